From an optimization exercise on the open Yosys and OpenROAD flow, aimed at small area, a short achievable clock period and few clock cycles per item; shortcuts taken in it are not production practice. The RTL was checked by simulation tests, not by an equivalence proof against the original design. Order is by start time. A run may have started before the one above it ended, and the first run may already hold edits. The series may have gaps, and a smaller design here may also do less where the tests do not look. Power and IR drop assume default switching activity.

File: flow/run.sh
#!/bin/bash
# synth_recipe.tcl (not shown) runs the flow's synth.tcl, then flattens the netlist and writes it again
# the make line also repeats each setting of config.mk as NAME=value (left out here)
make -C /OpenROAD-flow-scripts/flow DESIGN_CONFIG=/design/flow/config.mk WORK_HOME=/design/flow/orfs CLKGATE_MAP_FILE= SYNTH_SCRIPT=/design/flow/synth_recipe.tcl finish
File: flow/constraint.sdc
create_clock -name core_clock -period 5.0 [get_ports {S_AXI_ACLK}]
set_input_delay 1.0000 -clock core_clock [delete_from_list [all_inputs] [get_ports {S_AXI_ACLK}]]
set_output_delay 1.0000 -clock core_clock [all_outputs]
set_load 0.01 [all_outputs]
File: flow/design.v
`default_nettype none
package dcache_pkg;
	localparam int ADDR_W = 32;
	localparam int DATA_W = 32;
	localparam int STRB_W = DATA_W / 8;
	localparam int BYTE_LSB = 2;
	localparam int LG_WORDS = 6;
	localparam int LG_LINE = 3;
	localparam int LG_LINES = LG_WORDS - LG_LINE;
	localparam int TAG_W = ADDR_W - LG_WORDS - BYTE_LSB;
	localparam int NAUX = 5;
	localparam int LINE_ARLEN = (1 << LG_LINE) - 1;
	localparam int UNCACHED_BIT = 31;
	localparam int RESP_ERR_BIT = 1;
	typedef enum logic [2:0] {
		OP_LW = 3'b000,
		OP_SW = 3'b001,
		OP_LH = 3'b100,
		OP_SH = 3'b101,
		OP_LB = 3'b110,
		OP_SB = 3'b111
	} mem_op_t;
	typedef enum logic [2:0] {
		REQ_NONE,
		REQ_CREAD,
		REQ_UREAD,
		REQ_WRITE,
		REQ_BAD
	} req_kind_t;
	typedef enum logic [1:0] {
		BUS_IDLE,
		BUS_WRITE,
		BUS_READ_SINGLE,
		BUS_READ_LINE
	} bus_state_t;
	function automatic logic [STRB_W-1:0] lane_strb(input mem_op_t op, input logic [BYTE_LSB-1:0] off);
		case (op[2:1])
		2'b10:   lane_strb = 4'b0011 << off;
		2'b11:   lane_strb = 4'b0001 << off;
		default: lane_strb = 4'b1111;
		endcase
	endfunction
	function automatic logic [DATA_W-1:0] lane_data(input mem_op_t op, input logic [DATA_W-1:0] d,
			input logic [BYTE_LSB-1:0] off);
		case (op[2:1])
		2'b10:   lane_data = {16'h0, d[15:0]} << {off, 3'b000};
		2'b11:   lane_data = {24'h0, d[7:0]} << {off, 3'b000};
		default: lane_data = d;
		endcase
	endfunction
	function automatic logic [2:0] op_axsize(input mem_op_t op);
		case (op[2:1])
		2'b10:   op_axsize = 3'd1;
		2'b11:   op_axsize = 3'd0;
		default: op_axsize = 3'd2;
		endcase
	endfunction
	function automatic logic [DATA_W-1:0] lane_extract(input mem_op_t op, input logic [DATA_W-1:0] w,
			input logic [BYTE_LSB-1:0] off);
		logic [DATA_W-1:0] shifted;
		shifted = w >> {off, 3'b000};
		case (op[2:1])
		2'b10:   lane_extract = {16'h0, shifted[15:0]};
		2'b11:   lane_extract = {24'h0, shifted[7:0]};
		default: lane_extract = shifted;
		endcase
	endfunction
endpackage
`default_nettype wire
`timescale 1ns/10ps
`default_nettype none
module axi_dcache (
	input	wire				S_AXI_ACLK,
	input	wire				S_AXI_ARESETN,
	input	wire				i_clear,
	input	wire				i_pipe_stb,
	input	wire dcache_pkg::mem_op_t	i_op,
	input	wire [dcache_pkg::ADDR_W-1:0]	i_addr,
	input	wire [dcache_pkg::DATA_W-1:0]	i_data,
	input	wire [dcache_pkg::NAUX-1:0]	i_oreg,
	output	wire				o_busy,
	output	wire				o_pipe_stalled,
	output	wire				o_valid,
	output	wire				o_err,
	output	wire [dcache_pkg::NAUX-1:0]	o_wreg,
	output	wire [dcache_pkg::DATA_W-1:0]	o_data,
	output	wire				M_AXI_AWVALID,
	input	wire				M_AXI_AWREADY,
	output	wire [dcache_pkg::ADDR_W-1:0]	M_AXI_AWADDR,
	output	wire [2:0]			M_AXI_AWSIZE,
	output	wire				M_AXI_WVALID,
	input	wire				M_AXI_WREADY,
	output	wire [dcache_pkg::DATA_W-1:0]	M_AXI_WDATA,
	output	wire [dcache_pkg::STRB_W-1:0]	M_AXI_WSTRB,
	input	wire				M_AXI_BVALID,
	input	wire [1:0]			M_AXI_BRESP,
	output	wire				M_AXI_ARVALID,
	input	wire				M_AXI_ARREADY,
	output	wire [dcache_pkg::ADDR_W-1:0]	M_AXI_ARADDR,
	output	wire [7:0]			M_AXI_ARLEN,
	output	wire [2:0]			M_AXI_ARSIZE,
	input	wire				M_AXI_RVALID,
	input	wire [dcache_pkg::DATA_W-1:0]	M_AXI_RDATA,
	input	wire				M_AXI_RLAST,
	input	wire [1:0]			M_AXI_RRESP
);
	logic	[7:0]		line_valid;
	logic	[22:0]		line_tag [0:7];
	logic	[31:0]		mem [0:63];
	logic	[31:0]		addr_q;
	logic	[2:0]		op_q;
	logic	[4:0]		oreg_q;
	logic	[31:0]		wdata_q;
	logic	[3:0]		strb_q;
	logic	[31:0]		held_q;		 
	logic			pres_q;		 
	logic			late_q;		 
	logic			run_q;		 
	logic			busy_q;
	logic			fin_valid_q;
	logic			fin_err_q;
	logic			fin_ok_q;
	logic			aw_q, w_q, ar_q;
	logic			st_q;		 
	logic			spec_q;		 
	logic			berr_q;		 
	logic			rd_q;		 
	logic	[2:0]		cnt_q;
	logic			rerr_q;
	logic	[2:0]		in_line;
	logic	[5:0]		in_word;
	logic			in_present;
	logic			in_bad;
	logic			in_store, in_uload, in_hit, in_read;
	logic			accept;
	logic			finish;
	logic			free;
	logic			issue_w, issue_r;
	logic			st_ok;
	logic			r_end, r_bad, r_early;
	logic			fill;
	logic			fill_done;
	logic			fill_byp;
	assign fill = rd_q && !addr_q[31];
	assign r_end = rd_q && M_AXI_RVALID && M_AXI_RLAST;
	assign r_bad = rerr_q || M_AXI_RRESP[1];
	assign r_early = r_end && !late_q;
	assign fill_done = fill && M_AXI_RVALID && M_AXI_RLAST && !r_bad;
	assign fill_byp = fill && M_AXI_RVALID && (in_word == {addr_q[7:5], cnt_q});
	assign in_line = i_addr[7:5];
	assign in_word = i_addr[7:2];
	logic	[7:0]		tag_eq;
	logic	[7:0]		line_ok;
	logic	[63:0]		word_sel;
	logic	[31:0]		rd_word;
	always_comb
	begin
		for (int l = 0; l < 8; l++)
		begin
			tag_eq[l] = (line_tag[l] == i_addr[30:8]);
			line_ok[l] = line_valid[l] || (fill_done && addr_q[7:5] == 3'(l));
		end
	end
	assign in_present = !i_addr[31] && |(tag_eq & line_ok & (8'd1 << in_line));
	assign word_sel = 64'd1 << in_word;
	always_comb
	begin
		rd_word = '0;
		for (int w = 0; w < 64; w++)
			rd_word = rd_word | (mem[w] & {32{word_sel[w]}});
	end
	always_comb
	begin
		case (i_op[2:1])
		2'b10:   in_bad = (i_addr[1:0] == 2'd3);
		2'b11:   in_bad = 1'b0;
		default: in_bad = (i_addr[1:0] != 2'd0);
		endcase
	end
	assign in_store = !in_bad && i_op[0];
	assign in_uload = !in_bad && !i_op[0] && i_addr[31];
	assign in_hit = !in_bad && !i_op[0] && !i_addr[31] && in_present;
	assign in_read = !in_bad && !i_op[0] && (i_addr[31] || !in_present);
	assign st_ok = st_q && !spec_q && M_AXI_BVALID && !M_AXI_BRESP[1];
	assign finish = fin_valid_q || fin_err_q || fin_ok_q || st_ok || r_early;
	assign o_busy = busy_q && !finish;
	assign o_pipe_stalled = o_busy;
	assign accept = i_pipe_stb && !o_busy;
	assign free = !busy_q || fin_valid_q || fin_err_q || fin_ok_q;
	assign issue_w = run_q && free && i_pipe_stb && in_store;
	assign issue_r = run_q && free && i_pipe_stb && in_uload;
	assign o_valid = fin_valid_q || (r_early && !r_bad);
	assign o_err = fin_err_q || (r_early && r_bad);
	assign o_wreg = oreg_q;
	assign o_data = dcache_pkg::lane_extract(dcache_pkg::mem_op_t'(op_q), held_q, addr_q[1:0]);
	always_ff @(posedge S_AXI_ACLK)
	begin
		if (!o_busy)
		begin
			addr_q <= i_addr;
			op_q <= i_op;
			oreg_q <= i_oreg;
			wdata_q <= dcache_pkg::lane_data(i_op, i_data, i_addr[1:0]);
			strb_q <= dcache_pkg::lane_strb(i_op, i_addr[1:0]);
			held_q <= fill_byp ? M_AXI_RDATA : rd_word;
			pres_q <= in_present;
			late_q <= i_addr[31] || (i_addr[4:2] == 3'd7);
		end
		else if (rd_q && M_AXI_RVALID && (addr_q[31] || cnt_q == addr_q[4:2]))
			held_q <= M_AXI_RDATA;
	end
	always_ff @(posedge S_AXI_ACLK)
	begin
		if (!S_AXI_ARESETN)
		begin
			run_q <= 1'b0;
			busy_q <= 1'b0;
			fin_valid_q <= 1'b0;
			fin_err_q <= 1'b0;
			fin_ok_q <= 1'b0;
			aw_q <= 1'b0;
			w_q <= 1'b0;
			ar_q <= 1'b0;
			st_q <= 1'b0;
			spec_q <= 1'b0;
			berr_q <= 1'b0;
			rd_q <= 1'b0;
		end
		else
		begin
			run_q <= 1'b1;
			busy_q <= i_pipe_stb || o_busy;
			fin_valid_q <= (accept && in_hit) || (r_end && late_q && !r_bad);
			fin_err_q <= (accept && in_bad) || berr_q || (r_end && late_q && r_bad);
			fin_ok_q <= st_q && spec_q && M_AXI_BVALID && !M_AXI_BRESP[1];
			if (accept && in_store)
			begin
				aw_q <= !(issue_w && M_AXI_AWREADY);
				w_q <= !(issue_w && M_AXI_WREADY);
				st_q <= 1'b1;
			end
			else
			begin
				if (M_AXI_AWREADY)
					aw_q <= 1'b0;
				if (M_AXI_WREADY)
					w_q <= 1'b0;
				if (M_AXI_BVALID)
					st_q <= 1'b0;
			end
			spec_q <= accept && in_store;
			berr_q <= st_q && M_AXI_BVALID && M_AXI_BRESP[1];
			if (accept && in_read)
			begin
				ar_q <= !(issue_r && M_AXI_ARREADY);
				rd_q <= 1'b1;
			end
			else
			begin
				if (M_AXI_ARREADY)
					ar_q <= 1'b0;
				if (M_AXI_RVALID && M_AXI_RLAST)
					rd_q <= 1'b0;
			end
		end
	end
	always_ff @(posedge S_AXI_ACLK)
	begin
		if (!o_busy)
		begin
			cnt_q <= '0;
			rerr_q <= 1'b0;
		end
		else if (rd_q && M_AXI_RVALID)
		begin
			cnt_q <= cnt_q + 1'b1;
			if (M_AXI_RRESP[1])
				rerr_q <= 1'b1;
		end
	end
	always_ff @(posedge S_AXI_ACLK)
	begin
		if (!S_AXI_ARESETN)
			line_valid <= '0;
		else if (i_clear)
			line_valid <= '0;
		else if (fill)
			line_valid[addr_q[7:5]] <= fill_done;
	end
	always_ff @(posedge S_AXI_ACLK)
	begin
		if (fill)
			line_tag[addr_q[7:5]] <= addr_q[30:8];
	end
	logic	[5:0]	wr_idx;
	logic	[31:0]	wr_val;
	logic	[3:0]	wr_strb;
	logic		restore;
	assign restore = berr_q && pres_q;
	always_comb
	begin
		if (fill)
		begin
			wr_idx = {addr_q[7:5], cnt_q};
			wr_val = M_AXI_RDATA;
			wr_strb = 4'hf;
		end
		else
		begin
			wr_idx = addr_q[7:2];
			wr_val = restore ? held_q : wdata_q;
			wr_strb = ((spec_q && pres_q) || restore) ? strb_q : 4'h0;
		end
	end
	always_ff @(posedge S_AXI_ACLK)
	begin
		for (int k = 0; k < 4; k++)
		begin
			if (wr_strb[k])
				mem[wr_idx][8*k +: 8] <= wr_val[8*k +: 8];
		end
	end
	assign M_AXI_AWVALID = aw_q || issue_w;
	assign M_AXI_WVALID = w_q || issue_w;
	assign M_AXI_ARVALID = ar_q || issue_r;
	assign M_AXI_AWADDR = free ? i_addr : addr_q;
	assign M_AXI_AWSIZE = dcache_pkg::op_axsize(free ? i_op : dcache_pkg::mem_op_t'(op_q));
	assign M_AXI_WDATA = free ? dcache_pkg::lane_data(i_op, i_data, i_addr[1:0]) : wdata_q;
	assign M_AXI_WSTRB = free ? dcache_pkg::lane_strb(i_op, i_addr[1:0]) : strb_q;
	assign M_AXI_ARADDR = free ? i_addr : {addr_q[31:5], addr_q[4:0] & {5{addr_q[31]}}};
	assign M_AXI_ARLEN = free ? 8'd0 : {5'b0, {3{!addr_q[31]}}};
	assign M_AXI_ARSIZE = free ? dcache_pkg::op_axsize(i_op)
		: (addr_q[31] ? dcache_pkg::op_axsize(dcache_pkg::mem_op_t'(op_q)) : 3'd2);
endmodule
`default_nettype wire
File: flow/config.mk
export PLATFORM = sky130hd
export DESIGN_NAME = axi_dcache
export DESIGN_NICKNAME = axi_dcache
export VERILOG_FILES = /design/flow/design.v
export SDC_FILE = /design/flow/constraint.sdc
export NUM_CORES = 4
export LEC_CHECK = 0
export CAP_MARGIN = 20
export CORE_MARGIN = 2
export CORE_UTILIZATION = 40
export SLEW_MARGIN = 20
==> results of run 1 <==
-- power by group --
group          leakage (nW)  internal [W]  total [W]  switching [W]
Sequential             21.5        0.0224     0.0226       0.000271
Clock                  3.45       0.00914     0.0167        0.00757
Combinational          9.65      0.000824    0.00289        0.00206
Total                  34.6        0.0323     0.0422        0.00990
-- cell type report --
class,count,area [µm²],area share [%]
inverter,26,97.6,0.0901
multi-input combinational,2819,19200,17.7
antenna,7,17.5,0.0162
timing repair buffer,815,7440,6.86
clock inverter,136,1140,1.05
sequential,2365,70800,65.3
tap,2992,3740,3.46
clock buffer,276,5910,5.45
-- critical path, cell delays in order, from the launching register on --
cell and delay (ns):
edfxtp_1 0.93, clkinv_1 0.55, o21ai_0 0.65, clkdlybuf4s50_1 0.66
-- cell families (layout without fill, tap and decap cells) --
logic type | after synthesis | in the layout | synth area share [%]
xor gates and xnor gates | 195 | 195 | 1.88
AOI/OAI and AO/OA | 1212 | 1212 | 9.96
buffers and inverters | 399 | 1253 | 2.04
DFF | 2365 | 2365 | 78.0
other | 1 | 14 | 0.00413
and+or+nand+nor | 1317 | 1317 | 7.11
muxes | 81 | 81 | 0.921
adders and majority gates | 7 | 7 | 0.0965
-- cells in the mapped netlist, drive strengths merged (13+ instances only) --
cell    count  area, µm²
nand3      50        255
a21oi      48        240
mux2i      61        611
and3       14       87.6
xnor2     177       1550
nor2      426       1630
mux2       20        225
o21ai      39        195
dfxtp      24        480
nand4b     18        158
o22ai      16        100
inv        23       86.3
edfxtp   2341      70300
and4       21        184
nor4       51        319
a221oi     33        289
nand4     237       1480
nor3       90        450
and2       20        125
a22o       33        289
nand2     313       1170
o22a       13        114
xor2       18        158
buf       205       1130
a22oi     976       7330
clkbuf    168        631
nand2b     22        138
o32a       21        210
-- flip-flops by register name, indices dropped and copies added, names as in the netlist, 2 cells and up --
register / flops
line_valid: 8
oreg_q: 5
held_q: 32
addr_q: 32
op_q: 2
line_tag: 184
mem: 2048
cnt_q: 3
strb_q: 4
wdata_q: 32
-- per-stage QoR --
step / cells / setup TNS, ns / hold slack [ns] / total power, W
4_1_cts: 9427 / 0 / 0.473 / 0.0421
2_1_floorplan: 5583 / -0.0424 / 0.436 / 0.0242
6_report: 9436 / 0 / 0.475 / 0.0422
5_1_grt: 9430 / 0 / 0.500 / 0.0430
3_3_place_gp: 9011 / 0 / 0.455 / 0.0258
3_5_place_dp: 9015 / 0 / 0.465 / 0.0258
-- layer usage --
| metal | global-route usage [%] | part of all wire, % | wire [µm] | vias up |
|---|---|---|---|---|
| met3 | 11.5 | 16 | 60100 | 1198 |
| li1 | - | - | - | 23700 |
| met1 | 41.6 | 35 | 131000 | 31100 |
| met5 | 0 | 0.027 | 102 | - |
| met2 | 46.2 | 42 | 159000 | 5769 |
| met4 | 17.8 | 6.9 | 25800 | 12 |
-- how the worst max path moves through the flow --
stage / slack, ns / start / to / cells after the start
6_report: 0.33 / addr_q[5]$_DFFE_PN_ / M_AXI_ARADDR[5] / 3
5_1_grt: 0.30 / addr_q[5]$_DFFE_PN_ / M_AXI_ARADDR[5] / 3
4_1_cts: 0.31 / addr_q[5]$_DFFE_PN_ / M_AXI_ARADDR[5] / 3
3_5_place_dp: 0.15 / i_addr[6] / held_q[28]$_DFFE_PP_ / 9
3_3_place_gp: 0.11 / i_addr[7] / held_q[28]$_DFFE_PP_ / 9
2_1_floorplan: -0.04 / M_AXI_BVALID / o_pipe_stalled / 4
==> impl.org, run 1 <==
** Status
- The run finished with no timing, DRC or antenna violations.

** Detailed routing
- Routed vias/inst :: around 6.6
- Wires add up to 376,000 µm.
- In the routed design, unresolved DRC markers number 0.
- Residual antenna-violating net count after detailed routing :: 0
- 1st-iter DRT viols :: about 11,000
- DR WL/cell :: around 40 µm
- Initial DRT Pass Iterations :: 6
- Vias post-DR :: 61,800

** Power and ir drop
- Standby leakage power :: 34.6 nW
- For this design the ratio of total power to cell area is 390 nW/µm².
- Worst-case vdd ir drop :: roughly 0.32 mV

** Run
- The tool flagged a number of max-cap violations equal to 0.

** Final layout
- Of the cells placed in the final design, the portion with a size suffix greater than 1 is around 16%.
- Relative to the synthesized area, the layout overhead comes to 19.4%.
- Finished Cell Area :: around 110,000 µm²
- Most common cell after layout, fill and taps aside :: edfxtp_1
- The net count of the finished layout is 6,374.
- After filler insertion, the fill cell instance count of the layout stands at roughly 19,000.
- In the layout the commonest cells are edfxtp_1, a22oi_1, buf_4.
- Once layout is complete, the utilization of the core stands at 48.1%.

** Timing
- For this run, the top clock speed supported by timing is 214 MHz.
- Final worst path period need :: 4.67 ns
- Setup repair after global routing left no endpoint under its margin.
- For the pin with the worst max-slew slack, the measured transition is roughly 1.2 ns.
- Across the routed clock network, the largest skew measured is between 0.07 and 0.08 ns.
- Hold Vio Cnt, Final :: 0
- Final count of pins violating max slew :: 0
- Slew headroom :: 16.6%
- After layout, the worst setup slack is 0.329 ns.
- Share of the cycle needed by the critical path after routing :: 93.4%
- Setup violations remaining at the end of the flow were counted as 0.

** Clock tree
- CTS placed an instance of clkbuf_16 at the clock tree root.
- Post-CTS repair changed the size of 0 cells.
- Counting the buffers created by CTS gives 222.
- Htree depth :: 4
- CTS clk-pin slew, worst paths :: 0.06 ns
- Hold-fix buffer count after cts :: 0
- Buffers added to address setup during post-CTS repair amount to 0.
- The clock reaches the later pin of the worst-skew pair after approximately 0.90 ns.
- TritonCTS clock tree :: built
- Num Clock Sinks :: 2,365
- CTS Buffer Depth :: 3

** Synth
- #FFs+latches synth :: 2,365
- Summing every instance area after synthesis gives 90,800 µm².
- Instance count of the mapped netlist :: about 5,600
- Share of synthesized registers carrying an async set or reset :: 0%
- Number of enable flip-flop cells after synthesis :: 2,341
- Of the synthesized area, sequential elements account for just under 80%.
- After synthesis, the mean cell area works out to 16.3 µm².
- Most used flip-flop cell after synthesis :: edfxtp_1
- The synthesized netlist contains 64 unique library cells.
- Number of warnings printed during yosys synthesis :: 1

** Worst hold path
- Along the worst hold path, the cell count comes to 2.
- For hold timing, the worst endpoint is line_valid[5]$_SDFFE_PP0P_.
- Class of the tightest hold or removal check :: flip-flop to flip-flop
- Hold Path Origin :: line_valid[5]$_SDFFE_PP0P_

** GRT
- The initial antenna violation count came to 19.
- Global-route wire length before repair :: 498,000 µm
- Vias in the first global route :: 57,100
- Global router's overall resource usage :: between 30% and 40%
- Entering global routing, the biggest net connects 65 pins.
- For this run the aggregate overflow at the end of global routing stands at 0.

** Worst setup path
- Reg-to-Reg End :: held_q[15]$_DFFE_PP_
- For the worst flop-to-flop path, the logic depth is 8.
- Endpoint class of the critical path :: primary output
- Data on the critical path arrives at its endpoint at 3.67 ns.
- STA puts the critical path data required time at 4.00 ns.
- Element type at the critical path start :: flip-flop
- R2R Path Start :: rd_q$_SDFFE_PN0P_
- Of all nets on the critical path, the largest fanout is 18.
- Setup slack on the worst flop-to-flop path :: roughly 0.92 ns
- The critical path is of the flip-flop to primary output type.

** Floorplanning
- After floorplanning, the core was sized to cover roughly 230,000 µm².
- The initialized floorplan defines between 150 and 200 standard-cell rows.
- Initial standard-cell utilization of the core :: 40.3%
- The die covers 231,000 µm².
- The die is 480 µm wide.
- Number of placed I/O pins :: 276
- The die is 480 µm tall.

** Place
- At the end of routability-driven placement, the weighted congestion stood at 0.966.
- Number of buffer cells added on primary ports :: about 270
- Timing analysis after detailed placement gives a worst setup slack of 0.146 ns.
- Cell area reported after detailed placement :: 101,000 µm²
- Detailed placement HPWL :: 249,000 µm
Testbench counts, summed over its fixed seeds: cycles 32,576, requests 12,000.
==> run 2: changes to the inputs <==
--- a/flow/config.mk
+++ b/flow/config.mk
@@ -8,4 +8,5 @@
 export CAP_MARGIN = 20
 export CORE_MARGIN = 2
 export CORE_UTILIZATION = 40
+export SETUP_SLACK_MARGIN = 2.0
 export SLEW_MARGIN = 20
==> run 2 against run 1 <==
  * Synthesized cell count unchanged
  * Combinational power increased by 19%
  * Cell count increased by 3.1%
  * Clock skew increased by 0.033 ns
  * Clock power increased by 2%
  * Clock-buffer cell count decreased by 4
  * First-iteration DRC count increased by 11%
  * Still clean on timing, DRC and antenna
  * Core utilization increased by 2.1 points
  * Critical path depth increased by 3
  * Register-to-register slack improved by 0.99 ns
==> impl.org, run 2 <==
** Status
- The run finished with no timing, DRC or antenna violations.

** Detailed routing
- The first detailed-routing pass took 6 iterations.
- 1st-iter DRT viols :: 12,400
- DR WL/cell :: 39.6 µm
- Routed Wire Length :: 385,000 µm
- In the routed design, unresolved DRC markers number 0.
- Residual antenna-violating net count after detailed routing :: 0
- Routed vias/inst :: 6.53
- Vias post-DR :: 63,500

** Timing
- At the pin with the least slew margin, the transition time is between 1 and 1.5 ns.
- For this run, the top clock speed supported by timing is ~290 MHz.
- Maximum clock skew at final layout :: approximately 0.11 ns
- Unrepaired setup endpoints after global routing :: yes
- Slew headroom :: 18.9%
- Final worst path period need :: 3.46 ns
- The worst path uses 69.1% of the clock period.
- The final number of hold-violating endpoints was 0.
- Setup violations remaining at the end of the flow were counted as 0.
- The max-slew violation count came to 0.

** Worst setup path
- Highest fanout seen on the critical path :: 12
- Worst setup startpoint :: addr_q[0]$_DFFE_PN_
- Reg-to-Reg End :: mem[6][13]$_DFFE_PP_
- For the worst flop-to-flop path, the logic depth is 4.
- Endpoint class of the critical path :: primary output
- Worst EP required :: about 4.0 ns
- Crit Path Category :: flip-flop to primary output
- For the worst setup path, the data arrival time is 2.46 ns.
- In this run the critical register-to-register path is launched from addr_q[7]$_DFFE_PN_.
- The worst setup path is launched from a flip-flop.
- In this run the register-to-register setup slack is 1.91 ns.

** Synth
- In the post-synthesis netlist, the cell with the most instances is edfxtp_1.
- Fraction of synthesized cell area taken by the top area cell type :: 77.5%
- Commonest cells in the netlist :: edfxtp_1, a22oi_1, nor2_1, nand2_1, nand4_1
- By area, the combinational part of the netlist is dominated by compound AO/OA/AOI/OAI gates.
- Most used flip-flop cell after synthesis :: edfxtp_1
- Number of warnings printed during yosys synthesis :: 1
- For this run, the register share of the synthesized area comes to between 70% and 80%.
- After synthesis the netlist holds a flip-flop and latch count of 2,365.
- The number of different library cells used by synthesis comes to 64.
- Synthesized area :: around 90,000 µm²
- The synthesized netlist devotes 0.0965% of its cell area to adder and majority cells.
- Of the total synthesized cell area, the portion taken by AND, OR, NAND and NOR gates is 7.11%.
- Instance count of the mapped netlist :: 5,577
- Compound-Gate Fraction of Synth Area :: roughly a tenth
- After Yosys synthesis, XOR and XNOR cells account for 1.88% of the synthesized area.
- Number of enable flip-flop cells after synthesis :: 2,341
- Mean cell area of the mapped netlist :: 16.3 µm²
- Largest area contributor in the synthesized netlist :: edfxtp_1
- In the post-synthesis netlist, the biggest area contributors are edfxtp_1, a22oi_1, xnor2_1.
- In the synthesized netlist, mux cells make up 0.921% of the area.
- In the synthesized netlist the async set-or-reset flop fraction comes to 0%.

** Worst hold path
- The startpoint identified for the worst hold timing path is i_op[2].
- Number of cells on the worst hold path :: 1
- For hold timing, the worst endpoint is op_q[2]$_DFFE_PN_.
- Class of the tightest hold or removal check :: input port to flip-flop

** Floorplanning
- Measured along the x axis, the die boundary spans 480 µm.
- Site row count :: 174
- Core area :: 225,000 µm²
- Initial standard-cell utilization of the core :: 40.3%
- The die covers 231,000 µm².
- Number of placed I/O pins :: 276
- The die is 480 µm tall.

** Clock tree
- CTS Buffer Depth :: 3
- Hold-fix buffer count after cts :: 0
- Clock root buffer master :: clkbuf_16
- Num Clock Sinks :: 2,365
- TritonCTS built the clock tree.
- Clock latency on the worst-skew pair :: 0.91 ns
- Number of CTS-inserted buffers :: about 230
- The H-tree was split into 4 levels.
- Clock-pin slew was measured on the worst setup and hold paths at 0.06 ns.

** GRT
- The via count of the first global-routing pass was a little under 60,000.
- Largest net degree at the start of global routing :: between 60 and 70
- The initial antenna violation count is 19.
- Global-route wire length before repair :: about 510,000 µm
- Overall overflow remaining after global route :: 0
- Global router's overall resource usage :: 32.4%

** Final layout
- The register with the most flip-flops in the final layout is mem.
- The library cells used most frequently in the layout, excluding fill and tap cells, are edfxtp_1, a22oi_1, buf_4.
- Final Net Count :: 6,666
- Final core occ :: 50.3%
- The register with the most flip-flops in the layout has roughly 2,000 of them.
- Compared with the post-synthesis result, the final layout area differs by 24.7%.
- In the final layout, the share of cells above drive strength 1 is 24.9%.
- Finished Cell Area :: 113,000 µm²
- Most common cell after layout, fill and taps aside :: edfxtp_1

** Power and ir drop
- Total power per unit cell area :: 381 nW/µm²
- IR analysis of the VDD net gives a maximum drop of 0.318 mV.
- In this run the static leakage power is 37.3 nW.

** Place
- Placer's final routability congestion estimate :: 0.995
- Detailed placement ended at an HPWL of 250,000 µm.
- Number of buffer cells added on primary ports :: 266
- After detailed placement, the total cell area comes to about 100,000 µm².

** Run
- Max-cap violation count :: 0
-- run 2: cell types whose count changed in the layout (fill, tap and decap cells not counted), sizes merged, moves of 9 or more --
cell	delta
clkdlybuf4s50	-193
dlymetal6s2s	+15
buf	+374
diode	+9
clkbuf	+13
clkdlybuf4s15	+30
dlygate4sd2	+33
-- run 2: cell type report --
class,instances,area [µm²]
Clock buffer,272,5870
Inverter,26,109
Tap cell,2992,3740
Antenna cell,16,40.0
Timing Repair Buffer,1092,10600
Fill cell,18600,112000
Clock inverter,139,1410
Sequential cell,2365,70800
Multi-Input combinational cell,2828,20600
-- run 2: kinds of logic after synthesis --
family | Yosys count
other | 1
buffers and inverters | 399
adder cells (fa/ha/maj) | 7
flip-flops | 2365
multiplexers | 81
AND/OR/NAND/NOR | 1317
AO/OA/AOI/OAI | 1212
XOR/XNOR | 195
-- run 2: per-stage QoR --
stage | setup TNS (ns) | total power, W | instances | hold WS [ns] | worst slack, ns
6_report | 0 | 0.0431 | 9730 | 0.327 | 1.54
5_1_grt | 0 | 0.0439 | 9717 | 0.312 | 1.47
3_3_place_gp | 0 | 0.0258 | 9091 | 0.455 | 0.153
4_1_cts | 0 | 0.0428 | 9646 | 0.312 | 1.51
2_1_floorplan | -0.0406 | 0.0241 | 5583 | 0.436 | -0.0406
3_5_place_dp | 0 | 0.0259 | 9097 | 0.459 | 0.112
-- run 2: per-layer routing --
metal / global-route usage (%) / routed length [µm] / vias up
met5: 0 / 62 / -
met4: 19.7 / 29600 / 10
met3: 9.64 / 56500 / 1309
met2: 47.4 / 165000 / 5674
met1: 42.4 / 134000 / 32200
li1: - / - / 24400
-- run 2: what timing repair did --
item,CTS,global route
setup buffers,128,54
setup endpoints to repair,3221,690
pin swaps,66,55
gates cloned,10,12
gates resized for setup,774,280
-- run 2: worst max-delay path, stage by stage, from the launching register on --
cell	delay, ns
edfxtp_1	0.50
buf_8	0.20
mux2i_1	0.22
nor2_1	0.06
a21oi_1	0.19
a21oi_2	0.07
dlygate4sd2_1	0.30
-- run 2: worst max-delay path by stage --
| stage | end | slack (ns) | depth (start not counted) |
|---|---|---|---|
| finish | o_data[15] | 1.54 | 6 |
| detailed placement | held_q[9]$_DFFE_PP_ | 0.11 | 10 |
| floorplan | o_pipe_stalled | -0.04 | 4 |
| CTS | M_AXI_AWADDR[8] | 1.51 | 7 |
| global placement | held_q[3]$_DFFE_PP_ | 0.15 | 11 |
| global route | o_data[15] | 1.47 | 6 |
-- run 2: report_power, final --
part           total [W]  switching (W)  internal [W]
Combinational    0.00343        0.00233       0.00110
Clock             0.0171        0.00769       0.00941
Sequential        0.0226       0.000238        0.0224
==> run 3: changes to the inputs <==
--- a/flow/design.v
+++ b/flow/design.v
@@ -115,7 +115,7 @@
 	logic	[31:0]		held_q;		 
 	logic			pres_q;		 
 	logic			late_q;		 
-	logic			run_q;		 
+	logic			free_q;		 
 	logic			busy_q;
 	logic			fin_valid_q;
 	logic			fin_err_q;
@@ -134,7 +134,7 @@
 	logic			in_store, in_uload, in_hit, in_read;
 	logic			accept;
 	logic			finish;
-	logic			free;
+	logic			fin_valid_d, fin_err_d, fin_ok_d;
 	logic			issue_w, issue_r;
 	logic			st_ok;
 	logic			r_end, r_bad, r_early;
@@ -186,13 +186,19 @@
 	assign o_busy = busy_q && !finish;
 	assign o_pipe_stalled = o_busy;
 	assign accept = i_pipe_stb && !o_busy;
-	assign free = !busy_q || fin_valid_q || fin_err_q || fin_ok_q;
-	assign issue_w = run_q && free && i_pipe_stb && in_store;
-	assign issue_r = run_q && free && i_pipe_stb && in_uload;
+	assign issue_w = free_q && i_pipe_stb && in_store;
+	assign issue_r = free_q && i_pipe_stb && in_uload;
 	assign o_valid = fin_valid_q || (r_early && !r_bad);
 	assign o_err = fin_err_q || (r_early && r_bad);
 	assign o_wreg = oreg_q;
-	assign o_data = dcache_pkg::lane_extract(dcache_pkg::mem_op_t'(op_q), held_q, addr_q[1:0]);
+	assign o_data = held_q;
+	function automatic logic [31:0] pick(input logic [2:0] op, input logic [31:0] w,
+			input logic [1:0] off);
+		if (op[0])
+			pick = w;
+		else
+			pick = dcache_pkg::lane_extract(dcache_pkg::mem_op_t'(op), w, off);
+	endfunction
 	always_ff @(posedge S_AXI_ACLK)
 	begin
 		if (!o_busy)
@@ -202,18 +208,29 @@
 			oreg_q <= i_oreg;
 			wdata_q <= dcache_pkg::lane_data(i_op, i_data, i_addr[1:0]);
 			strb_q <= dcache_pkg::lane_strb(i_op, i_addr[1:0]);
-			held_q <= fill_byp ? M_AXI_RDATA : rd_word;
 			pres_q <= in_present;
 			late_q <= i_addr[31] || (i_addr[4:2] == 3'd7);
 		end
-		else if (rd_q && M_AXI_RVALID && (addr_q[31] || cnt_q == addr_q[4:2]))
-			held_q <= M_AXI_RDATA;
 	end
+	logic	[31:0]	h_word;
+	logic	[2:0]	h_op;
+	logic	[1:0]	h_off;
+	assign h_word = (!o_busy && !fill_byp) ? rd_word : M_AXI_RDATA;
+	assign h_op = o_busy ? op_q : i_op;
+	assign h_off = o_busy ? addr_q[1:0] : i_addr[1:0];
+	always_ff @(posedge S_AXI_ACLK)
+	begin
+		if (!o_busy || (rd_q && M_AXI_RVALID && (addr_q[31] || cnt_q == addr_q[4:2])))
+			held_q <= pick(h_op, h_word, h_off);
+	end
+	assign fin_valid_d = (accept && in_hit) || (r_end && late_q && !r_bad);
+	assign fin_err_d = (accept && in_bad) || berr_q || (r_end && late_q && r_bad);
+	assign fin_ok_d = st_q && spec_q && M_AXI_BVALID && !M_AXI_BRESP[1];
 	always_ff @(posedge S_AXI_ACLK)
 	begin
 		if (!S_AXI_ARESETN)
 		begin
-			run_q <= 1'b0;
+			free_q <= 1'b0;
 			busy_q <= 1'b0;
 			fin_valid_q <= 1'b0;
 			fin_err_q <= 1'b0;
@@ -228,11 +245,11 @@
 		end
 		else
 		begin
-			run_q <= 1'b1;
 			busy_q <= i_pipe_stb || o_busy;
-			fin_valid_q <= (accept && in_hit) || (r_end && late_q && !r_bad);
-			fin_err_q <= (accept && in_bad) || berr_q || (r_end && late_q && r_bad);
-			fin_ok_q <= st_q && spec_q && M_AXI_BVALID && !M_AXI_BRESP[1];
+			free_q <= !(i_pipe_stb || o_busy) || fin_valid_d || fin_err_d || fin_ok_d;
+			fin_valid_q <= fin_valid_d;
+			fin_err_q <= fin_err_d;
+			fin_ok_q <= fin_ok_d;
 			if (accept && in_store)
 			begin
 				aw_q <= !(issue_w && M_AXI_AWREADY);
@@ -323,13 +340,13 @@
 	assign M_AXI_AWVALID = aw_q || issue_w;
 	assign M_AXI_WVALID = w_q || issue_w;
 	assign M_AXI_ARVALID = ar_q || issue_r;
-	assign M_AXI_AWADDR = free ? i_addr : addr_q;
-	assign M_AXI_AWSIZE = dcache_pkg::op_axsize(free ? i_op : dcache_pkg::mem_op_t'(op_q));
-	assign M_AXI_WDATA = free ? dcache_pkg::lane_data(i_op, i_data, i_addr[1:0]) : wdata_q;
-	assign M_AXI_WSTRB = free ? dcache_pkg::lane_strb(i_op, i_addr[1:0]) : strb_q;
-	assign M_AXI_ARADDR = free ? i_addr : {addr_q[31:5], addr_q[4:0] & {5{addr_q[31]}}};
-	assign M_AXI_ARLEN = free ? 8'd0 : {5'b0, {3{!addr_q[31]}}};
-	assign M_AXI_ARSIZE = free ? dcache_pkg::op_axsize(i_op)
-		: (addr_q[31] ? dcache_pkg::op_axsize(dcache_pkg::mem_op_t'(op_q)) : 3'd2);
+	assign M_AXI_AWADDR = aw_q ? addr_q : i_addr;
+	assign M_AXI_AWSIZE = dcache_pkg::op_axsize(aw_q ? dcache_pkg::mem_op_t'(op_q) : i_op);
+	assign M_AXI_WDATA = w_q ? wdata_q : dcache_pkg::lane_data(i_op, i_data, i_addr[1:0]);
+	assign M_AXI_WSTRB = w_q ? strb_q : dcache_pkg::lane_strb(i_op, i_addr[1:0]);
+	assign M_AXI_ARADDR = ar_q ? {addr_q[31:5], addr_q[4:0] & {5{addr_q[31]}}} : i_addr;
+	assign M_AXI_ARLEN = ar_q ? {5'b0, {3{!addr_q[31]}}} : 8'd0;
+	assign M_AXI_ARSIZE = ar_q ? (addr_q[31] ? dcache_pkg::op_axsize(dcache_pkg::mem_op_t'(op_q)) : 3'd2)
+		: dcache_pkg::op_axsize(i_op);
 endmodule
 `default_nettype wire
--- a/flow/config.mk
+++ b/flow/config.mk
@@ -8,5 +8,7 @@
 export CAP_MARGIN = 20
 export CORE_MARGIN = 2
 export CORE_UTILIZATION = 40
-export SETUP_SLACK_MARGIN = 2.0
+export CTS_CLUSTER_DIAMETER = 80
+export CTS_CLUSTER_SIZE = 30
+export SETUP_SLACK_MARGIN = 1.8
 export SLEW_MARGIN = 20
==> run 3 against run 2 <==
  * First-iteration DRC count fell by 2.3%
  * Cell count up 0.84%
  * Critical endpoint is now held_q[5]$_DFFE_PP_
  * Largest cell class unchanged
  * Worst setup slack gained 0.10 ns
  * Sequential share of layout area fell by 1.1 points
  * Combinational power grew 16%
==> impl.org, run 3 <==
** Status
- The run finished with no timing, DRC or antenna violations.

** Final layout
- The top cell types in the final layout, fill and taps aside, are edfxtp_1, buf_4, a22oi_1.
- Area growth from synthesis to layout :: 25.3%
- Most common cell after layout, fill and taps aside :: edfxtp_1
- The register with the most flip-flops in the layout has 2,048 of them.
- Final core occ :: 50.5%
- Ranked by flip-flop count, first place goes to mem.
- Finished Cell Area :: 115,000 µm²
- For this run, the number of standard cells in the final layout without fillers is 9,812.
- Final Net Count :: just under 7,000
- In the final layout, the share of cells above drive strength 1 is between 20 and 30%.

** GRT
- Initial antenna violation count :: 26
- The via count of the first global-routing pass came to 60,000.
- Entering global routing, the biggest net connects 65 pins.
- Global routing used 33.6% of the available tracks.
- The total overflow left after global routing is 0.
- The first global-routing pass estimated between 500,000 and 600,000 µm of wire.

** Worst setup path
- R2R Path Start :: late_q$_DFFE_PN_
- For the worst flop-to-flop path, the logic depth is 13.
- In this run the critical register-to-register path is captured at held_q[4]$_DFFE_PP_.
- Of all nets on the critical path, the largest fanout is 7.
- Endpoint class of the critical path :: flip-flop
- The worst setup path is launched from an input port.
- Crit Path Category :: input port to flip-flop
- STA puts the critical path data required time at 5.61 ns.
- At the worst endpoint, the arrival time is just under 4 ns.
- Setup slack on the worst flop-to-flop path :: ~1.7 ns

** Floorplanning
- The die is 483 µm wide.
- The die is about 480 µm tall.
- Initial standard-cell utilization of the core :: 40.3%
- Core area :: 228,000 µm²
- Site row count :: roughly 180
- between 200 and 300 I/O pins were placed.
- Die footprint :: 234,000 µm²

** Worst hold path
- The startpoint identified for the worst hold timing path is i_op[1].
- Class of the tightest hold or removal check :: input port to flip-flop
- The worst hold path terminates at op_q[1]$_DFF_P_.
- Number of cells on the worst hold path :: 3

** Synth
- After synthesis, the cell types taking the most area are edfxtp_1, a22oi_1, xnor2_1.
- Most used flip-flop cell after synthesis :: edfxtp_1
- Compound-Gate Fraction of Synth Area :: 9.82%
- Dominant combinational cell family by area after synthesis :: compound AO/OA/AOI/OAI gates
- Simple-gate share of the synthesized area :: 7.76%
- Share of synthesized registers carrying an async set or reset :: 0%
- Number of enable flip-flop cells after synthesis :: approximately 2,300
- Fraction of synthesized cell area taken by the top area cell type :: 76.4%
- Arithmetic-cell share of the synthesized area counting full adders, half adders and majority gates :: 0.0953%
- The biggest area contributor in the post-synthesis netlist is edfxtp_1.
- Averaged over all synthesized cells, the footprint is approximately 16 µm².
- After synthesis the netlist holds a flip-flop and latch count of around 2,400.
- Post-synthesis xor/xnor area fraction :: 1.86%
- Sequential element share of the synthesized area :: 77.0%
- Most common cell in the netlist :: edfxtp_1
- Number of warnings printed during yosys synthesis :: 1
- Synthesis produced approximately 5,600 cells.
- Yosys mapped the design onto 90 distinct sky130hd cell types.
- Proportion of synthesized area in mux cells :: 1.66%
- Commonest cells in the netlist :: edfxtp_1, a22oi_1, nor2_1, clkbuf_1, and3_1
- The mapped netlist covers ~92,000 µm².

** Timing
- The final number of hold-violating endpoints is 0.
- Final count of pins violating max slew :: 0
- Setup violations remaining at the end of the flow were counted as 0.
- Headroom to the max-slew limit came out at 11.9%.
- The worst path uses 67.1% of the clock period.
- Worst Max-Slew Pin Slew :: 1.32 ns
- The tightest hold path in the finished design has a slack of 0.400 ns.
- Maximum clock skew at final layout :: 0.0539 ns
- Static timing analysis puts the maximum clock frequency at 298 MHz.
- Fin worst setup slack :: 1.64 ns
- Setup repair after global routing could not meet its margin everywhere.
- Final worst path period need :: 3.36 ns

** Detailed routing
- Once detail routing completed, the nets flagged for antenna violations numbered 0.
- WL met2 :: about 170,000 µm
- After detailed routing, the number of remaining DRC violations is 0.
- Summed over all nets, wire length on met3 after detailed routing comes to about 64,000 µm.
- The highest metal layer carrying signal wires in the routed design is met5.
- Dividing the detail-routed wire length by the instance count gives 41.6 µm.
- Routed Wire Length :: about 410,000 µm
- Routed vias/inst :: 6.65
- After the first detailed-routing iteration, the DRC count stood at between 10,000 and 15,000.
- Initial DRT Pass Iterations :: 6
- Vias post-DR :: 65,300
- Met1 WL :: around 140,000 µm

** Run
- The tool flagged a number of max-cap violations equal to 0.

** Power and ir drop
- Total power per unit cell area :: 332 nW/µm²
- Sequential fraction of design power :: 58.8%
- Fraction of power consumed by combinational cells :: approximately a tenth
- In this run, the clock network consumes 30.8% of the power.
- Switching part of the total :: 25.8%
- Worst-case vdd ir drop :: 0.318 mV
- The internal power of the cells totals 0.0284 W.
- In this run the power spent charging and discharging nets is 0.00986 W.
- Standby leakage power :: around 38 nW

** Clock tree
- Clock root buffer master :: clkbuf_16
- CTS built an H-tree with a depth of 3.
- Counting along the longest clock path gives a buffer depth of 3.
- TritonCTS clock tree :: built
- The number of hold buffers added after CTS was 0.
- After clock tree synthesis, the clock-pin slew on the worst setup and hold paths is 0.11 ns.
- The tree built by TritonCTS fans out to 2,366 sinks.
- In this run, CTS created clock tree buffers numbering 113.
- For the worst-skew pair, the clock arrives at the later sink with an insertion delay of approximately 0.85 ns.

** Place
- In this run the cell area measured after placement is 104,000 µm².
- Placer's final routability congestion estimate :: 0.985
- Once detailed placement completed, the half-perimeter wirelength came to 267,000 µm.
- Number of buffer cells added on primary ports :: 266
- Before CTS, the worst setup slack after placement is -0.179 ns.
- Including well taps, the total number of placed cells is roughly 9,200.
[run 3: cell count changes after synthesis, moves of 55 or more]
cell / before / now
clkbuf_1: 168 / 223
and3_1: 14 / 205
a2111oi_0: 0 / 56
a22oi_1: 976 / 766
mux2_2: 20 / 92
nor2_1: 412 / 336
nand2_1: 313 / 190
[run 3: area by class of cell]
cell class	count	area, µm²
fillers	18700	113000
flip-flops and latches	2366	70800
multi-input cells	2880	23600
repair buffers	1313	12900
well taps	3009	3760
clock buffers	121	2890
clock inverters	76	1070
inverters	28	130
diodes	19	47.5
[run 3: cell families (layout without fill, tap and decap cells)]
family	Yosys count	count (layout)
compound gates	1177	1177
xor+xnor	195	195
fa+ha+maj	7	7
buf+inv	390	1538
flops	2366	2366
mux	141	141
other cells	1	26
simple gates	1342	1353
[run 3: worst max-delay path by stage]
stage	to	depth (start not counted)	startpoint
after floorplan	mem[0][0]$_DFFE_PP_	4	addr_q[31]$_DFFE_PN_
after global placement	held_q[2]$_DFFE_PP_	14	i_addr[3]
after detailed placement	held_q[2]$_DFFE_PP_	14	i_addr[3]
after CTS	M_AXI_WDATA[16]	8	i_addr[1]
after global routing	held_q[4]$_DFFE_PP_	14	i_addr[3]
final	held_q[5]$_DFFE_PP_	15	i_addr[3]
[run 3: worst max-delay path, stage by stage]
cell and delay [ns]:
buf_8 0.10, buf_12 0.14, buf_12 0.14, buf_6 0.12
nand2b_4 0.13, buf_12 0.15, buf_8 0.12, nor2_4 0.07
buf_12 0.15, a2111oi_4 0.49, nand3_1 0.14, or4_4 0.57
o32ai_4 0.33, o22a_1 0.20, o221ai_2 0.08
[run 3: what timing repair did]
action / in CTS / in global routing
setup buffers: 258 / 108
pin swaps: 123 / 120
endpoints found under the hold margin: 0 / 0
cloned: 21 / 5
gates resized for setup: 744 / 309
endpoints found under the setup margin: 1048 / 637
[run 3: power groups by stage]
stage	Sequential [W]	Combinational [W]	Clock, W
final	0.0225	0.00399	0.0118
after detailed placement	0.0230	0.00321	0
after floorplan	0.0229	0.00127	0
after CTS	0.0225	0.00364	0.0117
after global routing	0.0225	0.00403	0.0124
after global placement	0.0230	0.00318	0
[run 3: layer usage]
metal,track usage [%],vias to the layer above
met5,0,-
met4,19.6,10
met3,12.0,1249
met2,49.1,5922
met1,43.1,33100
li1,-,25000
[run 3: through the flow]
stage	power, W	setup TNS, ns
2_1_floorplan	0.0242	0
3_3_place_gp	0.0262	-0.686
3_5_place_dp	0.0262	-0.415
4_1_cts	0.0378	0
5_1_grt	0.0389	0
6_report	0.0383	0
Testbench counts for the RTL of run 3, summed over its fixed seeds: cycles 32,576, requests 12,000.
==> run 4: changes to the inputs <==
--- a/flow/config.mk
+++ b/flow/config.mk
@@ -5,10 +5,12 @@
 export SDC_FILE = /design/flow/constraint.sdc
 export NUM_CORES = 4
 export LEC_CHECK = 0
+export ABC_CLOCK_PERIOD_IN_PS = 3000
 export CAP_MARGIN = 20
 export CORE_MARGIN = 2
-export CORE_UTILIZATION = 40
+export CORE_UTILIZATION = 60
 export CTS_CLUSTER_DIAMETER = 80
 export CTS_CLUSTER_SIZE = 30
-export SETUP_SLACK_MARGIN = 1.8
+export PLACE_DENSITY = 0.7
+export SETUP_SLACK_MARGIN = 1.5
 export SLEW_MARGIN = 20
==> run 4 against run 3 <==
  * Worst setup slack got worse by 0.27 ns
  * Sequential cell count unchanged
  * First-iteration DRC count up 3.5%
  * Still clean on timing, DRC and antenna
  * Combinational power decreased by 11%
  * Critical endpoint is now mem[12][14]$_DFFE_PP_
  * Global-route usage grew 15 points
==> impl.org, run 4 <==
** Clock tree
- CTS Buffer Depth :: 3
- Hold-fix buffer count after cts :: 0
- The tree is rooted in a clkbuf_16.
- Clock-pin slew was measured on the worst setup and hold paths at about 0.11 ns.
- TritonCTS built the clock tree.
- Htree depth :: 3
- For the worst-skew pair, the clock arrives at the later sink with an insertion delay of 0.80 ns.
- Number of CTS-inserted buffers :: 104
- CTS saw 2,366 sinks.

** Power and ir drop
- Sequential fraction of design power :: 61.1%
- Fraction of power consumed by combinational cells :: a little under a tenth
- The clock network accounts for 29.3% of the total power.
- P_sw :: 0.00920 W
- For this design the static power due to leakage is 36.3 nW.
- Switching part of the total :: 24.9%
- Worst-case vdd ir drop :: 0.379 mV
- In this run the power density over the cells is 339 nW/µm².
- The internal power of the cells totals 0.0278 W.

** Floorplanning
- The initial utilization of the core area, before any placement, comes to 60.5%.
- The die covers 156,000 µm².
- Number of placed I/O pins :: 276
- The die is 395 µm wide.
- Site row count :: 143
- Die Span Y :: 395 µm
- The core region is 152,000 µm².

** Place
- Detailed placement HPWL :: 258,000 µm
- Cell area reported after detailed placement :: approximately 100,000 µm²
- At the end of routability-driven placement, the weighted congestion stood at slightly above 1.
- Number of buffer cells added on primary ports :: 266

** Final layout
- In the final layout, flip-flops and latches occupy 70,800 µm².
- Most used cells in the layout excluding fill and tap cells :: edfxtp_1, a22oi_1, buf_4
- Most common cell after layout, fill and taps aside :: edfxtp_1
- Of the cells placed in the final design, the portion with a size suffix greater than 1 is 23.0%.
- In the final design database the tool counted approximately 6,600 nets.
- Finished Cell Area :: 109,000 µm²
- Area used by multi-input combinational logic :: ~22,000 µm²
- The register with the most flip-flops in the layout has roughly 2,000 of them.
- Relative to the synthesized area, the layout overhead comes to 18.7%.
- Register with the most flip-flops :: mem
- Final core occ :: 71.8%
- After filler insertion, the fill cell instance count of the layout stands at approximately 9,800.

** GRT
- Overall overflow remaining after global route :: 0
- Entering global routing, the biggest net connects 84 pins.
- In the global route stage, overall resource usage came out at between 40 and 50%.
- The via count of the first global-routing pass was between 50,000 and 60,000.
- Global-route wire length before repair :: 509,000 µm
- Initial antenna violation count :: 20

** Synth
- Synthesized area :: 91,900 µm²
- Count of cell types in the netlist :: 90
- After synthesis, the share of flip-flops with an asynchronous set or reset is 0%.
- Number of enable flip-flop cells after synthesis :: 2,339
- The synthesized design contains 2,366 register bits.
- Among all flip-flop cells after synthesis, the most frequent one is edfxtp_1.
- Most common cell in the netlist :: edfxtp_1
- Instance count of the mapped netlist :: 5,619
- The synthesized design spends more area on one cell type than any other, namely edfxtp_1.
- Yosys attributes the largest share of cell area to edfxtp_1, a22oi_1, xnor2_1.
- Mean cell area of the mapped netlist :: 16.4 µm²
- Sequential element share of the synthesized area :: 77.0%
- Number of warnings printed during yosys synthesis :: 1
- In this run the biggest area consumer among cell types represents 76.4% of the synthesized area.
- Commonest cells in the netlist :: edfxtp_1, a22oi_1, nor2_1, clkbuf_1, and3_1

** Timing
- Hold Worst Slack :: approximately 0.48 ns
- Max frequency :: 276 MHz
- The max-slew violation count came to 0.
- Maximum clock skew at final layout :: ~0.048 ns
- The worst path needs 3.63 ns of the cycle, external delays included.
- At the pin with the least slew margin, the transition time is 1.26 ns.
- Slew headroom :: 13.7%
- Share of the cycle needed by the critical path after routing :: ~73%
- Unrepaired setup endpoints after global routing :: yes
- Number of setup violations in the final report :: 0
- Hold Vio Cnt, Final :: 0

** Detailed routing
- 1st-iter DRT viols :: 12,500
- DR WL/cell :: 44.9 µm
- After detailed routing, the number of remaining DRC violations is 0.
- Vias post-DR :: 65,100
- The detail route stage leaves a number of antenna-violating nets equal to 0.
- Using the TritonRoute via totals, the vias-per-cell ratio works out to around 7.6.
- Initial DRT Pass Iterations :: 6
- Wires add up to approximately 390,000 µm.

** Worst setup path
- Counting stages on the worst path, the most repeated cell is buf_4.
- The largest single stage delay on the critical path is approximately 0.69 ns.
- Walking the worst path, the cells encountered are nand2b_1 > o31ai_1 > nand2_4 > buf_4 > nor3_1 > buf_4.
- Setup slack on the worst flop-to-flop path :: 1.37 ns
- STA puts the critical path data required time at approximately 5.5 ns.
- Highest fanout seen on the critical path :: 25
- Measured in cells, the most critical reg-to-reg path has a length of 6.
- The slowest stage of the critical path is the o31ai_1 cell.
- In this run the critical register-to-register path is launched from addr_q[31]$_DFFE_PN_.
- STA classifies the critical path startpoint as a flip-flop.
- Data arrival time of the critical path :: 4.12 ns
- Crit Path Category :: flip-flop to flip-flop
- STA classifies the critical path endpoint as a flip-flop.
- Critical path buffer and inverter count :: 2
- The cell family contributing the most delay on the critical path is simple AND/OR/NAND/NOR gates.
- The endpoint identified for the worst register-to-register timing path is mem[12][14]$_DFFE_PP_.

** Status
- Status :: complete, no violations

** Worst hold path
- Number of cells on the worst hold path :: 2
- The worst hold path terminates at line_valid[5]$_SDFFE_PP0P_.
- Class of the tightest hold or removal check :: flip-flop to flip-flop
- Hold Path Origin :: line_valid[5]$_SDFFE_PP0P_

** Run
- Max-cap violation count :: 0
-- run 4: kinds of logic after synthesis --
logic type / share of synthesized area (%)
AO/OA/AOI/OAI: 9.82
XOR/XNOR: 1.86
multiplexers: 1.66
flip-flops: 77.0
AND/OR/NAND/NOR: 7.76
adder cells (fa/ha/maj): 0.0953
buffers and inverters: 1.81
other: 0.00408
-- run 4: stage by stage --
step	worst slack (ns)	instances	total power [W]	TNS (ns)
after global placement	-0.411	8260	0.0261	-1.45
after global routing	1.34	8592	0.0375	0
after floorplan	0.895	5625	0.0242	0
after CTS	1.32	8549	0.0366	0
final	1.37	8607	0.0370	0
after detailed placement	-0.385	8269	0.0261	-0.953
-- run 4: power groups by stage --
stage | sequential [W] | clock (W) | combinational [W]
2_1_floorplan | 0.0230 | 0 | 0.00122
3_3_place_gp | 0.0230 | 0 | 0.00306
3_5_place_dp | 0.0230 | 0 | 0.00310
4_1_cts | 0.0226 | 0.0107 | 0.00327
5_1_grt | 0.0226 | 0.0113 | 0.00357
6_report | 0.0226 | 0.0108 | 0.00356
-- run 4: per-layer routing --
| layer | part of all wire, % | vias to the layer above | global-route usage [%] |
|---|---|---|---|
| met5 | 0.020 | - | 0 |
| met4 | 7.6 | 12 | 27.8 |
| met3 | 19 | 1462 | 21.0 |
| met2 | 41 | 6986 | 67.9 |
| met1 | 32 | 32200 | 63.8 |
| li1 | - | 24500 | - |
-- run 4: area by class of cell --
class / count / area share (%)
clock inverters: 55 / 0.685
diodes: 15 / 0.0344
repair buffers: 1122 / 9.51
clock buffers: 116 / 2.44
flip-flops and latches: 2366 / 64.8
multi-input cells: 2875 / 20.1
inverters: 28 / 0.102
well taps: 2030 / 2.33
-- run 4: worst max path at each step --
stage                             to  depth (start not counted)            startpoint
5_1_grt         mem[12][9]$_DFFE_PP_                          6  addr_q[31]$_DFFE_PN_
6_report       mem[12][14]$_DFFE_PP_                          6  addr_q[31]$_DFFE_PN_
4_1_cts         mem[8][11]$_DFFE_PP_                          6  addr_q[31]$_DFFE_PN_
2_1_floorplan    mem[0][0]$_DFFE_PP_                          4  addr_q[31]$_DFFE_PN_
3_5_place_dp     held_q[0]$_DFFE_PP_                         12             i_addr[3]
3_3_place_gp     held_q[0]$_DFFE_PP_                         12             i_addr[3]
-- run 4: worst reg2reg max path: cells and delay by family (launching register included) --
family	cells	cell delay (ns)
flip-flops	1	0.52
AND/OR/NAND/NOR	3	1.49
AO/OA/AOI/OAI	1	0.69
buffers and inverters	2	0.65
-- run 4: what timing repair did --
item                                    4_1_cts  5_1_grt
pin swaps                                    40       36
setup buffers                                98       35
resized for setup                           332      153
cloned                                       11        5
endpoints found under the setup margin      324      309
==> run 5: changes to the inputs <==
--- a/flow/design.v
+++ b/flow/design.v
@@ -126,6 +126,9 @@
 	logic			berr_q;		 
 	logic			rd_q;		 
 	logic	[2:0]		cnt_q;
+	logic			fill_q;		 
+	logic	[3:0]		wen_q;		 
+	logic			restore_q;	 
 	logic			rerr_q;
 	logic	[2:0]		in_line;
 	logic	[5:0]		in_word;
@@ -138,15 +141,13 @@
 	logic			issue_w, issue_r;
 	logic			st_ok;
 	logic			r_end, r_bad, r_early;
-	logic			fill;
 	logic			fill_done;
 	logic			fill_byp;
-	assign fill = rd_q && !addr_q[31];
 	assign r_end = rd_q && M_AXI_RVALID && M_AXI_RLAST;
 	assign r_bad = rerr_q || M_AXI_RRESP[1];
 	assign r_early = r_end && !late_q;
-	assign fill_done = fill && M_AXI_RVALID && M_AXI_RLAST && !r_bad;
-	assign fill_byp = fill && M_AXI_RVALID && (in_word == {addr_q[7:5], cnt_q});
+	assign fill_done = fill_q && M_AXI_RVALID && M_AXI_RLAST && !r_bad;
+	assign fill_byp = fill_q && M_AXI_RVALID && (in_word == {addr_q[7:5], cnt_q});
 	assign in_line = i_addr[7:5];
 	assign in_word = i_addr[7:2];
 	logic	[7:0]		tag_eq;
@@ -191,14 +192,7 @@
 	assign o_valid = fin_valid_q || (r_early && !r_bad);
 	assign o_err = fin_err_q || (r_early && r_bad);
 	assign o_wreg = oreg_q;
-	assign o_data = held_q;
-	function automatic logic [31:0] pick(input logic [2:0] op, input logic [31:0] w,
-			input logic [1:0] off);
-		if (op[0])
-			pick = w;
-		else
-			pick = dcache_pkg::lane_extract(dcache_pkg::mem_op_t'(op), w, off);
-	endfunction
+	assign o_data = dcache_pkg::lane_extract(dcache_pkg::mem_op_t'(op_q), held_q, addr_q[1:0]);
 	always_ff @(posedge S_AXI_ACLK)
 	begin
 		if (!o_busy)
@@ -213,15 +207,11 @@
 		end
 	end
 	logic	[31:0]	h_word;
-	logic	[2:0]	h_op;
-	logic	[1:0]	h_off;
 	assign h_word = (!o_busy && !fill_byp) ? rd_word : M_AXI_RDATA;
-	assign h_op = o_busy ? op_q : i_op;
-	assign h_off = o_busy ? addr_q[1:0] : i_addr[1:0];
 	always_ff @(posedge S_AXI_ACLK)
 	begin
 		if (!o_busy || (rd_q && M_AXI_RVALID && (addr_q[31] || cnt_q == addr_q[4:2])))
-			held_q <= pick(h_op, h_word, h_off);
+			held_q <= h_word;
 	end
 	assign fin_valid_d = (accept && in_hit) || (r_end && late_q && !r_bad);
 	assign fin_err_d = (accept && in_bad) || berr_q || (r_end && late_q && r_bad);
@@ -242,6 +232,9 @@
 			spec_q <= 1'b0;
 			berr_q <= 1'b0;
 			rd_q <= 1'b0;
+			fill_q <= 1'b0;
+			wen_q <= 4'h0;
+			restore_q <= 1'b0;
 		end
 		else
 		begin
@@ -271,14 +264,25 @@
 			begin
 				ar_q <= !(issue_r && M_AXI_ARREADY);
 				rd_q <= 1'b1;
+				fill_q <= !i_addr[31];
 			end
 			else
 			begin
 				if (M_AXI_ARREADY)
 					ar_q <= 1'b0;
 				if (M_AXI_RVALID && M_AXI_RLAST)
+				begin
 					rd_q <= 1'b0;
+					fill_q <= 1'b0;
+				end
 			end
+			if (accept && in_store && in_present)
+				wen_q <= dcache_pkg::lane_strb(i_op, i_addr[1:0]);
+			else if (st_q && M_AXI_BVALID && M_AXI_BRESP[1] && pres_q)
+				wen_q <= strb_q;
+			else
+				wen_q <= 4'h0;
+			restore_q <= st_q && M_AXI_BVALID && M_AXI_BRESP[1] && pres_q;
 		end
 	end
 	always_ff @(posedge S_AXI_ACLK)
@@ -301,22 +305,20 @@
 			line_valid <= '0;
 		else if (i_clear)
 			line_valid <= '0;
-		else if (fill)
+		else if (fill_q)
 			line_valid[addr_q[7:5]] <= fill_done;
 	end
 	always_ff @(posedge S_AXI_ACLK)
 	begin
-		if (fill)
+		if (fill_q)
 			line_tag[addr_q[7:5]] <= addr_q[30:8];
 	end
 	logic	[5:0]	wr_idx;
 	logic	[31:0]	wr_val;
 	logic	[3:0]	wr_strb;
-	logic		restore;
-	assign restore = berr_q && pres_q;
 	always_comb
 	begin
-		if (fill)
+		if (fill_q)
 		begin
 			wr_idx = {addr_q[7:5], cnt_q};
 			wr_val = M_AXI_RDATA;
@@ -325,8 +327,8 @@
 		else
 		begin
 			wr_idx = addr_q[7:2];
-			wr_val = restore ? held_q : wdata_q;
-			wr_strb = ((spec_q && pres_q) || restore) ? strb_q : 4'h0;
+			wr_val = restore_q ? held_q : wdata_q;
+			wr_strb = wen_q;
 		end
 	end
 	always_ff @(posedge S_AXI_ACLK)
@@ -340,11 +342,13 @@
 	assign M_AXI_AWVALID = aw_q || issue_w;
 	assign M_AXI_WVALID = w_q || issue_w;
 	assign M_AXI_ARVALID = ar_q || issue_r;
-	assign M_AXI_AWADDR = aw_q ? addr_q : i_addr;
+	logic	[31:0]	a_mux;
+	assign a_mux = (aw_q || ar_q) ? addr_q : i_addr;
+	assign M_AXI_AWADDR = a_mux;
 	assign M_AXI_AWSIZE = dcache_pkg::op_axsize(aw_q ? dcache_pkg::mem_op_t'(op_q) : i_op);
 	assign M_AXI_WDATA = w_q ? wdata_q : dcache_pkg::lane_data(i_op, i_data, i_addr[1:0]);
 	assign M_AXI_WSTRB = w_q ? strb_q : dcache_pkg::lane_strb(i_op, i_addr[1:0]);
-	assign M_AXI_ARADDR = ar_q ? {addr_q[31:5], addr_q[4:0] & {5{addr_q[31]}}} : i_addr;
+	assign M_AXI_ARADDR = {a_mux[31:5], ar_q ? (addr_q[4:0] & {5{addr_q[31]}}) : i_addr[4:0]};
 	assign M_AXI_ARLEN = ar_q ? {5'b0, {3{!addr_q[31]}}} : 8'd0;
 	assign M_AXI_ARSIZE = ar_q ? (addr_q[31] ? dcache_pkg::op_axsize(dcache_pkg::mem_op_t'(op_q)) : 3'd2)
 		: dcache_pkg::op_axsize(i_op);
==> flow/flow/run.sh (new file) <==
#!/bin/bash
# The standard layout, with plain buffers (which timing repair can resize)
# on the ports instead of the delay buffers buffer_ports picks by default.
set -euo pipefail
export BUFFER_PORTS_ARGS="-buffer_cell sky130_fd_sc_hd__buf_2"
bash standard.sh > standard_flow.log 2>&1
==> flow/standard.sh (new file) <==
#!/bin/bash
# synth_recipe.tcl (not shown) runs the flow's synth.tcl, then flattens the netlist and writes it again
# the make line also repeats each setting of config.mk as NAME=value (left out here)
make -C /OpenROAD-flow-scripts/flow DESIGN_CONFIG=/design/flow/config.mk WORK_HOME=/design/flow/orfs CLKGATE_MAP_FILE= SYNTH_SCRIPT=/design/flow/synth_recipe.tcl "${@:-finish}"
==> flow/config.mk (replaced) <==
export PLATFORM = sky130hd
export DESIGN_NAME = axi_dcache
export DESIGN_NICKNAME = axi_dcache
export VERILOG_FILES = /design/flow/design.v
export SDC_FILE = /design/flow/constraint.sdc
export NUM_CORES = 4
export LEC_CHECK = 0
export CAP_MARGIN = 20
export CORE_MARGIN = 2
export CORE_UTILIZATION = 60
export CTS_CLUSTER_DIAMETER = 80
export CTS_CLUSTER_SIZE = 30
export PLACE_DENSITY = 0.7
export SETUP_SLACK_MARGIN = 1.8
export SLEW_MARGIN = 20
removed: flow/run.sh
==> run 5 against run 4 <==
  * Register-to-register slack better by 0.13 ns
  * Cell area is 4.8% lower
  * Sequential share of layout area is 3.4 points higher
  * Total power fell by 2.3%
  * Global-route usage is 3.3 points lower
  * Worst setup slack gained 0.13 ns
  * Maximum frequency increased by 3.8%
  * Sequential cell count grew 5
==> impl.org, run 5 <==
** Final layout
- The register with the most flip-flops in the layout has 2,048 of them.
- Share of post-route cells with drive strength above 1 :: a little under a quarter
- After the last flow step, the layout net total stands at 6,256.
- Area used by multi-input combinational logic :: 19,800 µm²
- mem holds more flip-flops than any other register.
- Number of fill cells in the layout :: just under 10,000
- Non-filler instance count after layout :: 8,218
- Most used cells in the layout excluding fill and tap cells :: edfxtp_1, a22oi_1, buf_4
- Area growth from synthesis to layout :: 14.6%
- Most common cell after layout, fill and taps aside :: edfxtp_1
- Register area :: around 71,000 µm²

** Floorplanning
- Die footprint :: 154,000 µm²
- The initial utilization of the core area, before any placement, comes to 60.5%.
- Site row count :: around 140
- The floorplan step set the die width to 393 µm.
- Die Span Y :: 393 µm
- The total area inside the core boundary comes to between 100,000 and 150,000 µm².
- Number of placed I/O pins :: 276

** Place
- Input and output buffers added on the ports amount to roughly 270.
- The congestion estimate from routability-driven global placement came to 0.992.
- Number of cells in the design after placement :: 7,888
- Detailed placement HPWL :: 226,000 µm

** Timing
- Maximum clock skew at final layout :: 0.0358 ns
- Setup violations remaining at the end of the flow were counted as 0.
- Setup TNS :: 0 ns
- Hold Vio Cnt, Final :: 0
- Slew headroom :: roughly 8.5%
- The max-slew violation count was 0.
- Share of the cycle needed by the critical path after routing :: 69.9%
- Setup repair after global routing could not meet its margin everywhere.
- Max frequency :: roughly 290 MHz
- For the pin with the worst max-slew slack, the measured transition is 1.33 ns.
- Final worst path period need :: 3.50 ns

** Synth
- Counting flops with a built-in enable in the synthesized netlist gives 2,341.
- Share of synthesized registers carrying an async set or reset :: 0%
- Most common cell in the netlist :: edfxtp_1
- Count of cell types in the netlist :: 65
- Most used flip-flop cell after synthesis :: edfxtp_1
- Largest area contributor in the synthesized netlist :: edfxtp_1
- Fraction of synthesized cell area taken by the top area cell type :: between 70% and 80%
- A synthesized cell averages 16.5 µm².
- For this run, the number of Yosys warnings is 1.
- Synthesized area :: 90,700 µm²
- By area the synthesized netlist is led by edfxtp_1, a22oi_1, nor2_1.
- #FFs+latches synth :: 2,371
- After technology mapping, the gate count stands at 5,491.
- Commonest cells in the netlist :: edfxtp_1, a22oi_1, nor2_1, nand2_1, nand4_1
- Sequential element share of the synthesized area :: between 70% and 80%

** Clock tree
- CTS clk-pin slew, worst paths :: 0.12 ns
- Clock root buffer master :: clkbuf_16
- For this design, the sink count on the clock tree is 2,371.
- Counting the buffers created by CTS gives 103.
- CTS Buffer Depth :: 3
- The H-tree was split into 3 levels.
- TritonCTS built the clock tree.
- After clock tree synthesis, the flow added hold-fix buffers numbering 0.
- Clock latency on the worst-skew pair :: around 0.79 ns

** GRT
- Largest net degree at the start of global routing :: 65
- Overall overflow remaining after global route :: 0
- Across every metal layer, demand over resource in global routing totals 45.3%.
- Vias in the first global route :: 56,700
- Initial antenna violation count :: 12
- Global-route wire length before repair :: 467,000 µm

** Worst setup path
- The cell family contributing the most delay on the critical path is simple AND/OR/NAND/NOR gates.
- The critical path starts at fill_q$_SDFFE_PN0P_.
- The worst register-to-register path begins at fill_q$_SDFFE_PN0P_.
- Largest incremental delay on the critical path :: 0.93 ns
- Data arrives at the worst endpoint at 4.00 ns.
- Along the worst path, the maximum fanout reaches 27.
- Crit Path Category :: flip-flop to flip-flop
- Worst EP required :: 5.50 ns
- Cell with the biggest individual delay on the critical path :: nor2_1
- Cell breakdown of the critical path :: mux2i_1 > nand2_2 > nor2_1 > buf_4
- STA classifies the critical path startpoint as a flip-flop.
- STA classifies the critical path endpoint as a flip-flop.
- Critical path buffer and inverter count :: 1
- Cells on worst reg2reg path :: 4
- Logic depth of the worst setup path including buffers :: 4

** Worst hold path
- Hold Path Origin :: i_oreg[2]
- Number of cells on the worst hold path :: 1
- Class of the tightest hold or removal check :: input port to flip-flop

** Power and ir drop
- Of the total power, combinational logic draws 8.1%.
- Internal power contribution :: 0.0274 W
- Switching part of the total :: about a quarter
- Relative contribution of the clock network to total power :: 29.4%
- Total power per unit cell area :: ~350 nW/µm²
- P_sw :: 0.00879 W
- IR analysis of the VDD net gives a maximum drop of between 0.4 and 0.5 mV.
- Summed over all cells, the static leakage comes to roughly 33 nW.
- Sequential cells burn 62.6% of the power.

** Run
- Max-cap violation count :: 0

** Detailed routing
- Met1 WL :: 110,000 µm
- Dividing the detail-routed wire length by the instance count gives 42.9 µm.
- Wires add up to 352,000 µm.
- Detailed routing placed a total of ~150,000 µm of wire on met2.
- The highest layer touched by signal routing is met5.
- Initial DRT Pass Iterations :: 21
- Summing over every cut layer, the via total after detailed routing is 61,500.
- After the first detailed-routing iteration, the DRC count stood at around 13,000.
- Wire segments on met3 add up to ~67,000 µm in the final route.
- Dividing the detail-routed via count by the number of cells gives approximately 7.5.
- The detail route stage leaves a number of antenna-violating nets equal to 0.
- DR DRC count :: 0

** Status
- Status :: complete, no violations
run 5: cell types whose count changed after synthesis, moves of 31 or more:
cell,before,now
a2111oi_0,56,1
a221oi_1,69,34
a22o_1,77,34
a22oi_1,766,982
and3_1,205,7
buf_2,94,63
nand2_1,190,246
nand3_1,92,48
nand4_1,202,235
nor2_1,336,436
nor3_1,85,28
run 5: metrics by stage:
stage / util, % / setup WS [ns] / total power (W) / hold slack [ns] / cell area [µm²]
detailed placement: 65.3 / 0.332 / 0.0255 / 0.446 / 98000
global route: 69.3 / 1.63 / 0.0366 / 0.380 / 104000
global placement: 65.3 / 0.327 / 0.0254 / 0.444 / 97900
finish: 69.3 / 1.50 / 0.0362 / 0.381 / 104000
CTS: 68.6 / 1.64 / 0.0357 / 0.364 / 103000
floorplan: - / 0.231 / 0.0241 / 0.436 / 90900
run 5: path summary, 6_finish.rpt:
path	slack, ns	endpoint
worst min register to register	0.46	line_valid[2]$_SDFFE_PP0P_
worst max register to register	1.50	mem[19][30]$_DFFE_PP_
worst min-delay path	0.38	oreg_q[2]$_DFFE_PN_
worst max-delay path	1.50	mem[19][30]$_DFFE_PP_
run 5: per-layer routing:
metal	GRT usage (%)	up-vias
met4	28.0	16
li1	-	23300
met5	0.957	-
met2	64.0	6701
met3	20.7	1510
met1	57.1	30000
run 5: power by group through the flow:
| stage | sequential, W | combinational (W) | clock [W] |
|---|---|---|---|
| 2_1_floorplan | 0.0229 | 0.00119 | 0 |
| 3_3_place_gp | 0.0231 | 0.00231 | 0 |
| 3_5_place_dp | 0.0231 | 0.00237 | 0 |
| 4_1_cts | 0.0226 | 0.00260 | 0.0105 |
| 5_1_grt | 0.0226 | 0.00294 | 0.0111 |
| 6_report | 0.0226 | 0.00292 | 0.0106 |
run 5: cell type report:
cell class | instances | share of cell area, %
clock inverters | 54 | 0.631
diodes | 13 | 0.0313
inverters | 31 | 0.122
repair buffers | 879 | 6.87
multi-input cells | 2745 | 19.1
well taps | 2016 | 2.43
clock buffers | 109 | 2.56
flip-flops and latches | 2371 | 68.3
run 5: cells by family after synthesis:
group | Yosys count | share of synthesized area [%]
simple gates | 1179 | 6.36
compound gates | 1227 | 10.1
other cells | 1 | 0.00414
fa+ha+maj | 7 | 0.0966
mux | 127 | 1.50
flops | 2371 | 78.2
xor+xnor | 195 | 1.88
buf+inv | 384 | 1.87
run 5: timing repair:
action                                  in CTS  in global routing
setup buffers                              105                 41
gates cloned                                 5                  2
pin swaps                                   30                 35
endpoints found under the setup margin     515                522
endpoints found under the hold margin        0                  0
resized for setup                          131                105
run 5: worst reg2reg max path, cell delays in order (launching register included):
cell and delay, ns:
dfxtp_4 0.54, mux2i_1 0.53, nand2_2 0.82, nor2_1 1.01
buf_4 0.31
Testbench counts for the RTL of run 5, summed over its fixed seeds: cycles 32,576, requests 12,000.
==> run 6: changes to the inputs <==
==> flow/config.mk (replaced) <==
export PLATFORM = sky130hd
export DESIGN_NAME = axi_dcache
export DESIGN_NICKNAME = axi_dcache
export VERILOG_FILES = /design/flow/design.v
export SDC_FILE = /design/flow/constraint.sdc
export NUM_CORES = 4
export LEC_CHECK = 0
export CAP_MARGIN = 20
export CORE_MARGIN = 2
export CORE_UTILIZATION = 50
export CTS_CLUSTER_DIAMETER = 70
export CTS_CLUSTER_SIZE = 25
export PLACE_DENSITY = 0.65
export SETUP_SLACK_MARGIN = 2.0
export SLEW_MARGIN = 20
export TNS_END_PERCENT = 10
==> run 6 against run 5 <==
  * Highest routed layer unchanged
  * Still clean on timing, DRC and antenna
  * Maximum frequency is 3.6% higher
  * Core utilization is 11 points lower
  * Sequential cell count stayed put
  * Cell count is 4.9% higher
  * Via count is 0.27% lower
  * Combinational power is 8.9% higher
  * First-iteration DRC count is 2.6% lower
  * Cell area is 2.0% higher
==> impl.org, run 6 <==
** Clock tree
- CTS clk-pin slew, worst paths :: 0.10 ns
- TritonCTS built the clock tree.
- The H-tree generated during clock tree synthesis spans 3 levels.
- Clock tree synthesis inserted a total of 120 buffers.
- Clock root buffer master :: clkbuf_16
- CTS Buffer Depth :: 3
- Clock latency on the worst-skew pair :: 0.85 ns
- CTS saw 2,371 sinks.
- Hold-fix buffer count after cts :: 0

** Synth
- Sequential element share of the synthesized area :: 78.2%
- Most used flip-flop cell after synthesis :: edfxtp_1
- Mean cell area of the mapped netlist :: 16.5 µm²
- Instance count of the mapped netlist :: 5,491
- Counting instances in the post-synthesis netlist gives the leading cell types as edfxtp_1, a22oi_1, nor2_1, nand2_1, nand4_1.
- Share of synthesized registers carrying an async set or reset :: 0%
- Synthesized area :: 90,700 µm²
- In this run, distinct cell masters in the synthesized netlist total 65.
- After synthesis, the largest area contributor takes up 77.5% of total cell area.
- For this run, the number of Yosys warnings is 1.
- Largest area contributor in the synthesized netlist :: edfxtp_1
- Yosys instantiated no cell more often than edfxtp_1.
- Ranked by total cell area, the synthesized netlist is headed by edfxtp_1, a22oi_1, nor2_1.
- Synthesis inferred 2,371 register bits.
- Number of enable flip-flop cells after synthesis :: about 2,300

** Detailed routing
- The pre-antenna-repair detailed-routing pass consisted of 7 iterations.
- After detailed routing, the average wire length per cell comes to 42.6 µm.
- Vias post-DR :: roughly 61,000
- Residual antenna-violating net count after detailed routing :: 0
- 1st-iter DRT viols :: 12,300
- The final layout contains routed wiring with a total length of 367,000 µm.
- After detailed routing, the number of remaining DRC violations is 0.
- In the routed layout, each cell is associated on average with a via count of 7.12.

** Floorplanning
- Measured along the x axis, the die boundary spans ~430 µm.
- Die footprint :: 185,000 µm²
- In this run the core area contains roughly 160 standard-cell rows.
- In this run the count of I/O pins placed on the die edge is ~280.
- For this configuration, the core starts out at a cell density of 50.2%.
- Die Span Y :: 430 µm
- After floorplanning, the core was sized to cover 181,000 µm².

** Timing
- Adding up every negative setup slack in the final design gives 0 ns.
- The max-slew violation count came to 0.
- Setup repair after global routing could not meet its margin everywhere.
- Fin worst setup slack :: approximately 1.6 ns
- Dividing the final minimum period by the clock period gives 67.5%.
- Hold Vio Cnt, Final :: 0
- The worst pin sits at a relative slew slack of 10.2%.
- Maximum clock skew at final layout :: 0.0542 ns
- At the pin with the least slew margin, the transition time is about 1.3 ns.
- Max frequency :: a little under 300 MHz
- Number of setup violations in the final report :: 0
- Final worst path period need :: 3.37 ns

** Worst setup path
- Element type at the critical path start :: flip-flop
- Worst EP required :: 5.45 ns
- Following the worst setup path forward leads to its endpoint at mem[31][25]$_DFFE_PP_.
- Data on the critical path arrives at its endpoint at 3.83 ns.
- In this run the worst setup path begins at fill_q$_SDFFE_PN0P_.
- STA classifies the critical path endpoint as a flip-flop.
- For flop-to-flop paths, the worst setup slack is 1.63 ns.
- Cells on worst reg2reg path :: 5
- Along the worst path, the maximum fanout reaches 23.
- Cell breakdown of the critical path :: mux2i_1 > nor2_1 > nand2_4 > buf_4 > nor2_2
- Reg-to-Reg End :: mem[31][25]$_DFFE_PP_
- Largest incremental delay on the critical path :: 0.88 ns
- In this run the critical register-to-register path is launched from fill_q$_SDFFE_PN0P_.
- Among all stages on the critical path, the largest delay is contributed by nor2_2.
- Crit Path Category :: flip-flop to flip-flop

** Status
- The run finished with no timing, DRC or antenna violations.

** Run
- Max-cap violation count :: 0

** Place
- Pre-CTS setup slack :: 0.512 ns
- Detailed placement HPWL :: about 240,000 µm
- The placed instances occupy a cell area of 98,500 µm².
- Number of buffer cells added on primary ports :: 266
- Placer's final routability congestion estimate :: 0.997

** Final layout
- Register with the most flip-flops :: mem
- Cells with a size suffix above 1 make up 23.8% of the layout.
- Final core occ :: about three fifths
- Finished Cell Area :: 106,000 µm²
- Most common cell after layout, fill and taps aside :: edfxtp_1
- Area growth from synthesis to layout :: 16.9%
- The register with the most flip-flops in the layout has 2,048 of them.
- Final Net Count :: 6,293
- The library cells used most frequently in the layout, excluding fill and tap cells, are edfxtp_1, a22oi_1, buf_4.

** Power and ir drop
- Standby leakage power :: between 30 and 40 nW
- Total power per unit cell area :: 353 nW/µm²
- The worst-case IR drop observed on VDD is 0.292 mV.

** GRT
- Initial antenna violation count :: 13
- Summed over all layers, the global routing overflow is 0.
- Largest net degree at the start of global routing :: 65
- Vias in the first global route :: 56,500
- Global-route wire length before repair :: approximately 480,000 µm
- Global routing used 38.9% of the available tracks.

** Worst hold path
- Counting instances, the worst hold path has a depth of 1.
- The min-delay analysis places its worst path in the category input port to flip-flop.
run 6: cell counts after synthesis:
No cell type changed its count.
run 6: critical path, delay by kind of cell (launching register included):
kind | cells | cell delay, ns
DFF | 1 | 0.52
muxes | 1 | 0.28
buffers and inverters | 1 | 0.39
and+or+nand+nor | 3 | 1.73
run 6: logic make-up (layout without fill, tap and decap cells):
family | Yosys count | in the layout | share of synthesized area [%]
AOI/OAI and AO/OA | 1227 | 1227 | 10.1
xor gates and xnor gates | 195 | 195 | 1.88
other | 1 | 17 | 0.00414
DFF | 2371 | 2371 | 78.2
muxes | 127 | 127 | 1.50
and+or+nand+nor | 1179 | 1182 | 6.36
buffers and inverters | 384 | 1122 | 1.87
adders and majority gates | 7 | 7 | 0.0966
run 6: worst min-delay path by stage:
| stage | start | endpoint | slack [ns] |
|---|---|---|---|
| CTS | i_oreg[0] | oreg_q[0]$_DFFE_PN_ | 0.29 |
| floorplan | line_valid[0]$_SDFFE_PP0P_ | line_valid[0]$_SDFFE_PP0P_ | 0.44 |
| global placement | line_valid[0]$_SDFFE_PP0P_ | line_valid[0]$_SDFFE_PP0P_ | 0.46 |
| global route | i_oreg[0] | oreg_q[0]$_DFFE_PN_ | 0.32 |
| detailed placement | line_valid[5]$_SDFFE_PP0P_ | line_valid[5]$_SDFFE_PP0P_ | 0.45 |
| finish | i_oreg[0] | oreg_q[0]$_DFFE_PN_ | 0.33 |
run 6: power breakdown:
part           internal [W]  switching [W]
registers            0.0224       0.000212
clock network       0.00501        0.00665
logic              0.000948        0.00223
run 6: repair_timing:
action | CTS | global route
gates cloned | 8 | 1
pin swaps | 60 | 12
endpoints found under the setup margin | 2204 | 1781
setup buffers | 150 | 31
resized for setup | 302 | 91
run 6: cell type report:
type / instances / area [µm²]
Antenna cell: 10 / 25.0
Clock buffer: 135 / 3120
Clock inverter: 57 / 757
Fill cell: 13500 / 74500
Inverter: 31 / 131
Multi-Input combinational cell: 2745 / 20200
Sequential cell: 2371 / 70900
Tap cell: 2370 / 2970
Timing Repair Buffer: 899 / 7900
run 6: metal layers:
layer	share of wire, %	global-route usage, %	wire length (µm)	vias up
met2	42	55.4	154000	6089
met5	0.054	0	198	-
li1	-	-	-	23400
met1	33	49.6	122000	30500
met3	17	16.7	63300	1318
met4	7.6	23.1	27800	26
run 6: through the flow:
stage	power [W]	instances	hold WS, ns
floorplan	0.0241	5497	0.436
global route	0.0380	8608	0.316
global placement	0.0255	8219	0.461
CTS	0.0371	8574	0.295
detailed placement	0.0256	8224	0.453
finish	0.0374	8618	0.329
==> run 7: changes to the inputs <==
--- a/flow/design.v
+++ b/flow/design.v
@@ -313,31 +313,28 @@
 		if (fill_q)
 			line_tag[addr_q[7:5]] <= addr_q[30:8];
 	end
-	logic	[5:0]	wr_idx;
+	logic	[7:0]	lsel_q;
+	logic	[7:0]	wsel_q;
 	logic	[31:0]	wr_val;
-	logic	[3:0]	wr_strb;
-	always_comb
+	logic	[3:0]	wr_byte;
+	always_ff @(posedge S_AXI_ACLK)
 	begin
-		if (fill_q)
-		begin
-			wr_idx = {addr_q[7:5], cnt_q};
-			wr_val = M_AXI_RDATA;
-			wr_strb = 4'hf;
-		end
-		else
+		if (!o_busy)
 		begin
-			wr_idx = addr_q[7:2];
-			wr_val = restore_q ? held_q : wdata_q;
-			wr_strb = wen_q;
+			lsel_q <= 8'd1 << i_addr[7:5];
+			wsel_q <= (!i_op[0] && !i_addr[31]) ? 8'd1 : (8'd1 << i_addr[4:2]);
 		end
+		else if (fill_q && M_AXI_RVALID)
+			wsel_q <= {wsel_q[6:0], wsel_q[7]};
 	end
+	assign wr_val = fill_q ? M_AXI_RDATA : (restore_q ? held_q : wdata_q);
+	assign wr_byte = {4{fill_q}} | wen_q;
 	always_ff @(posedge S_AXI_ACLK)
 	begin
-		for (int k = 0; k < 4; k++)
-		begin
-			if (wr_strb[k])
-				mem[wr_idx][8*k +: 8] <= wr_val[8*k +: 8];
-		end
+		for (int w = 0; w < 64; w++)
+			for (int k = 0; k < 4; k++)
+				if (lsel_q[w / 8] && wsel_q[w % 8] && wr_byte[k])
+					mem[w][8*k +: 8] <= wr_val[8*k +: 8];
 	end
 	assign M_AXI_AWVALID = aw_q || issue_w;
 	assign M_AXI_WVALID = w_q || issue_w;
--- a/flow/config.mk
+++ b/flow/config.mk
@@ -7,10 +7,9 @@
 export LEC_CHECK = 0
 export CAP_MARGIN = 20
 export CORE_MARGIN = 2
-export CORE_UTILIZATION = 50
+export CORE_UTILIZATION = 55
 export CTS_CLUSTER_DIAMETER = 70
 export CTS_CLUSTER_SIZE = 25
-export PLACE_DENSITY = 0.65
-export SETUP_SLACK_MARGIN = 2.0
+export PLACE_DENSITY = 0.68
+export SETUP_SLACK_MARGIN = 1.8
 export SLEW_MARGIN = 20
-export TNS_END_PERCENT = 10
==> run 7 against run 6 <==
  * Global-route usage up 3.8 points
  * Register-to-register slack better by 0.25 ns
  * Sequential cell count up 16
  * Non-clock buffer count fell by 152
  * Total power is 1.3% higher
  * Synthesized cell count increased by 1.3%
  * Largest power group unchanged
  * Combinational power is 11% lower
  * Clock-buffer cell count grew 19
  * Cell count is 3.0% lower
  * Worst hold slack better by 0.054 ns
==> impl.org, run 7 <==
** Place
- Number of buffer cells added on primary ports :: 266
- Detailed placement HPWL :: 234,000 µm
- OpenSTA, run right after detailed placement, puts the worst setup slack at 0.633 ns.
- Number of cells in the design after placement :: 8,021
- Placer's final routability congestion estimate :: 1.00

** Detailed routing
- The routed layout has 61,100 vias.
- In this run the remaining antenna-violating nets after routing total 0.
- For this block, the routed nets add up to 365,000 µm of wire.
- The first routing iteration left ~13,000 violations.
- Routed vias/inst :: 7.31
- Dividing the detail-routed wire length by the instance count gives 43.6 µm.
- Initial DRT Pass Iterations :: 7
- In the routed design, unresolved DRC markers number 0.

** Final layout
- Of the cells placed in the final design, the portion with a size suffix greater than 1 is 21.1%.
- The area growth from synthesis to layout is 14.5%.
- The library cell used most frequently in the layout, excluding fill and tap cells, is edfxtp_1.
- Non-filler instance count after layout :: between 8,000 and 9,000
- Most used cells in the layout excluding fill and tap cells :: edfxtp_1, a22oi_1, buf_4
- The register with the most flip-flops in the layout has 2,048 of them.
- Register with the most flip-flops :: mem
- At the end of the flow, the number of nets in the layout was 6,216.

** Timing
- Between clock sinks in the finished design, the worst skew comes to 0.0503 ns.
- The worst path needs between 3 and 4 ns of the cycle, external delays included.
- Share of the cycle needed by the critical path after routing :: between 60% and 70%
- Hold Worst Slack :: ~0.38 ns
- The final number of hold-violating endpoints was 0.
- Setup violations remaining at the end of the flow were counted as 0.
- Timing would allow up to 297 MHz.
- Worst Max-Slew Pin Slew :: 1.29 ns
- The worst path meets setup with 1.64 ns of slack.
- Setup repair after global routing could not meet its margin everywhere.
- Final count of pins violating max slew :: 0
- The worst pin sits at a relative slew slack of 11.5%.

** Floorplanning
- The initial utilization of the core area, before any placement, comes to between 50 and 60%.
- Die Span Y :: 411 µm
- The floorplan step defined a core boundary enclosing 165,000 µm².
- The floorplan step defined a die boundary enclosing 169,000 µm².
- Site row count :: between 100 and 150
- 276 I/O pins were placed.
- Measured along the x axis, the die boundary spans 411 µm.

** Worst setup path
- STA puts the critical path data required time at approximately 4.0 ns.
- Crit Path Category :: input port to primary output
- Data arrival time of the critical path :: 2.36 ns
- The worst setup path is launched from an input port.
- STA classifies the critical path endpoint as a primary output.
- Along the worst path, the maximum fanout reaches 5.

** Synth
- For this run, the leading register cell type out of synthesis is edfxtp_1.
- By area the synthesized netlist is led by edfxtp_1, a22oi_1, nor2_1.
- In the synthesized netlist the async set-or-reset flop fraction comes to 0%.
- Counting flops with a built-in enable in the synthesized netlist gives 2,357.
- The netlist uses 65 different library cells.
- #FFs+latches synth :: 2,387
- By instance count, the leading cell after synthesis is edfxtp_1.
- Of the post-synthesis cell area, the dominant cell type holds 77.5%.
- The biggest area contributor in the post-synthesis netlist is edfxtp_1.
- Commonest cells in the netlist :: edfxtp_1, a22oi_1, nor2_1, nand2_1, nand4_1
- For this run, the number of Yosys warnings is 2.
- Summing every instance area after synthesis gives 91,300 µm².
- Instance count of the mapped netlist :: ~5,600
- After synthesis, the mean cell area works out to 16.4 µm².
- Sequential element share of the synthesized area :: 78.2%

** Power and ir drop
- P_sw :: 0.00916 W
- Sequential fraction of design power :: 60.5%
- In this run switching power makes up 24.2% of total power.
- Relative contribution of the clock network to total power :: 32.0%
- Internal power contribution :: ~0.029 W
- Standby leakage power :: 33.0 nW
- The worst-case IR drop observed on VDD is roughly 0.38 mV.
- Total design power :: 0.0379 W
- Per report_power, the combinational group accounts for 7.5% of the total.
- Total power per unit cell area :: 363 nW/µm²

** GRT
- Overall overflow remaining after global route :: 0
- The first global-routing pass estimated 482,000 µm of wire.
- Entering global routing, the biggest net connects between 60 and 70 pins.
- The via count of the first global-routing pass is 56,200.
- Global router's overall resource usage :: 42.7%
- Initial antenna violation count :: 16

** Status
- The flow ran to the end and the layout has no timing, DRC or antenna violations.

** Clock tree
- TritonCTS clock tree :: built
- Clock root buffer master :: clkbuf_16
- The H-tree was split into 4 levels.
- The clock passes through at most 3 buffers.
- CTS clk-pin slew, worst paths :: 0.09 ns
- Num Clock Sinks :: 2,387
- The number of clock buffers added by TritonCTS is 133.
- For this design, the CTS-stage hold fixing added 0 buffers.
- Clock latency on the worst-skew pair :: 0.81 ns

** Worst hold path
- Class of the tightest hold or removal check :: input port to flip-flop

** Run
- Across the run, the number of max-cap violations was 0.
run 7: changes by cell type after synthesis, sizes merged, moves of 7 or more:
| cell | previous run | this run |
|---|---|---|
| nand2 | 247 | 281 |
| edfxtp | 2341 | 2357 |
| clkbuf | 234 | 244 |
| o31ai | 2 | 9 |
| and2 | 29 | 22 |
| nor3 | 28 | 17 |
| nand4 | 235 | 245 |
| nor2 | 436 | 450 |
run 7: kinds of logic after synthesis:
logic type / after synthesis / synth area share [%]
xor+xnor: 195 / 1.87
mux: 129 / 1.51
flops: 2387 / 78.2
other cells: 1 / 0.00411
simple gates: 1212 / 6.35
fa+ha+maj: 7 / 0.0960
compound gates: 1227 / 10.0
buf+inv: 404 / 1.94
run 7: power groups by stage:
stage | combinational [W] | sequential [W] | clock [W]
finish | 0.00284 | 0.0229 | 0.0122
global route | 0.00285 | 0.0229 | 0.0127
CTS | 0.00264 | 0.0229 | 0.0120
detailed placement | 0.00247 | 0.0234 | 0
global placement | 0.00242 | 0.0234 | 0
floorplan | 0.00125 | 0.0232 | 0
run 7: area by class of cell:
type / instances / area [µm²]
diodes: 9 / 22.5
inverters: 38 / 161
fillers: 11700 / 60300
multi-input cells: 2783 / 19900
flip-flops and latches: 2387 / 71400
repair inverters: 1 / 5.00
repair buffers: 747 / 6140
clock buffers: 154 / 3600
well taps: 2189 / 2740
clock inverters: 55 / 577
run 7: what timing repair did:
action / CTS / global route
gates resized for setup: 107 / 53
gates cloned: 9 / 0
endpoints found under the setup margin: 302 / 274
setup buffers: 86 / 24
pin swaps: 26 / 20
run 7: path summary, 6_finish.rpt:
path	startpoint	to	slack (ns)	cells past startpoint
hold reg to reg	line_valid[5]$_SDFFE_PP0P_	line_valid[5]$_SDFFE_PP0P_	0.46	2
setup reg to reg	fill_q$_SDFFE_PN0P_	mem[9][24]$_DFFE_PP_	1.88	5
hold / removal	i_oreg[2]	oreg_q[2]$_DFFE_PN_	0.38	1
setup / recovery	i_addr[1]	M_AXI_WSTRB[2]	1.64	6
run 7: layer usage:
layer	vias to the layer above	global-route usage, %	wire, µm
met4	10	28.6	31500
met5	-	0	102
met3	1324	14.5	58800
met1	30300	56.0	121000
li1	23300	-	-
met2	6130	60.7	154000
run 7: per-stage QoR:
step | area, µm² | utilization (%) | TNS, ns
floorplan | 91500 | - | -3.38
global placement | 98000 | 59.5 | 0
global route | 105000 | 63.4 | 0
CTS | 104000 | 63.1 | 0
detailed placement | 98200 | 59.6 | 0
finish | 105000 | 63.4 | 0
run 7: critical path, cell delays in order:
cell	delay (ns)
buf_12	0.09
clkinvlp_4	0.17
and3_4	0.26
or3b_4	0.41
mux2_4	0.30
buf_6	0.13
Testbench counts for the RTL of run 7, summed over its fixed seeds: cycles 32,576, requests 12,000.
==> run 8: changes to the inputs <==
--- a/flow/config.mk
+++ b/flow/config.mk
@@ -7,9 +7,10 @@
 export LEC_CHECK = 0
 export CAP_MARGIN = 20
 export CORE_MARGIN = 2
-export CORE_UTILIZATION = 55
+export CORE_UTILIZATION = 50
 export CTS_CLUSTER_DIAMETER = 70
 export CTS_CLUSTER_SIZE = 25
-export PLACE_DENSITY = 0.68
-export SETUP_SLACK_MARGIN = 1.8
+export PLACE_DENSITY = 0.65
+export SETUP_SLACK_MARGIN = 2.0
 export SLEW_MARGIN = 20
+export TNS_END_PERCENT = 10
==> run 8 against run 7 <==
  * Still clean
  * Core utilization fell by 5.3 points
  * Worst setup slack got worse by 0.081 ns
  * Register-to-register slack is essentially flat
  * Global-route usage decreased by 3.9 points
  * Cell count rose by 2.5%
  * Combinational power rose by 1%
  * Via count rose by 0.78%
  * Cell area up 0.79%
  * Critical path type is now flip-flop to primary output
  * Critical endpoint is now o_data[15]
  * Largest cell class unchanged
  * Largest power group unchanged
==> impl.org, run 8 <==
** Synth
- After synthesis, the mean cell area works out to 16.4 µm².
- The most used flip-flop cell after synthesis is edfxtp_1.
- The mapped netlist covers 91,300 µm².
- In this run the biggest area consumer among cell types represents between 70% and 80% of the synthesized area.
- Most common cell in the netlist :: edfxtp_1
- Instance count of the mapped netlist :: 5,562
- Dominant cells by area after synthesis :: edfxtp_1, a22oi_1, nor2_1
- Commonest cells in the netlist :: edfxtp_1, a22oi_1, nor2_1, nand2_1, nand4_1
- #FFs+latches synth :: 2,387
- Counting flops with a built-in enable in the synthesized netlist gives around 2,400.
- In the synthesized netlist the async set-or-reset flop fraction comes to 0%.
- In this run, distinct cell masters in the synthesized netlist total 65.
- Sequential element share of the synthesized area :: between 70% and 80%
- Of all cell types, the one taking the most synthesized area is edfxtp_1.
- Number of warnings printed during yosys synthesis :: 2

** Power and ir drop
- Internal power contribution :: around 0.029 W
- Standby leakage power :: ~33 nW
- For this design the ratio of total power to cell area is 365 nW/µm².
- Registers are responsible for roughly 60% of the overall power.
- Summed over all nets, the switching power comes to roughly 0.0093 W.
- Net switching is 24.2% of the power.
- Fraction of power consumed by combinational cells :: 7.5%
- Worst-case vdd ir drop :: 0.274 mV
- Relative contribution of the clock network to total power :: approximately a third

** Final layout
- Most common cell after layout, fill and taps aside :: edfxtp_1
- Share of post-route cells with drive strength above 1 :: 21.5%
- Leaving out fill and tap cells, the most frequent cells in the layout are edfxtp_1, a22oi_1, buf_4.
- In the final layout, flip-flops and latches occupy 71,400 µm².
- Area growth from synthesis to layout :: 15.4%
- For this run, the post-layout net count is 6,240.
- Register with the most flip-flops :: mem
- The filler cells instantiated in the layout total around 14,000.
- Area used by multi-input combinational logic :: between 15,000 and 20,000 µm²
- Finished Cell Area :: 105,000 µm²
- The register with the most flip-flops in the layout has 2,048 of them.

** Timing
- Dividing the final minimum period by the clock period gives 68.9%.
- Maximum clock skew at final layout :: 0.0540 ns
- Slew headroom :: 15.1%
- Number of setup violations in the final report :: 0
- Summed over all failing endpoints, the final setup total negative slack is 0 ns.
- Hold is met by roughly 0.32 ns.
- For the pin with the worst max-slew slack, the measured transition is 1.24 ns.
- Max frequency :: 290 MHz
- Subtracting the final worst setup slack from the clock period gives 3.44 ns.
- Setup repair after global routing could not meet its margin everywhere.
- Final count of pins violating max slew :: 0
- The final number of hold-violating endpoints was 0.

** Clock tree
- Clock latency on the worst-skew pair, taken at its later pin, is just under 0.9 ns.
- CTS placed an instance of clkbuf_16 at the clock tree root.
- The clock passes through at most 3 buffers.
- Buffers inserted to repair hold after CTS numbered 0.
- Num Clock Sinks :: 2,387
- CTS clk-pin slew, worst paths :: 0.09 ns
- The number of clock buffers added by TritonCTS is 134.
- Htree depth :: 4
- TritonCTS clock tree :: built

** Worst setup path
- The setup path with the least slack is of type flip-flop to primary output.
- Worst EP required :: 4.00 ns
- Element type at the critical path start :: flip-flop
- Of all nets on the critical path, the largest fanout is 2.
- At the worst endpoint, the arrival time is 2.44 ns.
- Endpoint class of the critical path :: primary output

** Detailed routing
- The routed layout has 61,600 vias.
- The first detailed-routing pass ran for 7 iterations.
- 1st-iter DRT viols :: 13,000
- In this run the remaining antenna-violating nets after routing total 0.
- DR WL/cell :: 42.9 µm
- DR DRC count :: 0
- Routed Wire Length :: around 370,000 µm
- Routed vias/inst :: 7.18

** Floorplanning
- After floorplanning, the core was sized to cover 181,000 µm².
- For this configuration, the core starts out at a cell density of ~50%.
- Die footprint :: 186,000 µm²
- From bottom edge to top edge, the die measures about 430 µm.
- Number of placed I/O pins :: around 280
- In this run the core area contains 156 standard-cell rows.
- The floorplan step set the die width to 431 µm.

** GRT
- Vias in the first global route :: 56,000
- Initial antenna violation count :: 16
- Global routing consumed, over all layers together, 38.8% of the routing resources.
- The first global-routing pass estimated 483,000 µm of wire.
- Overall overflow remaining after global route :: 0
- Entering global routing, the biggest net connects 65 pins.

** Status
- Status :: complete, no violations

** Place
- The congestion estimate from routability-driven global placement came to 1.02.
- After legalization and detailed placement, the total HPWL measured roughly 240,000 µm.
- Once placement finished, the instance area stood at ~99,000 µm².
- Number of buffer cells added on primary ports :: roughly 270

** Run
- Max-cap violations in this run came to 0.

** Worst hold path
- The min-delay analysis places its worst path in the category input port to flip-flop.
[run 8: cell counts after synthesis]
Identical to the previous run, type by type.
[run 8: stage by stage]
step	utilization, %	power, W	setup WS, ns	instances
floorplan	-	0.0245	-0.359	5568
global placement	54.3	0.0258	0.353	8198
detailed placement	54.4	0.0259	0.283	8211
CTS	57.3	0.0380	1.70	8476
global route	58.2	0.0390	1.58	8562
finish	58.2	0.0384	1.56	8574
[run 8: path summary, 6_finish.rpt]
kind	from	endpoint	slack (ns)	cells after the start
worst max register to register	addr_q[5]$_DFFE_PN_	wen_q[0]$_SDFF_PN0_	1.88	9
worst max-delay path	held_q[15]$_DFFE_PP_	o_data[15]	1.56	5
worst min-delay path	i_oreg[4]	oreg_q[4]$_DFFE_PN_	0.32	1
worst min register to register	line_valid[5]$_SDFFE_PP0P_	line_valid[5]$_SDFFE_PP0P_	0.46	2
[run 8: routing by layer]
layer,wire length [µm],part of all wire [%],vias to the layer above,GRT usage [%]
met1,121000,33,30600,49.3
met4,32800,8.9,8,27.4
li1,-,-,23400,-
met3,58600,16,1422,13.5
met5,56,0.015,-,0.0260
met2,156000,42,6167,55.8
[run 8: area by class of cell]
class                           count  area share [%]
Tap cell                         2370            2.81
Timing Repair inverter              1         0.00475
Multi-Input combinational cell   2778            18.9
Inverter                           38           0.148
Sequential cell                  2387            67.8
Timing Repair Buffer              775            6.22
Antenna cell                       14          0.0332
Clock buffer                      145            3.32
Clock inverter                     66           0.813
[run 8: power groups by stage]
stage / logic (W) / registers [W] / clock network, W
floorplan: 0.00124 / 0.0232 / 0
global placement: 0.00243 / 0.0234 / 0
detailed placement: 0.00249 / 0.0234 / 0
CTS: 0.00258 / 0.0229 / 0.0125
global route: 0.00289 / 0.0230 / 0.0131
finish: 0.00288 / 0.0230 / 0.0126
[run 8: logic make-up (layout without fill, tap and decap cells)]
logic type               count (synthesis)  count (layout)  share of synthesized area, %
AND/OR/NAND/NOR                       1212            1213                          6.35
XOR/XNOR                               195             195                          1.87
flip-flops                            2387            2387                          78.2
buffers and inverters                  404            1025                          1.94
multiplexers                           129             129                          1.51
AO/OA/AOI/OAI                         1227            1227                          10.0
other                                    1              21                       0.00411
adder cells (fa/ha/maj)                  7               7                        0.0960
[run 8: repair_timing]
| item | 4_1_cts | 5_1_grt |
|---|---|---|
| endpoints found under the setup margin | 184 | 328 |
| setup buffers | 51 | 73 |
| cloned | 3 | 6 |
| resized for setup | 69 | 104 |
| pin swaps | 8 | 36 |
[run 8: worst max-delay path, cell delays in order (launching register included)]
cell and delay [ns]:
edfxtp_1 0.78, mux2i_4 0.19, nor2_1 0.17, a21oi_1 0.08, a21oi_1 0.21, buf_2 0.17
==> run 9: changes to the inputs <==
--- a/flow/design.v
+++ b/flow/design.v
@@ -313,28 +313,31 @@
 		if (fill_q)
 			line_tag[addr_q[7:5]] <= addr_q[30:8];
 	end
-	logic	[7:0]	lsel_q;
-	logic	[7:0]	wsel_q;
+	logic	[5:0]	wr_idx;
 	logic	[31:0]	wr_val;
-	logic	[3:0]	wr_byte;
-	always_ff @(posedge S_AXI_ACLK)
+	logic	[3:0]	wr_strb;
+	always_comb
 	begin
-		if (!o_busy)
+		if (fill_q)
+		begin
+			wr_idx = {addr_q[7:5], cnt_q};
+			wr_val = M_AXI_RDATA;
+			wr_strb = 4'hf;
+		end
+		else
 		begin
-			lsel_q <= 8'd1 << i_addr[7:5];
-			wsel_q <= (!i_op[0] && !i_addr[31]) ? 8'd1 : (8'd1 << i_addr[4:2]);
+			wr_idx = addr_q[7:2];
+			wr_val = restore_q ? held_q : wdata_q;
+			wr_strb = wen_q;
 		end
-		else if (fill_q && M_AXI_RVALID)
-			wsel_q <= {wsel_q[6:0], wsel_q[7]};
 	end
-	assign wr_val = fill_q ? M_AXI_RDATA : (restore_q ? held_q : wdata_q);
-	assign wr_byte = {4{fill_q}} | wen_q;
 	always_ff @(posedge S_AXI_ACLK)
 	begin
-		for (int w = 0; w < 64; w++)
-			for (int k = 0; k < 4; k++)
-				if (lsel_q[w / 8] && wsel_q[w % 8] && wr_byte[k])
-					mem[w][8*k +: 8] <= wr_val[8*k +: 8];
+		for (int k = 0; k < 4; k++)
+		begin
+			if (wr_strb[k])
+				mem[wr_idx][8*k +: 8] <= wr_val[8*k +: 8];
+		end
 	end
 	assign M_AXI_AWVALID = aw_q || issue_w;
 	assign M_AXI_WVALID = w_q || issue_w;
--- a/flow/config.mk
+++ b/flow/config.mk
@@ -11,6 +11,6 @@
 export CTS_CLUSTER_DIAMETER = 70
 export CTS_CLUSTER_SIZE = 25
 export PLACE_DENSITY = 0.65
-export SETUP_SLACK_MARGIN = 2.0
+export SETUP_SLACK_MARGIN = 1.7
 export SLEW_MARGIN = 20
 export TNS_END_PERCENT = 10
==> run 9 against run 8 <==
  * First-iteration DRC count fell by 2.2%
  * Worst setup slack got worse by 0.18 ns
  * Critical endpoint is now mem[5][24]$_DFFE_PP_
  * Maximum frequency fell by 4.9%
  * Global-route usage is 1.2 points lower
  * Worst hold slack improved by 0.050 ns
  * Sequential power shrank 2%
==> impl.org, run 9 <==
** Worst setup path
- Largest incremental delay on the critical path :: 0.94 ns
- Worst EP required :: ~5.5 ns
- Cell breakdown of the critical path :: buf_4 > nor3_4 > nand2_1 > nor2_1 > buf_4
- For this design, the slowest cell found on the critical path is nor3_4.
- The critical path in this run is classified as flip-flop to flip-flop.
- Endpoint class of the critical path :: flip-flop
- For the worst setup path, the data arrival time is 4.14 ns.
- Most numerous cell on the critical path :: buf_4
- Highest fanout seen on the critical path :: 9
- The worst setup path is launched from a flip-flop.

** Final layout
- Final Net Count :: 6,178
- Of the cells placed in the final design, the portion with a size suffix greater than 1 is 20.5%.
- Register with the most flip-flops :: mem
- Once layout is complete, the utilization of the core stands at 57.3%.
- Most used cells in the layout excluding fill and tap cells :: edfxtp_1, a22oi_1, buf_4
- Non-filler instance count after layout :: between 8,000 and 9,000
- Area growth from synthesis to layout :: 14.0%
- Number of fill cells in the layout :: 13,600
- The register with the most flip-flops in the layout has 2,048 of them.
- The library cell used most frequently in the layout, excluding fill and tap cells, is edfxtp_1.

** Timing
- Slew headroom :: 9.31%
- The max-slew violation count was 0.
- Subtracting the final worst setup slack from the clock period gives ~3.6 ns.
- Setup repair after global routing could not meet its margin everywhere.
- Number of setup violations in the final report :: 0
- Hold Vio Cnt, Final :: 0
- For this run, the top clock speed supported by timing is 276 MHz.
- Maximum clock skew at final layout :: 0.0459 ns
- Dividing the final minimum period by the clock period gives 72.4%.
- For the pin with the worst max-slew slack, the measured transition is 1.32 ns.
- Summed over all failing endpoints, the final setup total negative slack is 0 ns.

** Floorplanning
- Core area :: 181,000 µm²
- Die Span Y :: roughly 430 µm
- 276 I/O pins were placed.
- Die footprint :: 185,000 µm²
- Initial standard-cell utilization of the core :: 50.2%
- The floorplan step set the die width to 430 µm.
- Site row count :: 156

** Power and ir drop
- In this run the power density over the cells is 357 nW/µm².
- Standby leakage power :: between 30 and 40 nW
- Worst-case vdd ir drop :: between 0.3 and 0.4 mV

** Synth
- Commonest cells in the netlist :: edfxtp_1, a22oi_1, nor2_1, nand2_1, nand4_1
- Most common cell in the netlist :: edfxtp_1
- Sequential element share of the synthesized area :: 78.2%
- For this run, the number of Yosys warnings is 1.
- The synthesized design contains 2,371 register bits.
- Among all flip-flop cells after synthesis, the most frequent one is edfxtp_1.
- Counting distinct cell types in the post-synthesis netlist gives 65.
- Counting flops with an async set or reset pin after synthesis yields a share of 0%.
- The synthesized design spends more area on one cell type than any other, namely edfxtp_1.
- In this run the mean area of a mapped cell was 16.5 µm².
- In this run the biggest area consumer among cell types represents a little under 80% of the synthesized area.
- Yosys mapped a number of flops with a built-in enable equal to 2,341.
- After synthesis the cells add up to 90,700 µm².
- Synthesis handed over a netlist of 5,491 instances.
- After synthesis, the cell types taking the most area are edfxtp_1, a22oi_1, nor2_1.

** Worst hold path
- The worst hold path belongs to the class input port to flip-flop.

** Place
- In this run the tool buffered the top-level ports with 266 buffer cells.
- Number of cells in the design after placement :: 8,229
- The congestion estimate from routability-driven global placement came to about 0.98.
- Detailed placement HPWL :: 234,000 µm

** Detailed routing
- After detailed routing, the number of vias per cell comes to slightly above 7.
- DR DRC count :: 0
- Initial DRT Pass Iterations :: 7
- Across all layers, the routed design uses 60,600 vias.
- Routed Wire Length :: approximately 350,000 µm
- DR WL/cell :: 41.7 µm
- Residual antenna-violating net count after detailed routing :: 0
- 1st-iter DRT viols :: between 10,000 and 15,000

** Clock tree
- In this run the clock root is driven by a clkbuf_16.
- Num Clock Sinks :: 2,371
- CTS Buffer Depth :: 3
- Htree depth :: 3
- The number of clock buffers added by TritonCTS is 121.
- TritonCTS built the clock tree.
- For this design, the CTS-stage hold fixing added 0 buffers.
- Clock latency on the worst-skew pair :: approximately 0.83 ns
- CTS clk-pin slew, worst paths :: about 0.090 ns

** GRT
- Most congested layer reported by global routing :: met2
- For met1 alone, demand over resource in global routing was 49.1%.
- For met3 alone, demand over resource in global routing was between 10% and 20%.
- Largest net degree at the start of global routing :: between 60 and 70
- Vias in the first global route :: 55,300
- The initial antenna violation count is 19.
- Global routing finished with a remaining overflow of 0.
- Global router's overall resource usage :: 37.6%
- The first global-routing pass estimated 471,000 µm of wire.
- Met2 Usage GRT :: a little over half

** Run
- Max-cap violation count :: 0

** Status
- The run finished with no timing, DRC or antenna violations.
==> run 9: cell types whose count changed in the layout (fill, tap and decap cells not counted), sizes merged, moves of 7 or more <==
cell,before,now
nor3,17,28
nor2,451,440
nand2,281,247
o31ai,9,2
clkinvlp,12,5
and2,22,29
clkbuf,150,133
edfxtp,2357,2341
buf,770,779
nand4,245,235
==> run 9: critical path: cells and delay by family (launching register included) <==
family                 cells  cell delay (ns)
and+or+nand+nor            3             2.27
DFF                        1             0.48
buffers and inverters      2             0.55
==> run 9: final cells by class <==
| class | count | area (µm²) | share of cell area (%) |
|---|---|---|---|
| multi-input combinational | 2747 | 19500 | 18.8 |
| tap | 2370 | 2970 | 2.87 |
| clock buffer | 131 | 3080 | 2.98 |
| timing repair buffer | 781 | 6040 | 5.84 |
| clock inverter | 61 | 754 | 0.730 |
| sequential | 2371 | 70900 | 68.6 |
| inverter | 31 | 124 | 0.120 |
| antenna | 12 | 30.0 | 0.0290 |
==> run 9: cells by family (layout without fill, tap and decap cells) <==
family	after synthesis	in the layout	synth area share [%]
xor+xnor	195	195	1.88
mux	127	127	1.50
other cells	1	19	0.00414
fa+ha+maj	7	7	0.0966
buf+inv	384	1004	1.87
compound gates	1227	1228	10.1
simple gates	1179	1183	6.36
flops	2371	2371	78.2
==> run 9: per-layer routing <==
| metal | vias to the layer above | wire, µm |
|---|---|---|
| met3 | 1222 | 63500 |
| met2 | 6206 | 151000 |
| met1 | 30000 | 118000 |
| met4 | 20 | 22800 |
| li1 | 23200 | - |
| met5 | - | 181 |
==> run 9: final timing paths <==
check	startpoint	endpoint	slack, ns	cells after the start
min	i_oreg[1]	oreg_q[1]$_DFFE_PN_	0.37	1
min reg2reg	line_valid[5]$_SDFFE_PP0P_	line_valid[5]$_SDFFE_PP0P_	0.46	2
max reg2reg	addr_q[7]$_DFFE_PN_	mem[5][24]$_DFFE_PP_	1.38	5
max	addr_q[7]$_DFFE_PN_	mem[5][24]$_DFFE_PP_	1.38	5
==> run 9: through the flow <==
step / setup slack (ns) / hold WS, ns / cell area (µm²) / total power [W]
after global placement: 0.189 / 0.449 / 98300 / 0.0255
after floorplan: 0.231 / 0.436 / 90800 / 0.0241
after detailed placement: 0.144 / 0.455 / 98400 / 0.0255
after global routing: 1.52 / 0.371 / 103000 / 0.0374
final: 1.38 / 0.370 / 103000 / 0.0369
after CTS: 1.47 / 0.343 / 103000 / 0.0365
==> run 9: timing repair <==
item	4_1_cts	5_1_grt
cloned	3	3
gates resized for setup	46	52
pin swaps	9	19
setup buffers	25	36
setup endpoints to repair	868	702
==> run 9: where the power goes <==
part	leakage (nW)	internal [W]	switching [W]
Clock	1.86	0.00487	0.00661
Combinational	9.32	0.000687	0.00205
Sequential	21.5	0.0224	0.000267
Total	32.7	0.0279	0.00892
Testbench counts for the RTL of run 9, summed over its fixed seeds: cycles 32,576, requests 12,000.
==> run 10: changes to the inputs <==
--- a/flow/design.v
+++ b/flow/design.v
@@ -313,31 +313,28 @@
 		if (fill_q)
 			line_tag[addr_q[7:5]] <= addr_q[30:8];
 	end
-	logic	[5:0]	wr_idx;
+	logic	[7:0]	lsel_q;
+	logic	[7:0]	wsel_q;
 	logic	[31:0]	wr_val;
-	logic	[3:0]	wr_strb;
-	always_comb
+	logic	[3:0]	wr_byte;
+	always_ff @(posedge S_AXI_ACLK)
 	begin
-		if (fill_q)
-		begin
-			wr_idx = {addr_q[7:5], cnt_q};
-			wr_val = M_AXI_RDATA;
-			wr_strb = 4'hf;
-		end
-		else
+		if (!o_busy)
 		begin
-			wr_idx = addr_q[7:2];
-			wr_val = restore_q ? held_q : wdata_q;
-			wr_strb = wen_q;
+			lsel_q <= 8'd1 << i_addr[7:5];
+			wsel_q <= (!i_op[0] && !i_addr[31]) ? 8'd1 : (8'd1 << i_addr[4:2]);
 		end
+		else if (fill_q && M_AXI_RVALID)
+			wsel_q <= {wsel_q[6:0], wsel_q[7]};
 	end
+	assign wr_val = fill_q ? M_AXI_RDATA : (restore_q ? held_q : wdata_q);
+	assign wr_byte = {4{fill_q}} | wen_q;
 	always_ff @(posedge S_AXI_ACLK)
 	begin
-		for (int k = 0; k < 4; k++)
-		begin
-			if (wr_strb[k])
-				mem[wr_idx][8*k +: 8] <= wr_val[8*k +: 8];
-		end
+		for (int w = 0; w < 64; w++)
+			for (int k = 0; k < 4; k++)
+				if (lsel_q[w / 8] && wsel_q[w % 8] && wr_byte[k])
+					mem[w][8*k +: 8] <= wr_val[8*k +: 8];
 	end
 	assign M_AXI_AWVALID = aw_q || issue_w;
 	assign M_AXI_WVALID = w_q || issue_w;
--- a/flow/config.mk
+++ b/flow/config.mk
@@ -7,10 +7,10 @@
 export LEC_CHECK = 0
 export CAP_MARGIN = 20
 export CORE_MARGIN = 2
-export CORE_UTILIZATION = 50
+export CORE_UTILIZATION = 55
 export CTS_CLUSTER_DIAMETER = 70
 export CTS_CLUSTER_SIZE = 25
-export PLACE_DENSITY = 0.65
+export PLACE_DENSITY = 0.68
 export SETUP_SLACK_MARGIN = 1.7
 export SLEW_MARGIN = 20
 export TNS_END_PERCENT = 10
==> run 10 against run 9 <==
  * Sequential power about the same
  * Core utilization up 5.4 points
  * Worst setup slack better by 0.065 ns
  * Worst hold slack worse by 0.011 ns
  * Clock-buffer cell count up 10
  * Via count up 1.5%
  * Combinational power about the same
  * Sequential share of layout area up 0.50 points
  * Still clean on timing, DRC and antenna
  * Global-route usage up 4.8 points
  * Cell count down 2.3%
==> impl.org, run 10 <==
** Status
- Status :: complete, no violations

** Clock tree
- Clock-pin slew was measured on the worst setup and hold paths at 0.10 ns.
- Htree depth :: 4
- The tree is rooted in a clkbuf_16.
- CTS Buffer Depth :: 3
- Clock latency on the worst-skew pair :: just over 0.8 ns
- TritonCTS built the clock tree.
- Counting every sink on the clock net gives between 2,000 and 2,500.
- Number of CTS-inserted buffers :: 130

** Detailed routing
- Routed Wire Length :: 362,000 µm
- Residual antenna-violating net count after detailed routing :: 0
- Top layer in use :: met5
- WL met2 :: 150,000 µm
- Using the TritonRoute via totals, the vias-per-cell ratio works out to roughly 7.4.
- DR DRC count :: 0
- Dividing the detail-routed wire length by the instance count gives 43.6 µm.
- Met3 routed WL :: 63,100 µm
- In the final routing, the length of wire on met1 measures 116,000 µm.
- Initial DRT Pass Iterations :: 13
- In this run, the number of DRC markers left after iteration 0 of detailed routing was 13,400.
- Detailed routing inserted a total of 61,500 vias.

** Synth
- Sequential element share of the synthesized area :: 78.2%
- Mean cell area of the mapped netlist :: 16.4 µm²
- Largest area contributor in the synthesized netlist :: edfxtp_1
- In the synthesized netlist, the cells that appear most often are edfxtp_1, a22oi_1, nor2_1, nand2_1, nand4_1.
- #FFs+latches synth :: 2,387
- Fraction of synthesized cell area taken by the top area cell type :: 77.5%
- In the post-synthesis netlist, the biggest area contributors are edfxtp_1, a22oi_1, nor2_1.
- Most used flip-flop cell after synthesis :: edfxtp_1
- Instance count of the mapped netlist :: about 5,600
- Number of enable flip-flop cells after synthesis :: 2,357
- In the synthesized netlist the async set-or-reset flop fraction comes to 0%.
- The mapped netlist covers 91,300 µm².
- In the post-synthesis netlist, the cell with the most instances is edfxtp_1.
- After synthesis, the netlist uses 65 different library cells.
- Yosys printed 2 warnings.

** Worst setup path
- Most numerous cell on the critical path :: buf_12
- STA classifies the critical path endpoint as a flip-flop.
- On the worst path, the slowest cell contributes a delay of 0.79 ns.
- The slowest stage of the critical path is the nor2_4 cell.
- Element type at the critical path start :: input port
- Worst setup startpoint :: i_addr[7]
- R2R Path Start :: restore_q$_SDFF_PN0_
- The endpoint identified for the worst register-to-register timing path is mem[62][15]$_DFFE_PP_.
- Data on the critical path is required at its endpoint by 5.64 ns.
- Data arrival time of the critical path :: 4.20 ns
- The most critical setup path has its endpoint at held_q[0]$_DFFE_PP_.
- In this run the worst path has a maximum fanout of 15.
- Cells on worst reg2reg path :: 3
- The worst register-to-register path has a setup slack of 1.78 ns.
- Crit Path Category :: input port to flip-flop
- The critical path goes through buf_2 > nand3b_1 > buf_12 > nor2_4 > buf_12 > a22oi_1 > nand4_1 > nor2_1 > nand3_1 > o32a_1.

** Floorplanning
- Number of placed I/O pins :: roughly 280
- Site row count :: 149
- The floorplan step defined a die boundary enclosing 169,000 µm².
- Core area :: 165,000 µm²
- Initial standard-cell utilization of the core :: between 50 and 60%
- In this run the horizontal extent of the chip is 411 µm.
- Die Span Y :: approximately 400 µm

** Final layout
- Flip-flop count of the largest register after layout :: 2,048
- Share of post-route cells with drive strength above 1 :: 19.9%
- Most used cells in the layout excluding fill and tap cells :: edfxtp_1, a22oi_1, buf_4
- Area growth from synthesis to layout :: 13.2%
- Final Net Count :: 6,162
- The filler cells instantiated in the layout total 11,900.
- Leaving out fill and tap cells, the most frequent cell in the layout is edfxtp_1.
- After the flow finishes, the layout carries non-filler instances totaling ~8,300.
- Once layout is done, the placed cells without fillers occupy between 100,000 and 150,000 µm².
- Counting flops per register, the top entry is mem.

** Power and ir drop
- The completed layout was analyzed and its total power is around 0.038 W.
- Standby leakage power :: around 33 nW
- In this run the power density over the cells is 364 nW/µm².
- VDD sags by at most 0.411 mV.

** Place
- Number of buffer cells added on primary ports :: ~270
- Summed over all nets, the half-perimeter wirelength after detailed placement is 234,000 µm.
- Number of cells in the design after placement :: 8,041
- In this run the cell area measured after placement is 98,200 µm².
- Timing analysis after detailed placement gives a worst setup slack of 0.486 ns.
- Placer's final routability congestion estimate :: about 1.1

** Timing
- The final number of hold-violating endpoints came to 0.
- Final worst path period need :: 3.56 ns
- Across the routed clock network, the largest skew measured is 0.0594 ns.
- Fin worst setup slack :: ~1.4 ns
- Final count of pins violating max slew :: 0
- The worst pin sits at a relative slew slack of 8.50%.
- Dividing the final minimum period by the clock period gives 71.1%.
- Worst Max-Slew Pin Slew :: 1.33 ns
- Number of setup violations in the final report :: 0
- Static timing analysis puts the maximum clock frequency at ~280 MHz.
- Setup repair after global routing could not meet its margin everywhere.
- For the final routed database, the setup TNS stands at 0 ns.

** GRT
- Largest net degree at the start of global routing :: 70
- The first global-routing pass estimated 478,000 µm of wire.
- Global routing used 42.4% of the available tracks across all layers.
- Initial antenna violation count :: 8
- Overall overflow remaining after global route :: 0
- The via count of the first global-routing pass is 55,900.

** Run
- The tool flagged a number of max-cap violations equal to 0.

** Worst hold path
- Class of the tightest hold or removal check :: input port to flip-flop
- Number of cells on the worst hold path :: 1
run 10: changes by cell type after synthesis, sizes merged, moves of 5 or more:
cell | previous run | this run
clkbuf | 234 | 244
inv | 30 | 35
mux2i | 58 | 63
nand3 | 48 | 53
nand2 | 247 | 281
nor3 | 28 | 17
nor2 | 436 | 450
edfxtp | 2341 | 2357
and2 | 29 | 22
nand4 | 235 | 245
o31ai | 2 | 9
run 10: cell families after synthesis:
family	after synthesis	share of synthesized area, %
AOI/OAI and AO/OA	1227	10.0
xor gates and xnor gates	195	1.87
adders and majority gates	7	0.0960
buffers and inverters	404	1.94
DFF	2387	78.2
muxes	129	1.51
other	1	0.00411
and+or+nand+nor	1212	6.35
run 10: worst min-delay path by stage:
stage	start	endpoint	slack (ns)
floorplan	line_valid[5]$_SDFFE_PP0P_	line_valid[5]$_SDFFE_PP0P_	0.43
global placement	line_valid[5]$_SDFFE_PP0P_	line_valid[5]$_SDFFE_PP0P_	0.45
global route	i_oreg[4]	oreg_q[4]$_DFFE_PN_	0.35
detailed placement	line_valid[5]$_SDFFE_PP0P_	line_valid[5]$_SDFFE_PP0P_	0.45
finish	i_oreg[1]	oreg_q[1]$_DFFE_PN_	0.36
CTS	i_oreg[1]	oreg_q[1]$_DFFE_PN_	0.35
run 10: where the power goes:
| group | internal (W) | leakage [nW] | switching (W) |
|---|---|---|---|
| clock network | 0.00525 | 1.95 | 0.00663 |
| registers | 0.0226 | 21.7 | 0.000343 |
| logic | 0.000681 | 8.90 | 0.00206 |
| total | 0.0285 | 32.5 | 0.00904 |
run 10: area by class of cell:
class                           instances  area [µm²]  area share [%]
Timing Repair Buffer                  701        5330            5.16
Inverter                               38         150           0.145
Clock buffer                          141        3380            3.27
Sequential cell                      2387       71400            69.1
Tap cell                             2189        2740            2.65
Antenna cell                           18        45.0          0.0436
Multi-Input combinational cell       2779       19700            19.0
Clock inverter                         56         636           0.615
run 10: worst max-delay path, delay by kind of cell:
family                 cells  cell delay [ns]
AND/OR/NAND/NOR            5             1.80
AO/OA/AOI/OAI              2             0.53
buffers and inverters      3             0.79
run 10: what timing repair did:
item,in CTS,in global routing
hold buffers,0,0
setup buffers,10,34
pin swaps,3,10
endpoints found under the setup margin,152,127
cloned,1,1
resized for setup,29,53
run 10: per-stage QoR:
step                      hold slack [ns]  util, %
after floorplan                     0.431        -
after global placement              0.447     59.5
after detailed placement            0.449     59.6
after CTS                           0.353     62.1
after global routing                0.349     62.7
final                               0.359     62.7
run 10: per-layer routing:
layer | global-route usage (%) | vias to the layer above
met3 | 18.5 | 1534
met5 | 0.678 | -
met2 | 59.1 | 6564
li1 | - | 23200
met4 | 29.1 | 10
met1 | 53.5 | 30200
Testbench counts for the RTL of run 10, summed over its fixed seeds: cycles 32,576, requests 12,000.

## static timing again, ports no longer ideal
Ports are ideal in the flow. The routed layouts listed here were re-timed in OpenROAD. Step 1 (the two cells are an assumption about what drives the block):
set clk [get_ports {S_AXI_ACLK}]
set_driving_cell -lib_cell sky130_fd_sc_hd__clkbuf_16 $clk
set_driving_cell -lib_cell sky130_fd_sc_hd__buf_2 [delete_from_list [all_inputs] $clk]
Step 2 adds t to the input delays and takes it off the output delays; t is the mean of the earliest and latest rising clock arrival at the registers after step 1. Input paths then give back, and output paths get back, about the clock's delay inside the block. Three values: ideal ports, drivers, drivers and shift; two values: the first two.
run	shift t [ns]	setup slack, ns	slew at the worst register clock pin (ns)
run 1	0.953	0.329 / 0.237 / -0.093	0.07 / 0.07
run 2	0.967	1.544 / 1.437 / 0.992	0.07 / 0.07
run 3	0.926	1.644 / 1.588 / 0.744	0.12 / 0.12
run 4	0.871	1.371 / 1.361 / 0.536	0.12 / 0.12
run 5	0.866	1.504 / 1.504 / 0.867	0.12 / 0.12
run 6	0.919	1.627 / 1.544 / 0.778	0.10 / 0.10
run 7	0.867	1.636 / 1.568 / 0.885	0.10 / 0.10
run 8	0.940	1.555 / 1.464 / 0.803	0.10 / 0.10
run 9	0.909	1.379 / 1.379 / 0.587	0.10 / 0.10
run 10	0.883	1.444 / 1.502 / 0.619	0.10 / 0.10
Met with ideal ports but missed after step 2: setup timing in run 1. For run 3, which loses most, drivers alone change the setup slack by -0.056 ns; drivers and shift together by -0.900 ns.
